Context: an optimization exercise on an open-source flow, tuned for a short achievable clock period and few clock cycles per item. The choices shown serve that exercise and are no tape-out recipe.
Only simulation tests tie the RTL to the original design; equivalence was not proved.
Runs are listed by start time; runs that overlapped did not see each other's results, and the first one shown may already differ from the original design.
Some runs may be left out. An edit can pass the tests and still lose a function that they never use.
No activity file was given, so power comes from the tool's default toggle rates.

<file path="design/flow/run.sh">
#!/bin/bash
# synth_recipe.tcl (not shown) runs the flow's synth.tcl, then flattens the netlist and writes it again
# the make line also repeats each setting of config.mk as NAME=value (left out here)
make -C /OpenROAD-flow-scripts/flow DESIGN_CONFIG=/design/flow/config.mk WORK_HOME=/design/flow/orfs CLKGATE_MAP_FILE= SYNTH_SCRIPT=/design/flow/synth_recipe.tcl finish
</file>
<file path="design/flow/config.mk">
export PLATFORM = sky130hd
export DESIGN_NAME = core_top
export DESIGN_NICKNAME = core_top
export VERILOG_FILES = /design/flow/design.v
export SDC_FILE = /design/flow/constraint.sdc
export NUM_CORES = 4
export LEC_CHECK = 0
export CAP_MARGIN = 20
export CORE_MARGIN = 2
export CORE_UTILIZATION = 40
export SLEW_MARGIN = 20
</file>
<file path="design/flow/constraint.sdc">
create_clock -name core_clock -period 11.0 [get_ports {clk}]
set_input_delay 2.2000 -clock core_clock [delete_from_list [all_inputs] [get_ports {clk}]]
set_output_delay 2.2000 -clock core_clock [all_outputs]
set_load 0.01 [all_outputs]
</file>
<file path="design/flow/design.v">
package rv_pkg;
    localparam int xlen        = 32;
    localparam int imem_depth  = 16;
    localparam int dmem_depth  = 16;
    localparam int imem_aw     = $clog2(imem_depth);
    localparam int dmem_aw     = $clog2(dmem_depth);
    localparam int queue_depth = 4;
    localparam int qptr_w      = $clog2(queue_depth);    
    typedef enum logic [6:0] {
        op_r      = 7'b0110011,
        op_imm    = 7'b0010011,
        op_load   = 7'b0000011,
        op_store  = 7'b0100011,
        op_branch = 7'b1100011,
        op_lui    = 7'b0110111,
        op_auipc  = 7'b0010111,
        op_jal    = 7'b1101111
    } opcode_e;
    typedef enum logic [1:0] {
        aop_add    = 2'b00,    
        aop_funct  = 2'b01,    
        aop_branch = 2'b10,    
        aop_pass   = 2'b11     
    } alu_op_e;
    typedef struct packed {
        logic    mem_rd;
        logic    mem_wr;
        logic    reg_wr;
        logic    wb_link;        
        logic    alu_src_imm;    
        alu_op_e alu_op;
        logic    branch;         
        logic    jump;
    } ctrl_t;
endpackage
module fetch_unit (
    input  logic                       clk,
    input  logic                       rst,
    input  logic                       run,
    input  logic                       imem_we,
    input  logic [rv_pkg::imem_aw-1:0] imem_addr,
    input  logic [31:0]                imem_wdata,
    input  logic                       redirect,
    input  logic [rv_pkg::xlen-1:0]    redirect_pc,
    output logic                       fq_valid,
    input  logic                       fq_ready,
    output logic [rv_pkg::xlen-1:0]    fq_pc,
    output logic [31:0]                fq_instr
);
    logic [31:0]     imem [rv_pkg::imem_depth];
    logic [rv_pkg::xlen-1:0] pc;
    logic            valid_q;
    always_ff @(posedge clk) begin
        if (imem_we && !run) begin
            imem[imem_addr] <= imem_wdata;
        end
    end
    always_ff @(posedge clk) begin
        if (rst) begin
            pc      <= '0;
            valid_q <= 1'b0;
        end else if (redirect) begin
            pc      <= redirect_pc;    
            valid_q <= 1'b0;
        end else begin
            valid_q <= run;
            if (fq_valid && fq_ready) begin
                pc <= pc + rv_pkg::xlen'(4);
            end
        end
    end
    assign fq_valid = valid_q;
    assign fq_pc    = pc;
    assign fq_instr = imem[pc[rv_pkg::imem_aw+1:2]];    
endmodule
module inst_queue (
    input  logic                    clk,
    input  logic                    rst,
    input  logic                    redirect,
    input  logic                    fq_valid,
    output logic                    fq_ready,
    input  logic [rv_pkg::xlen-1:0] fq_pc,
    input  logic [31:0]             fq_instr,
    output logic                    qe_valid,
    input  logic                    qe_ready,
    output logic [rv_pkg::xlen-1:0] qe_pc,
    output logic [31:0]             qe_instr
);
    logic [rv_pkg::xlen-1:0]   pc_mem    [rv_pkg::queue_depth];
    logic [31:0]       instr_mem [rv_pkg::queue_depth];
    logic [rv_pkg::qptr_w-1:0] wr_ptr;
    logic [rv_pkg::qptr_w-1:0] rd_ptr;
    logic [rv_pkg::qptr_w:0]   count;
    logic              push;
    logic              pop;
    assign push     = fq_valid && fq_ready;
    assign pop      = qe_valid && qe_ready;
    assign fq_ready = (count != (rv_pkg::qptr_w+1)'(rv_pkg::queue_depth));    
    assign qe_valid = (count != '0);
    assign qe_pc    = pc_mem[rd_ptr];
    assign qe_instr = instr_mem[rd_ptr];
    always_ff @(posedge clk) begin
        if (push) begin
            pc_mem[wr_ptr]    <= fq_pc;
            instr_mem[wr_ptr] <= fq_instr;
        end
    end
    always_ff @(posedge clk) begin
        if (rst || redirect) begin    
            wr_ptr <= '0;
            rd_ptr <= '0;
            count  <= '0;
        end else begin
            if (push) begin
                wr_ptr <= wr_ptr + 1'b1;
            end
            if (pop) begin
                rd_ptr <= rd_ptr + 1'b1;
            end
            case ({push, pop})
                2'b10:   count <= count + 1'b1;
                2'b01:   count <= count - 1'b1;
                default: count <= count;
            endcase
        end
    end
endmodule
module control (
    input  rv_pkg::opcode_e opcode,
    output rv_pkg::ctrl_t   ctrl
);
    always_comb begin
        ctrl        = '0;    
        ctrl.alu_op = rv_pkg::aop_add;
        case (opcode)
            rv_pkg::op_r: begin
                ctrl.reg_wr = 1'b1;
                ctrl.alu_op = rv_pkg::aop_funct;
            end
            rv_pkg::op_imm: begin
                ctrl.reg_wr      = 1'b1;
                ctrl.alu_src_imm = 1'b1;
                ctrl.alu_op      = rv_pkg::aop_funct;
            end
            rv_pkg::op_load: begin
                ctrl.mem_rd      = 1'b1;
                ctrl.reg_wr      = 1'b1;
                ctrl.alu_src_imm = 1'b1;    
            end
            rv_pkg::op_store: begin
                ctrl.mem_wr      = 1'b1;    
                ctrl.alu_src_imm = 1'b1;
            end
            rv_pkg::op_branch: begin
                ctrl.branch = 1'b1;         
                ctrl.alu_op = rv_pkg::aop_branch;
            end
            rv_pkg::op_lui: begin
                ctrl.reg_wr      = 1'b1;
                ctrl.alu_src_imm = 1'b1;
                ctrl.alu_op      = rv_pkg::aop_pass;
            end
            rv_pkg::op_auipc: begin
                ctrl.reg_wr      = 1'b1;
                ctrl.alu_src_imm = 1'b1;    
            end
            rv_pkg::op_jal: begin
                ctrl.reg_wr      = 1'b1;
                ctrl.wb_link     = 1'b1;
                ctrl.alu_src_imm = 1'b1;
                ctrl.jump        = 1'b1;
            end
            default: begin
                ctrl.reg_wr = 1'b0;
            end
        endcase
    end
endmodule
module exec_unit (
    input  logic                    clk,
    input  logic                    rst,
    input  logic                    qe_valid,
    output logic                    qe_ready,
    input  logic [rv_pkg::xlen-1:0] qe_pc,
    input  logic [31:0]             qe_instr,
    output logic                    redirect,
    output logic [rv_pkg::xlen-1:0] redirect_pc,
    output logic                    retire_valid,
    output logic [rv_pkg::xlen-1:0] retire_pc,
    output logic [4:0]              retire_rd,
    output logic [rv_pkg::xlen-1:0] retire_data,
    output logic                    retire_we
);
    rv_pkg::opcode_e         opcode;
    rv_pkg::ctrl_t           ctrl;
    logic [31:0]     ins;
    logic [4:0]      rd;
    logic [4:0]      rs1;
    logic [4:0]      rs2;
    logic [2:0]      funct3;
    logic [rv_pkg::xlen-1:0] imm;
    logic [rv_pkg::xlen-1:0] rs1_val;
    logic [rv_pkg::xlen-1:0] rs2_val;
    logic [rv_pkg::xlen-1:0] op_a;
    logic [rv_pkg::xlen-1:0] op_b;
    logic [rv_pkg::xlen-1:0] alu_res;
    logic [rv_pkg::xlen-1:0] load_data;
    logic [rv_pkg::xlen-1:0] wb_data;
    logic            fire;
    logic            zero;
    logic            wr_en;
    logic [rv_pkg::xlen-1:0] regs [32];
    logic [rv_pkg::xlen-1:0] dmem [rv_pkg::dmem_depth];
    assign qe_ready = 1'b1;    
    assign fire     = qe_valid && qe_ready;
    assign ins      = qe_instr;
    assign opcode   = rv_pkg::opcode_e'(ins[6:0]);
    assign rd       = ins[11:7];
    assign funct3   = ins[14:12];
    assign rs1      = ins[19:15];
    assign rs2      = ins[24:20];
    control u_control (
        .opcode (opcode),
        .ctrl   (ctrl)
    );
    always_comb begin
        case (opcode)
            rv_pkg::op_store:         imm = {{20{ins[31]}}, ins[31:25], ins[11:7]};
            rv_pkg::op_branch:        imm = {{19{ins[31]}}, ins[31], ins[7], ins[30:25], ins[11:8], 1'b0};
            rv_pkg::op_lui, rv_pkg::op_auipc: imm = {ins[31:12], 12'b0};
            rv_pkg::op_jal:           imm = {{11{ins[31]}}, ins[31], ins[19:12], ins[20], ins[30:21], 1'b0};
            default:          imm = {{20{ins[31]}}, ins[31:20]};    
        endcase
    end
    assign rs1_val = (rs1 == 5'd0) ? '0 : regs[rs1];    
    assign rs2_val = (rs2 == 5'd0) ? '0 : regs[rs2];
    assign op_a    = (opcode == rv_pkg::op_auipc) ? qe_pc : rs1_val;
    assign op_b    = ctrl.alu_src_imm ? imm : rs2_val;
    always_comb begin
        case (ctrl.alu_op)
            rv_pkg::aop_branch: alu_res = op_a - op_b;
            rv_pkg::aop_pass:   alu_res = op_b;
            rv_pkg::aop_funct: begin
                case (funct3)
                    3'b000:  alu_res = (!ctrl.alu_src_imm && ins[30]) ? op_a - op_b : op_a + op_b;
                    3'b010:  alu_res = {{(rv_pkg::xlen-1){1'b0}}, $signed(op_a) < $signed(op_b)};
                    3'b100:  alu_res = op_a ^ op_b;
                    3'b110:  alu_res = op_a | op_b;
                    3'b111:  alu_res = op_a & op_b;
                    default: alu_res = '0;    
                endcase
            end
            default:    alu_res = op_a + op_b;
        endcase
    end
    assign zero        = (alu_res == '0);
    assign redirect    = fire && (ctrl.jump || (ctrl.branch && (funct3[0] ? !zero : zero)));
    assign redirect_pc = qe_pc + imm;
    assign load_data   = dmem[alu_res[rv_pkg::dmem_aw+1:2]];    
    assign wb_data     = ctrl.wb_link ? qe_pc + rv_pkg::xlen'(4) : (ctrl.mem_rd ? load_data : alu_res);
    assign wr_en       = fire && ctrl.reg_wr && (rd != 5'd0);
    always_ff @(posedge clk) begin
        if (rst) begin
            for (int i = 0; i < 32; i++) begin
                regs[i] <= '0;
            end
        end else if (wr_en) begin
            regs[rd] <= wb_data;
        end
    end
    always_ff @(posedge clk) begin
        if (fire && ctrl.mem_wr) begin
            dmem[alu_res[rv_pkg::dmem_aw+1:2]] <= rs2_val;
        end
    end
    always_ff @(posedge clk) begin
        if (rst) begin
            retire_valid <= 1'b0;
            retire_we    <= 1'b0;
        end else begin
            retire_valid <= fire;
            retire_we    <= wr_en;
        end
    end
    always_ff @(posedge clk) begin
        if (fire) begin
            retire_pc   <= qe_pc;
            retire_rd   <= rd;
            retire_data <= ctrl.mem_wr ? rs2_val : wb_data;    
        end
    end
endmodule
module core_top (
    input  logic                       clk,
    input  logic                       rst,
    input  logic                       run,
    input  logic                       imem_we,
    input  logic [rv_pkg::imem_aw-1:0] imem_addr,
    input  logic [31:0]                imem_wdata,
    output logic                       retire_valid,
    output logic [rv_pkg::xlen-1:0]    retire_pc,
    output logic [4:0]                 retire_rd,
    output logic [rv_pkg::xlen-1:0]    retire_data,
    output logic                       retire_we
);
    logic            redirect;
    logic [rv_pkg::xlen-1:0] redirect_pc;
    logic            fq_valid;    
    logic            fq_ready;
    logic [rv_pkg::xlen-1:0] fq_pc;
    logic [31:0]     fq_instr;
    logic            qe_valid;    
    logic            qe_ready;
    logic [rv_pkg::xlen-1:0] qe_pc;
    logic [31:0]     qe_instr;
    fetch_unit u_fetch (
        .clk         (clk),
        .rst         (rst),
        .run         (run),
        .imem_we     (imem_we),
        .imem_addr   (imem_addr),
        .imem_wdata  (imem_wdata),
        .redirect    (redirect),
        .redirect_pc (redirect_pc),
        .fq_valid    (fq_valid),
        .fq_ready    (fq_ready),
        .fq_pc       (fq_pc),
        .fq_instr    (fq_instr)
    );
    inst_queue u_queue (
        .clk      (clk),
        .rst      (rst),
        .redirect (redirect),
        .fq_valid (fq_valid),
        .fq_ready (fq_ready),
        .fq_pc    (fq_pc),
        .fq_instr (fq_instr),
        .qe_valid (qe_valid),
        .qe_ready (qe_ready),
        .qe_pc    (qe_pc),
        .qe_instr (qe_instr)
    );
    exec_unit u_exec (
        .clk          (clk),
        .rst          (rst),
        .qe_valid     (qe_valid),
        .qe_ready     (qe_ready),
        .qe_pc        (qe_pc),
        .qe_instr     (qe_instr),
        .redirect     (redirect),
        .redirect_pc  (redirect_pc),
        .retire_valid (retire_valid),
        .retire_pc    (retire_pc),
        .retire_rd    (retire_rd),
        .retire_data  (retire_data),
        .retire_we    (retire_we)
    );
endmodule
</file>
==> flow_summary.toml, run 1 <==
[setup_path]
cp.required_ps = 11790
cp_top_family = "simple AND/OR/NAND/NOR gates"
r2r_cells = 22
start_kind = "flip-flop"
endpoint_kind = "flip-flop"
setup.worst_path.end = "u_fetch.pc[31]"
worst-path-buf-inv = 1
critical_path.max_fanout = 51
critPathSlowestCell = "o41ai_1"
rr_endpoint = "u_fetch.pc[31]"
path_cells = "mux4_4 > buf_4 > mux4_2 > mux4_2 > nand2_1 > nand2_1 > a22o_1 > ha_1 > nor3_1 > o21ai_0 > a31oi_1 > o21ai_0 > o41ai_1 > xnor2_1 > a221oi_1 > nand2_1 > or4b_2 > or4_4 > nor4b_4 > mux2_4 > and2_2 > mux2_2"
path_depth = 22
slowest_delay_ps = 940
ff2ff_setup_slack_ps = 1160
critical_path_class = "reg -> reg"
worst_ep_arrival_time_ps = 10630
cpMostUsedCell = "nand2_1"

[yosys]
ys_warn_count = 4
syn_inst = 8213
async_flop_share_pct = 0
synth_ff_type = "edfxtp_1"
ys_seq_elements = 2421
synth-edff-count = 2373
synth.distinct_cells = 87
syn_area_per_cell_um2 = 14.0
synth_seq_area_share_pct = 62.6
synth_area_mm2 = 0.115

[place]
dpl.hpwl_um = 245000
port_buffers = 110
gp_congestion = 1.02

[die]
io_pins = 111
core.rowCount = 197
die_w_um = 541
dieHeight_um = 541
die-area_mm2 = 0.293
core_area_mm2 = 0.287
start_util_pct = 40.1

[sta]
finalCriticalPeriod_ps = 9840
clock_skew_ps = 72.3
fmax_mhz = 102
hold_viol_final = 0
slew_viol_final = 0
final-setup-viol-count = 0
rsz0062_at_grt = "no"
post-route-period-util_pct = 89.5
max_slew.worst_pin.slew_ps = 1190
tns_ps = 0
max-slew-margin-rel_pct = 20.8

[cts]
clk_pin_slew_ps = 60
cts_tree = "built"
cts_setup_buffers = 0
postCtsHoldBufs = 0
cts_max_level = 5
post_cts_resized = 0
cts_root_buffer = "clkbuf_16"
cts_buffers = 269
clock_sinks = 2421
clk_latency_ps = 900
clockBufferDepth = 4

[drt]
totalWireLength_um = 401000
via_per_inst = 6.30
dr_total_vias = 77300
drtPass1Iterations = 8
drt_iter0_markers = 11800
ant_nets = 0
wl_per_cell_um = 32.7
drc = 0

[cells_and_area]
finalNetCount = 8460
multi_input_area_mm2 = 0.0410
area_growth_pct = 13.2
fill_cells = 25100
drive_gt1_share_pct = 20.1
ff_latch_area_mm2 = 0.0722

[flow_run]
cap_viol_max_count = 0

[global_route]
grt_max_degree = 97
track_usage_pct = 27.0
grt.overflow.total = 0
grt_pass1_wl_um = 566000
grt_pass1_vias = 76500
antenna_found_initial = 22

[hold_path]
hold_class = "reg -> reg"

[status]
status = "finished clean"
worst min path at each step:
| stage | startpoint | end | slack, ps | cells past startpoint |
|---|---|---|---|---|
| after floorplan | u_fetch.pc[0] | u_queue.pc_mem[0][0] | 460 | 0 |
| after global placement | u_fetch.pc[25] | u_queue.pc_mem[0][25] | 530 | 0 |
| after detailed placement | u_queue.rd_ptr[1] | flip-flop | 530 | 2 |
| after CTS | u_fetch.pc[8] | u_queue.pc_mem[0][8] | 550 | 0 |
| after global routing | u_fetch.pc[25] | u_queue.pc_mem[0][25] | 560 | 0 |
| final | u_queue.rd_ptr[1] | flip-flop | 550 | 2 |
worst min-delay path, stage by stage (launching register included):
cell and delay [ps]:
dfxtp_1 310, xor2_1 140, nor3_1 60
final cells by class:
type | instances | share of cell area (%)
Multi-Input combinational cell | 5004 | 31.4
Clock buffer | 329 | 5.41
Clock inverter | 133 | 0.979
Inverter | 158 | 0.456
Tap cell | 3781 | 3.62
Sequential cell | 2421 | 55.3
Antenna cell | 13 | 0.0249
Timing Repair Buffer | 428 | 2.86
synth_stat cells (20+ instances only):
cell type / number / area, µm²
a211oi_1: 38 / 285
a21o_1: 34 / 255
a21oi_1: 160 / 801
a22o_1: 40 / 350
a311oi_1: 84 / 736
a31oi_1: 85 / 532
a32oi_1: 36 / 315
and2_1: 24 / 150
and3_1: 127 / 795
buf_1: 116 / 435
buf_2: 34 / 170
clkbuf_1: 504 / 1890
dfxtp_1: 48 / 961
edfxtp_1: 2373 / 71300
ha_1: 134 / 1680
inv_1: 156 / 586
mux2i_1: 55 / 551
mux4_2: 795 / 17900
nand2_1: 1113 / 4180
nand2b_1: 31 / 194
nand3_1: 244 / 1220
nand4_1: 25 / 156
nor2_1: 1206 / 4530
nor2b_1: 24 / 150
nor3_1: 70 / 350
o21a_1: 20 / 150
o21ai_0: 146 / 731
o22ai_1: 53 / 332
or3_1: 20 / 125
xnor2_1: 83 / 727
xor2_1: 40 / 350
registers in the layout, indices dropped and copies added (netlist names), named ones only:
register,cells
u_queue.instr_mem,128
u_fetch.pc,32
u_exec.retire_data,32
u_exec.dmem,512
u_queue.wr_ptr,2
u_exec.retire_pc,32
u_queue.pc_mem,128
u_queue.count,3
u_exec.retire_rd,5
u_fetch.valid_q,1
u_fetch.imem,512
u_exec.retire_valid,1
u_exec.regs,1024
u_queue.rd_ptr,2
u_exec.retire_we,1
cells in the final DEF, fill, tap and decap left out, drive strengths merged, types with 13 or more instances in the layout:
cell type	synthesis	layout
clkinv	2	97
xor2	40	40
clkdlybuf4s50	0	109
o211ai	17	17
and3	127	127
nand2	1115	1115
o21bai	16	16
nor4	14	14
o21a	20	20
a22o	40	40
clkbuf	504	329
o21ai	163	163
or3	20	20
nand2b	31	31
mux2	22	22
inv	156	168
mux4	795	795
ha	134	134
a311oi	84	84
nand4	25	25
xnor2	83	83
a211oi	38	38
and2	24	24
nor2	1206	1206
edfxtp	2373	2373
a21oi	161	161
a31oi	85	85
nor2b	24	24
a21o	34	34
buf	157	319
diode	0	13
conb	1	32
dfxtp	48	48
or2	15	15
nor3	71	71
nand3	244	244
o22ai	53	53
bufinv	0	18
a32oi	36	36
mux2i	55	55
per-layer routing:
layer / global-route usage (%) / vias to the layer above / share of wire, %
met3: 5.36 / 1161 / 11
met1: 36.4 / 39700 / 38
li1: - / 31400 / -
met4: 15.6 / 24 / 6.7
met5: 0 / - / 0.037
met2: 40.7 / 5003 / 45
cells by family (layout without fill, tap and decap cells):
group,count (synthesis),after routing,share of synthesized area (%)
compound gates,888,888,5.28
flops,2421,2421,62.6
simple gates,2951,2951,10.7
fa+ha+maj,138,138,1.52
buf+inv,819,1048,2.73
xor+xnor,123,123,0.934
other cells,1,45,0.00325
mux,872,872,16.2
per-stage QoR:
step / cells / utilization, % / area, µm² / hold slack [ps] / setup WS, ps
2_1_floorplan: 8244 / - / 116000 / 461 / 1550
3_3_place_gp: 11800 / 42.5 / 122000 / 530 / 1030
3_5_place_dp: 11800 / 42.6 / 122000 / 531 / 1450
4_1_cts: 12300 / 45.5 / 131000 / 546 / 1430
5_1_grt: 12300 / 45.5 / 131000 / 562 / 960
6_report: 12300 / 45.5 / 131000 / 545 / 1160
Testbench counts, summed over its fixed seeds: cycles 23,004, instrs 13,124.
Power of run 1 is not shown: default switching activity piles up to over one toggle a cycle in this logic, so the estimate is an artifact.
==> run 2: changes to the inputs <==
==> design/flow/design.v (replaced) <==
package rv_pkg;
    localparam int xlen        = 32;
    localparam int imem_depth  = 16;
    localparam int dmem_depth  = 16;
    localparam int imem_aw     = $clog2(imem_depth);
    localparam int dmem_aw     = $clog2(dmem_depth);
    localparam int queue_depth = 4;
    localparam int qptr_w      = $clog2(queue_depth);    
    typedef enum logic [6:0] {
        op_r      = 7'b0110011,
        op_imm    = 7'b0010011,
        op_load   = 7'b0000011,
        op_store  = 7'b0100011,
        op_branch = 7'b1100011,
        op_lui    = 7'b0110111,
        op_auipc  = 7'b0010111,
        op_jal    = 7'b1101111
    } opcode_e;
    typedef enum logic [1:0] {
        aop_add    = 2'b00,    
        aop_funct  = 2'b01,    
        aop_branch = 2'b10,    
        aop_pass   = 2'b11     
    } alu_op_e;
    typedef struct packed {
        logic    mem_rd;
        logic    mem_wr;
        logic    reg_wr;
        logic    wb_link;        
        logic    alu_src_imm;    
        alu_op_e alu_op;
        logic    branch;         
        logic    jump;
    } ctrl_t;
endpackage
module core_top (
    input  logic                       clk,
    input  logic                       rst,
    input  logic                       run,
    input  logic                       imem_we,
    input  logic [rv_pkg::imem_aw-1:0] imem_addr,
    input  logic [31:0]                imem_wdata,
    output logic                       retire_valid,
    output logic [rv_pkg::xlen-1:0]    retire_pc,
    output logic [4:0]                 retire_rd,
    output logic [rv_pkg::xlen-1:0]    retire_data,
    output logic                       retire_we
);
    localparam logic [6:0] OP_R     = 7'b0110011;
    localparam logic [6:0] OP_I     = 7'b0010011;
    localparam logic [6:0] OP_L     = 7'b0000011;
    localparam logic [6:0] OP_S     = 7'b0100011;
    localparam logic [6:0] OP_B     = 7'b1100011;
    localparam logic [6:0] OP_LUI   = 7'b0110111;
    localparam logic [6:0] OP_AUIPC = 7'b0010111;
    localparam logic [6:0] OP_JAL   = 7'b1101111;
    logic [31:0]   imem [16];
    logic [31:0]   dmem [16];
    logic [31:0]   xreg [32];        
    logic [511:0]  im;               
    logic [511:0]  im_eff;           
    logic [1023:0] rf;               
    logic        go;                 
    logic        ok;                 
    logic        rst_q;              
    logic        exec;
    logic        wq_en;              
    logic [3:0]  wq_addr;
    logic [31:0] wq_data;
    logic [31:0] pc, pc_s, pc_t;     
    logic [31:0] ir, ns_w, nt_w;     
    logic [31:0] opa, opb, opc;      
    always_comb begin
        for (int i = 0; i < 16; i++) begin
            im[i*32 +: 32]     = imem[i];
            im_eff[i*32 +: 32] = (wq_en && wq_addr == 4'(i)) ? wq_data : imem[i];
        end
        rf[31:0] = '0;
        for (int i = 1; i < 32; i++) begin
            rf[i*32 +: 32] = xreg[i];
        end
    end
    assign exec = go && ok;
    logic [6:0]  op;
    logic [2:0]  f3;
    logic [4:0]  rd;
    logic        is_r, is_i, is_l, is_s, is_b, is_lui, is_auipc, is_jal;
    logic        wr;
    logic [31:0] sum, diff, ld, result;
    logic        lt, eq, taken;
    logic        s_sum, s_diff, s_lt, s_xor, s_or, s_and;
    assign op       = ir[6:0];
    assign f3       = ir[14:12];
    assign rd       = ir[11:7];
    assign is_r     = (op == OP_R);
    assign is_i     = (op == OP_I);
    assign is_l     = (op == OP_L);
    assign is_s     = (op == OP_S);
    assign is_b     = (op == OP_B);
    assign is_lui   = (op == OP_LUI);
    assign is_auipc = (op == OP_AUIPC);
    assign is_jal   = (op == OP_JAL);
    assign wr       = (is_r || is_i || is_l || is_lui || is_auipc || is_jal) && (rd != 5'd0);
    assign sum  = opa + opb;
    assign diff = opa - opb;
    assign lt   = (opa[31] ^ opb[31]) ? opa[31] : diff[31];
    assign ld   = dmem[sum[5:2]];
    assign eq   = (opa == opc);
    assign taken = is_jal || (is_b && (eq ^ f3[0]));
    assign s_sum  = is_lui || is_auipc || ((is_i || (is_r && !ir[30])) && f3 == 3'b000);
    assign s_diff = is_r && ir[30] && f3 == 3'b000;
    assign s_lt   = (is_r || is_i) && f3 == 3'b010;
    assign s_xor  = (is_r || is_i) && f3 == 3'b100;
    assign s_or   = (is_r || is_i) && f3 == 3'b110;
    assign s_and  = (is_r || is_i) && f3 == 3'b111;
    assign result = ({32{s_sum}}  & sum)
                  | ({32{s_diff}} & diff)
                  | {31'b0, s_lt & lt}
                  | ({32{s_xor}}  & (opa ^ opb))
                  | ({32{s_or}}   & (opa | opb))
                  | ({32{s_and}}  & (opa & opb))
                  | ({32{is_l}}   & ld)
                  | ({32{is_jal}} & pc_s);
    logic [31:0] s_a, s_b, s_c, s_p4, s_pt, s_ws, s_wt;
    logic        s_fa, s_fb, s_fc;
    logic [31:0] t_a, t_b, t_c, t_p4, t_pt, t_ws, t_wt;
    logic        t_fa, t_fb, t_fc;
    logic [31:0] r_a, r_b, r_c, r_p4, r_pt, r_ws, r_wt;
    logic        r_fa, r_fb, r_fc;
    logic [31:0] pc_eff, ir_eff;
    logic        ir_good;
    next_cand u_s (
        .w (ns_w), .p (pc_s), .rf (rf), .rz (1'b0), .im (im), .rd_cur (rd), .wr_cur (wr),
        .a (s_a), .b (s_b), .c (s_c), .fa (s_fa), .fb (s_fb), .fc (s_fc),
        .p4 (s_p4), .pt (s_pt), .ws (s_ws), .wt (s_wt)
    );
    next_cand u_t (
        .w (nt_w), .p (pc_t), .rf (rf), .rz (1'b0), .im (im), .rd_cur (rd), .wr_cur (wr),
        .a (t_a), .b (t_b), .c (t_c), .fa (t_fa), .fb (t_fb), .fc (t_fc),
        .p4 (t_p4), .pt (t_pt), .ws (t_ws), .wt (t_wt)
    );
    assign pc_eff  = rst_q ? '0 : pc;
    assign ir_eff  = im_eff[{pc_eff[5:2], 5'b0} +: 32];
    assign ir_good = (ir == ir_eff);
    next_cand u_r (
        .w (ir), .p (pc_eff), .rf (rf), .rz (rst_q), .im (im_eff), .rd_cur (5'd0), .wr_cur (1'b0),
        .a (r_a), .b (r_b), .c (r_c), .fa (r_fa), .fb (r_fb), .fc (r_fc),
        .p4 (r_p4), .pt (r_pt), .ws (r_ws), .wt (r_wt)
    );
    logic        fwd_a, fwd_b, fwd_c;
    logic [31:0] oth_a, oth_b, oth_c;
    assign fwd_a = exec && (taken ? t_fa : s_fa);
    assign fwd_b = exec && (taken ? t_fb : s_fb);
    assign fwd_c = exec && (taken ? t_fc : s_fc);
    assign oth_a = exec ? (taken ? t_a : s_a) : r_a;
    assign oth_b = exec ? (taken ? t_b : s_b) : r_b;
    assign oth_c = exec ? (taken ? t_c : s_c) : r_c;
    always_ff @(posedge clk) begin
        opa <= fwd_a ? result : oth_a;
        opb <= fwd_b ? result : oth_b;
        opc <= fwd_c ? result : oth_c;
        if (exec) begin
            pc   <= taken ? pc_t : pc_s;
            pc_s <= taken ? t_p4 : s_p4;
            pc_t <= taken ? t_pt : s_pt;
            ir   <= taken ? nt_w : ns_w;
            ns_w <= taken ? t_ws : s_ws;
            nt_w <= taken ? t_wt : s_wt;
        end else begin
            pc   <= pc_eff;
            pc_s <= r_p4;
            pc_t <= r_pt;
            ir   <= ir_eff;
            ns_w <= r_ws;
            nt_w <= r_wt;
        end
        ok <= exec || ir_good;
    end
    always_ff @(posedge clk) begin
        go      <= run && !rst;
        rst_q   <= rst;
        wq_en   <= imem_we && !run;
        wq_addr <= imem_addr;
        wq_data <= imem_wdata;
    end
    always_ff @(posedge clk) begin
        for (int i = 0; i < 16; i++) begin
            if (wq_en && wq_addr == 4'(i)) begin
                imem[i] <= wq_data;
            end
        end
    end
    always_ff @(posedge clk) begin
        for (int i = 0; i < 16; i++) begin
            if (exec && is_s && sum[5:2] == 4'(i)) begin
                dmem[i] <= opc;
            end
        end
    end
    always_ff @(posedge clk) begin
        for (int i = 1; i < 32; i++) begin
            if (rst_q) begin
                xreg[i] <= '0;
            end else if (exec && wr && rd == 5'(i)) begin
                xreg[i] <= result;
            end
        end
    end
    always_ff @(posedge clk) begin
        retire_valid <= exec && !rst;
        retire_we    <= exec && wr && !rst;
        if (exec) begin
            retire_pc   <= pc;
            retire_rd   <= rd;
            retire_data <= is_s ? opc : result;
        end
    end
endmodule
module next_cand (
    input  logic [31:0]   w,
    input  logic [31:0]   p,
    input  logic [1023:0] rf,
    input  logic          rz,        
    input  logic [511:0]  im,
    input  logic [4:0]    rd_cur,
    input  logic          wr_cur,
    output logic [31:0]   a,
    output logic [31:0]   b,
    output logic [31:0]   c,
    output logic          fa,
    output logic          fb,
    output logic          fc,
    output logic [31:0]   p4,
    output logic [31:0]   pt,
    output logic [31:0]   ws,
    output logic [31:0]   wt
);
    logic [6:0]  op;
    logic [4:0]  rs1, rs2;
    logic        is_r, is_s, is_lui, is_auipc, is_jal;
    logic [31:0] r1, r2, imm, off;
    logic [5:0]  i4, it;
    assign op       = w[6:0];
    assign rs1      = w[19:15];
    assign rs2      = w[24:20];
    assign is_r     = (op == 7'b0110011);
    assign is_s     = (op == 7'b0100011);
    assign is_lui   = (op == 7'b0110111);
    assign is_auipc = (op == 7'b0010111);
    assign is_jal   = (op == 7'b1101111);
    assign r1 = rz ? '0 : rf[{rs1, 5'b0} +: 32];
    assign r2 = rz ? '0 : rf[{rs2, 5'b0} +: 32];
    always_comb begin
        if (is_s)                  imm = {{20{w[31]}}, w[31:25], w[11:7]};
        else if (is_lui || is_auipc) imm = {w[31:12], 12'b0};
        else                       imm = {{20{w[31]}}, w[31:20]};
        if (is_jal)                off = {{12{w[31]}}, w[19:12], w[20], w[30:21], 1'b0};
        else                       off = {{20{w[31]}}, w[7], w[30:25], w[11:8], 1'b0};
    end
    assign a  = is_auipc ? p : (is_lui ? '0 : r1);
    assign b  = is_r ? r2 : imm;
    assign c  = r2;
    assign fa = wr_cur && rs1 == rd_cur && !is_auipc && !is_lui;
    assign fb = wr_cur && rs2 == rd_cur && is_r;
    assign fc = wr_cur && rs2 == rd_cur;
    assign p4 = p + 32'd4;
    assign pt = p + off;
    assign i4 = p[5:0] + 6'd4;
    assign it = p[5:0] + off[5:0];
    assign ws = im[{i4[5:2], 5'b0} +: 32];
    assign wt = im[{it[5:2], 5'b0} +: 32];
endmodule
--- a/design/flow/config.mk
+++ b/design/flow/config.mk
@@ -5,7 +5,9 @@
 export SDC_FILE = /design/flow/constraint.sdc
 export NUM_CORES = 4
 export LEC_CHECK = 0
+export ABC_CLOCK_PERIOD_IN_PS = 3000
 export CAP_MARGIN = 20
 export CORE_MARGIN = 2
 export CORE_UTILIZATION = 40
+export SETUP_SLACK_MARGIN = 5
 export SLEW_MARGIN = 20
==> run 2 against run 1 <==
Now fails the layout checks on max-capacitance violations, max-slew violations. Wire length is 100% higher. Sequential cell count fell by 6. Largest cell class is now multi-input gates. Fmax rose by 58%. Critical endpoint is now ok. Design area up 41%. First-iteration DRC count up 130%. Count of clock-buffer cells in the layout grew 44. Sequential share of layout area down 26 points. Highest routed layer unchanged. Via count is 93% higher. Global-route usage rose by 9.7 points. Critical path depth is 10 lower.
==> flow_summary.toml, run 2 <==
[status]
status = "failed layout checks"
so_faults = "max-capacitance violations, max-slew violations"

[setup_path]
critPathSlowestCell = "a221oi_1"
cp.required_ps = 11950
critical_path.max_fanout = 14
slowest_delay_ps = 970
endpoint_kind = "flip-flop"
start_kind = "flip-flop"
path_cells = "and3b_1 > nand2_2 > buf_4 > buf_4 > mux2i_1 > mux2i_1 > a221oi_1 > xor2_1 > o211ai_1 > nor4_1 > nand4_1 > o41ai_2"
critical_path_class = "reg -> reg"
worst_ep_arrival_time_ps = 7170

[flow_run]
cap_viol_max_count = 1

[sta]
post-route-period-util_pct = 56.5
final-setup-viol-count = 0
hold_viol_final = 0
max_slew.worst_pin.slew_ps = 1540
max-slew-margin-rel_pct = -2.98
tns_ps = 0
rsz0062_at_grt = "yes"
finalCriticalPeriod_ps = 6210
fmax_mhz = 161
clock_skew_ps = 84.9
slew_viol_final = 3

[yosys]
synth_xor_area_share_pct = 1.32
synth_seq_area_share_pct = 32.5
synth_top_area_share_pct = 29.6
yosysTopAreaCell = "mux4_2"
ys_warn_count = 5
synth-compound-area-share_pct = 15.6
netlist_top_cells_count = "mux4_2, dfxtp_1, nor2_1, a211oi_1, clkbuf_1"
synthMuxAreaShare_pct = 35.2
syn_inst = 15200
async_flop_share_pct = 0
synth_fa_ha_area_share_pct = 1.48
synthTopCellsByArea = "mux4_2, dfxtp_1, edfxtp_1, a211oi_1, mux2i_1"
ys_seq_elements = 2415
synth_most_common_cell = "mux4_2"
synth-edff-count = 584
synth_area_mm2 = 0.167
synth_ff_type = "dfxtp_1"
synth-simple-area-share_pct = 8.48
synth_comb_area_leader = "multiplexers"
synth.distinct_cells = 116
syn_area_per_cell_um2 = 11.0

[global_route]
antenna_found_initial = 58
grt.overflow.total = 0
grt_pass1_wl_um = 1110000
grt_pass1_vias = 138000
top_usage_layer = "met2"
grt_use_met3_pct = 16.3
grt_max_degree = 171
met1_usage_pct = 46.4
track_usage_pct = 36.7
grt_util_met2_pct = 50.0

[pwr]
max-vdd-ir-drop_mv = 0.195
p_leak_nw = 64.7
powerDensity_mw_per_mm2 = 173

[die]
core_area_mm2 = 0.416
core.rowCount = 237
start_util_pct = 40.1
die_w_um = 650
dieHeight_um = 650
io_pins = 111
die-area_mm2 = 0.422

[cells_and_area]
finalInstanceArea_mm2 = 0.184
final_cell_count_no_fill = 20300
largest_reg_flops = 992
utilization_pct = 44.2
mostFrequentLayoutCells = "mux4_2, dfxtp_1, nor2_1, a211oi_1, nand2_1"
area_growth_pct = 10.2
drive_gt1_share_pct = 25.5
final_common_cell = "mux4_2"
fill_cells = 38500
largest_register = "xreg"
finalNetCount = 14800

[place]
port_buffers = 110
dp_cells = 19700
dpl.hpwl_um = 515000
placed_area_mm2 = 0.173
gp_congestion = 1.04

[drt]
dr_total_vias = 149000
drt_iter0_markers = 26800
wl_per_cell_um = 39.6
drc = 0
ant_nets = 0
via_per_inst = 7.34
totalWireLength_um = 805000
drtPass1Iterations = 14

[cts]
cts_tree = "built"
clock_sinks = 2415
clk_pin_slew_ps = 70
clk_latency_ps = 1050
cts_root_buffer = "clkbuf_16"
cts_buffers = 285
cts_max_level = 5
clockBufferDepth = 4

[hold_path]
hold_class = "reg -> reg"
run 2: cell types whose count changed in the layout (fill, tap and decap cells not counted), moves of 124 or more:
cell and delta:
mux2_2 +237, dfxtp_1 +1748, mux4_2 +1398, buf_4 +192
a22o_1 +181, a21oi_1 +493, mux2i_1 +578, inv_1 +442
edfxtp_1 -1789, a221oi_1 +124, a211oi_1 +1089, o21ai_0 +281
nor2_1 +393
run 2: cells by family after synthesis:
kind of cell,Yosys count
compound gates,3728
xor+xnor,243
fa+ha+maj,194
buf+inv,2224
flops,2415
mux,3093
simple gates,3301
run 2: through the flow:
step                power (mW)  worst slack [ps]  hold slack (ps)
detailed placement        21.1              4700              453
CTS                       31.2              5000              493
finish                    31.8              4790              471
floorplan                 17.0              5460              401
global placement          21.0              4670              453
global route              32.3              4840              476
run 2: layout make-up:
type                    instances  area (µm²)  area share [%]
clock inverters               140        1940            1.05
multi-input cells           10600      105000            57.0
clock buffers                 373        7940            4.32
inverters                     613        2330            1.27
well taps                    5497        6880            3.74
flip-flops and latches       2415       54300            29.6
diodes                         61         153          0.0831
repair buffers                638        5510            3.00
run 2: worst max-delay path, delay by kind of cell (launching register included):
family,cells,cell delay (ps)
and+or+nand+nor,4,2270
xor gates and xnor gates,1,480
muxes,2,520
AOI/OAI and AO/OA,3,1550
buffers and inverters,2,790
DFF,1,480
run 2: path summary, 6_finish.rpt:
path              startpoint      endpoint  slack [ps]  cells past startpoint
hold reg to reg        pc[6]  retire_pc[6]         470                      0
hold / removal         pc[6]  retire_pc[6]         470                      0
setup reg to reg  wq_addr[0]            ok        4790                     12
setup / recovery  wq_addr[0]            ok        4790                     12
run 2: where the power goes:
part | switching, mW | internal, mW | leakage, nW
sequential | 1.41 | 9.68 | 20.3
clock | 4.38 | 5.98 | 4.81
combinational | 6.64 | 3.73 | 39.6
run 2: layer usage:
metal  vias up  part of all wire [%]
li1      58300                     -
met3      3293                    16
met4        38                   8.5
met1     74000                    35
met5         -                  0.12
met2     13400                    40
run 2: timing repair:
| item | in CTS | in global routing |
|---|---|---|
| cloned | 1 | 5 |
| gates resized for setup | 8 | 28 |
| hold endpoints to repair | 0 | 0 |
| hold buffers | 0 | 0 |
| endpoints found under the setup margin | 77 | 225 |
| setup buffers | 1 | 15 |
| pin swaps | 1 | 10 |
Testbench counts for the RTL of run 2, summed over its fixed seeds: cycles 18,564, instrs 13,124.
==> run 3: changes to the inputs <==
==> design/flow/design.v (replaced) <==
package rv_pkg;
    localparam int xlen        = 32;
    localparam int imem_depth  = 16;
    localparam int dmem_depth  = 16;
    localparam int imem_aw     = $clog2(imem_depth);
    localparam int dmem_aw     = $clog2(dmem_depth);
    localparam int queue_depth = 4;
    localparam int qptr_w      = $clog2(queue_depth);    
    typedef enum logic [6:0] {
        op_r      = 7'b0110011,
        op_imm    = 7'b0010011,
        op_load   = 7'b0000011,
        op_store  = 7'b0100011,
        op_branch = 7'b1100011,
        op_lui    = 7'b0110111,
        op_auipc  = 7'b0010111,
        op_jal    = 7'b1101111
    } opcode_e;
    typedef enum logic [1:0] {
        aop_add    = 2'b00,    
        aop_funct  = 2'b01,    
        aop_branch = 2'b10,    
        aop_pass   = 2'b11     
    } alu_op_e;
    typedef struct packed {
        logic    mem_rd;
        logic    mem_wr;
        logic    reg_wr;
        logic    wb_link;        
        logic    alu_src_imm;    
        alu_op_e alu_op;
        logic    branch;         
        logic    jump;
    } ctrl_t;
endpackage
module core_top (
    input  logic                       clk,
    input  logic                       rst,
    input  logic                       run,
    input  logic                       imem_we,
    input  logic [rv_pkg::imem_aw-1:0] imem_addr,
    input  logic [31:0]                imem_wdata,
    output logic                       retire_valid,
    output logic [rv_pkg::xlen-1:0]    retire_pc,
    output logic [4:0]                 retire_rd,
    output logic [rv_pkg::xlen-1:0]    retire_data,
    output logic                       retire_we
);
    localparam logic [6:0] OP_R     = 7'b0110011;
    localparam logic [6:0] OP_I     = 7'b0010011;
    localparam logic [6:0] OP_L     = 7'b0000011;
    localparam logic [6:0] OP_S     = 7'b0100011;
    localparam logic [6:0] OP_B     = 7'b1100011;
    localparam logic [6:0] OP_LUI   = 7'b0110111;
    localparam logic [6:0] OP_AUIPC = 7'b0010111;
    localparam logic [6:0] OP_JAL   = 7'b1101111;
    logic [36:0]   imem [16];
    logic [31:0]   dmem [16];
    logic [31:0]   xreg [32];        
    logic [591:0]  im;               
    logic [1023:0] rf;               
    logic [4:0]    wb_rd;            
    logic [31:0]   wb_data;          
    logic        exec;               
    logic        zr;                 
    logic        ok;                 
    logic        load;               
    logic [31:0] pc, pc_s, pc_t;     
    logic [36:0] ir, ns_w, nt_w;     
    logic [31:0] opa, opb, opc;      
    function automatic logic [36:0] predecode(input logic [31:0] w);
        predecode = {w[6:0] == OP_B, w[6:0] == OP_JAL, w[6:0] == OP_AUIPC, w[6:0] == OP_LUI,
                     w[6:0] == OP_R, w};
    endfunction
    always_comb begin
        for (int i = 0; i < 16; i++) begin
            im[i*37 +: 37] = imem[i];
        end
        rf[31:0] = '0;
        for (int i = 1; i < 32; i++) begin
            rf[i*32 +: 32] = (wb_rd == 5'(i)) ? wb_data : xreg[i];
        end
    end
    logic [6:0]  op;
    logic [2:0]  f3;
    logic [4:0]  rd;
    logic        is_r, is_i, is_l, is_s, is_lui, is_auipc, is_jal;
    logic        wr;
    logic [31:0] sum, diff, ld, result;
    logic        lt, eq, taken;
    logic        s_sum, s_diff, s_lt, s_xor, s_or, s_and;
    assign op       = ir[6:0];
    assign f3       = ir[14:12];
    assign rd       = ir[11:7];
    assign is_r     = ir[32];
    assign is_i     = (op == OP_I);
    assign is_l     = (op == OP_L);
    assign is_s     = (op == OP_S);
    assign is_lui   = ir[33];
    assign is_auipc = ir[34];
    assign is_jal   = ir[35];
    assign wr       = (is_r || is_i || is_l || is_lui || is_auipc || is_jal) && (rd != 5'd0);
    always_comb begin
        logic [31:0] nb, g, p, gn, pn;
        for (int k = 0; k < 2; k++) begin
            nb = k ? ~opb : opb;
            g  = opa & nb;
            p  = opa ^ nb;
            g[0] = g[0] | (p[0] & k[0]);
            for (int d = 1; d < 32; d = d * 2) begin
                gn = g;
                pn = p;
                for (int i = d; i < 32; i++) begin
                    gn[i] = g[i] | (p[i] & g[i-d]);
                    pn[i] = p[i] & p[i-d];
                end
                g = gn;
                p = pn;
            end
            if (k == 0) sum  = (opa ^ nb) ^ {g[30:0], 1'b0};
            else        diff = (opa ^ nb) ^ {g[30:0], 1'b1};
        end
    end
    always_comb begin
        logic [31:0] l, e, ln, en;
        l = ~opa & opb;
        e = ~(opa ^ opb);
        l[31] = opa[31] & ~opb[31];    
        for (int d = 1; d < 32; d = d * 2) begin
            ln = l;
            en = e;
            for (int i = 0; i + d < 32; i = i + 2 * d) begin
                ln[i + 2*d - 1] = l[i + 2*d - 1] | (e[i + 2*d - 1] & l[i + d - 1]);
                en[i + 2*d - 1] = e[i + 2*d - 1] & e[i + d - 1];
            end
            l = ln;
            e = en;
        end
        lt = l[31];
    end
    logic [15:0] dsel;
    always_comb begin
        logic       c;
        logic [3:0] k;
        for (int i = 0; i < 16; i++) begin
            k       = 4'(i);
            c       = (opa[1] & opb[1]) | ((opa[1] | opb[1]) & opa[0] & opb[0]);
            dsel[i] = 1'b1;
            for (int j = 0; j < 4; j++) begin
                dsel[i] = dsel[i] & ((opa[j+2] ^ opb[j+2] ^ k[j]) == c);
                c       = k[j] ? (opa[j+2] & opb[j+2]) : (opa[j+2] | opb[j+2]);
            end
        end
        ld = '0;
        for (int i = 0; i < 16; i++) begin
            ld = ld | ({32{dsel[i]}} & dmem[i]);
        end
    end
    assign eq    = (opa == opc);
    assign taken = is_jal || (ir[36] && (eq ^ f3[0]));
    assign s_sum  = is_lui || is_auipc || ((is_i || (is_r && !ir[30])) && f3 == 3'b000);
    assign s_diff = is_r && ir[30] && f3 == 3'b000;
    assign s_lt   = (is_r || is_i) && f3 == 3'b010;
    assign s_xor  = (is_r || is_i) && f3 == 3'b100;
    assign s_or   = (is_r || is_i) && f3 == 3'b110;
    assign s_and  = (is_r || is_i) && f3 == 3'b111;
    assign result = ({32{s_sum}}  & sum)
                  | ({32{s_diff}} & diff)
                  | {31'b0, s_lt & lt}
                  | ({32{s_xor}}  & (opa ^ opb))
                  | ({32{s_or}}   & (opa | opb))
                  | ({32{s_and}}  & (opa & opb))
                  | ({32{is_l}}   & ld)
                  | ({32{is_jal}} & pc_s);
    logic [31:0] s_a, s_b, s_c, s_p4, s_pt;
    logic [36:0] s_ws, s_wt;
    logic        s_fa, s_fb, s_fc;
    logic [31:0] t_a, t_b, t_c, t_p4, t_pt;
    logic [36:0] t_ws, t_wt;
    logic        t_fa, t_fb, t_fc;
    next_cand u_s (
        .w (ns_w), .p (pc_s), .rf (rf), .im (im), .rd_cur (rd), .wr_cur (wr),
        .a (s_a), .b (s_b), .c (s_c), .fa (s_fa), .fb (s_fb), .fc (s_fc),
        .p4 (s_p4), .pt (s_pt), .ws (s_ws), .wt (s_wt)
    );
    next_cand u_t (
        .w (nt_w), .p (pc_t), .rf (rf), .im (im), .rd_cur (rd), .wr_cur (wr),
        .a (t_a), .b (t_b), .c (t_c), .fa (t_fa), .fb (t_fb), .fc (t_fc),
        .p4 (t_p4), .pt (t_pt), .ws (t_ws), .wt (t_wt)
    );
    logic [36:0] w0;
    logic [31:0] r_off, r_imm;
    assign w0 = im[36:0];
    always_comb begin
        if (w0[35]) r_off = {{12{w0[31]}}, w0[19:12], w0[20], w0[30:21], 1'b0};
        else        r_off = {{20{w0[31]}}, w0[7], w0[30:25], w0[11:8], 1'b0};
        if (w0[6:0] == OP_S)          r_imm = {{20{w0[31]}}, w0[31:25], w0[11:7]};
        else if (w0[33] || w0[34])    r_imm = {w0[31:12], 12'b0};
        else                          r_imm = {{20{w0[31]}}, w0[31:20]};
    end
    logic        fwd_a, fwd_b, fwd_c;
    assign fwd_a = taken ? t_fa : s_fa;
    assign fwd_b = taken ? t_fb : s_fb;
    assign fwd_c = taken ? t_fc : s_fc;
    always_ff @(posedge clk) begin
        if (exec) begin
            opa  <= fwd_a ? result : (taken ? t_a : s_a);
            opb  <= fwd_b ? result : (taken ? t_b : s_b);
            opc  <= fwd_c ? result : (taken ? t_c : s_c);
            pc   <= taken ? pc_t : pc_s;
            pc_s <= taken ? t_p4 : s_p4;
            pc_t <= taken ? t_pt : s_pt;
            ir   <= taken ? nt_w : ns_w;
            ns_w <= taken ? t_ws : s_ws;
            nt_w <= taken ? t_wt : s_wt;
        end else if (zr || rst) begin
            opa  <= '0;
            opb  <= w0[32] ? '0 : r_imm;
            opc  <= '0;
            pc   <= '0;
            pc_s <= 32'd4;
            pc_t <= r_off;
            ir   <= w0;
            ns_w <= im[37 +: 37];
            nt_w <= im[r_off[5:2]*37 +: 37];
        end
    end
    assign exec = run && !rst && (!zr || ok);
    assign load = imem_we && !run;
    always_ff @(posedge clk) begin
        zr <= rst || (zr && !exec);
        ok <= !(load && (imem_addr == 4'd0 || imem_addr == 4'd1 || imem_addr == r_off[5:2]));
    end
    always_ff @(posedge clk) begin
        for (int i = 0; i < 16; i++) begin
            if (load && imem_addr == 4'(i)) begin
                imem[i] <= predecode(imem_wdata);
            end
        end
    end
    always_ff @(posedge clk) begin
        for (int i = 0; i < 16; i++) begin
            if (exec && is_s && dsel[i]) begin
                dmem[i] <= opc;
            end
        end
    end
    always_ff @(posedge clk) begin
        for (int i = 1; i < 32; i++) begin
            if (rst) begin
                xreg[i] <= '0;
            end else if (wb_rd == 5'(i)) begin
                xreg[i] <= wb_data;
            end
        end
    end
    always_ff @(posedge clk) begin
        wb_rd   <= (exec && wr) ? rd : 5'd0;
        wb_data <= result;
    end
    always_ff @(posedge clk) begin
        retire_valid <= exec;
        retire_we    <= exec && wr;
        retire_rd    <= rd;                         
        retire_data  <= is_s ? opc : result;        
        if (exec) begin
            retire_pc <= pc;
        end
    end
endmodule
module next_cand (
    input  logic [36:0]   w,         
    input  logic [31:0]   p,
    input  logic [1023:0] rf,
    input  logic [591:0]  im,
    input  logic [4:0]    rd_cur,
    input  logic          wr_cur,
    output logic [31:0]   a,
    output logic [31:0]   b,
    output logic [31:0]   c,
    output logic          fa,
    output logic          fb,
    output logic          fc,
    output logic [31:0]   p4,
    output logic [31:0]   pt,
    output logic [36:0]   ws,
    output logic [36:0]   wt
);
    logic [4:0]  rs1, rs2;
    logic        is_r, is_s, is_lui, is_auipc;
    logic [31:0] r1, r2, imm, off;
    logic [5:0]  i4, it;
    assign rs1      = w[19:15];
    assign rs2      = w[24:20];
    assign is_r     = w[32];
    assign is_s     = (w[6:0] == 7'b0100011);
    assign is_lui   = w[33];
    assign is_auipc = w[34];
    assign r1 = rf[{rs1, 5'b0} +: 32];
    assign r2 = rf[{rs2, 5'b0} +: 32];
    always_comb begin
        if (is_s)                    imm = {{20{w[31]}}, w[31:25], w[11:7]};
        else if (is_lui || is_auipc) imm = {w[31:12], 12'b0};
        else                         imm = {{20{w[31]}}, w[31:20]};
        if (w[35])                   off = {{12{w[31]}}, w[19:12], w[20], w[30:21], 1'b0};
        else                         off = {{20{w[31]}}, w[7], w[30:25], w[11:8], 1'b0};
    end
    assign a  = is_auipc ? p : (is_lui ? '0 : r1);
    assign b  = is_r ? r2 : imm;
    assign c  = r2;
    assign fa = wr_cur && rs1 == rd_cur && !is_auipc && !is_lui;
    assign fb = wr_cur && rs2 == rd_cur && is_r;
    assign fc = wr_cur && rs2 == rd_cur;
    assign p4 = p + 32'd4;
    assign pt = p + off;
    assign i4 = p[5:0] + 6'd4;
    assign it = p[5:0] + off[5:0];
    assign ws = im[i4[5:2]*37 +: 37];
    assign wt = im[it[5:2]*37 +: 37];
endmodule
==> design/flow/config.mk (replaced) <==
export PLATFORM = sky130hd
export DESIGN_NAME = core_top
export DESIGN_NICKNAME = core_top
export VERILOG_FILES = /design/flow/design.v
export SDC_FILE = /design/flow/constraint.sdc
export NUM_CORES = 4
export LEC_CHECK = 0
export CAP_MARGIN = 40
export CELL_PAD_IN_SITES_DETAIL_PLACEMENT = 1
export CELL_PAD_IN_SITES_GLOBAL_PLACEMENT = 1
export CORE_MARGIN = 2
export CORE_UTILIZATION = 30
export PLACE_DENSITY = 0.5
export SETUP_SLACK_MARGIN = 5
export SLEW_MARGIN = 40
export SYNTH_HIERARCHICAL = 1
export SYNTH_MINIMUM_KEEP_SIZE = 0
==> run 3 against run 2 <==
Now clean on timing, DRC and antenna. Final cell count rose by 3.4%. Count of clock-buffer cells in the layout rose by 50. Utilization fell by 10 points. Sequential cell count rose by 78. Wire length fell by 1.3%. Synthesized area fell by 2.2%. Via count fell by 13%. Sequential share of layout area rose by 5.1 points. First-iteration DRC count fell by 43%. Largest power group is now combinational cells.
==> flow_summary.toml, run 3 <==
[place]
dpl.hpwl_um = 497000
port_buffers = 110
gp_congestion = 0.916
dp_slack_ps = 4740

[sta]
slew_viol_final = 0
hold_viol_final = 0
clock_skew_ps = 97.3
tns_ps = 0
fmax_mhz = 164
finalCriticalPeriod_ps = 6100
rsz0062_at_grt = "no"
max-slew-margin-rel_pct = 28.9
final-setup-viol-count = 0
setup_ws_ps = 4900
max_slew.worst_pin.slew_ps = 1070
post-route-period-util_pct = 55.5

[setup_path]
r2r_cells = 11
cp.required_ps = 11700
rr_endpoint = "opb[3]"
worst-path-buf-inv = 2
rr_startpoint = "opc[29]"
path_depth = 11
setup.worst_path.end = "opb[3]"
start_kind = "flip-flop"
worst_ep_arrival_time_ps = 6810
endpoint_kind = "flip-flop"
slowest_delay_ps = 740
critical_path.max_fanout = 50
path_cells = "xnor2_2 > nand4_1 > nor4_1 > nand2_1 > xnor2_1 > a21o_4 > buf_6 > mux2i_4 > buf_4 > o21ai_0 > o22ai_2"
critPathSlowestCell = "edfxtp_1"
critical_path_class = "reg -> reg"
cp_top_family = "compound AO/OA/AOI/OAI gates"
ff2ff_setup_slack_ps = 4900
timing.critical_path.from = "opc[29]"

[cells_and_area]
area_growth_pct = 13.4
drive_gt1_share_pct = 30.3
final_common_cell = "nand2_1"
fill_cells = 58000
largest_register = "xreg"
largest_reg_flops = 992
mostFrequentLayoutCells = "nand2_1, mux4_2, edfxtp_1, mux2_2, nor2b_1"
finalNetCount = 13800

[die]
start_util_pct = 30.2
core.rowCount = 270
dieHeight_um = 742
core_area_mm2 = 0.541
io_pins = 111
die-area_mm2 = 0.550
die_w_um = 742

[yosys]
synth_top_area_share_pct = 26.2
synth_xor_area_share_pct = 1.03
synth_fa_ha_area_share_pct = 1.54
synth_most_common_cell = "nand2_1"
ys_warn_count = 11
syn_inst = 13800
netlist_top_cells_count = "nand2_1, mux4_2, edfxtp_1, mux2_2, nor2b_1"
async_flop_share_pct = 0
synth.distinct_cells = 111
synth_comb_area_leader = "multiplexers"
synthMuxAreaShare_pct = 32.7
synth_ff_type = "edfxtp_1"
synth-simple-area-share_pct = 12.0
synth-edff-count = 1423
synth-compound-area-share_pct = 9.74
synthTopCellsByArea = "edfxtp_1, mux4_2, dfxtp_1, mux2_2, nor2b_1"
ys_seq_elements = 2493
yosysTopAreaCell = "edfxtp_1"
synth_area_mm2 = 0.163
syn_area_per_cell_um2 = 11.8
synth_seq_area_share_pct = 39.3

[global_route]
antenna_found_initial = 55
grt_pass1_wl_um = 1090000
grt_pass1_vias = 129000
grt_max_degree = 175
grt.overflow.total = 0
track_usage_pct = 27.9

[drt]
met3WireLength_um = 58000
drc = 0
dr_total_vias = 130000
drtPass1Iterations = 7
m1WireLength_um = 336000
wl_met2_um = 354000
drt_iter0_markers = 15200
wl_per_cell_um = 37.8
via_per_inst = 6.18
ant_nets = 0
top_layer_used = "met5"
totalWireLength_um = 794000

[cts]
cts_max_level = 5
clock_sinks = 2493
cts_buffers = 319
cts_root_buffer = "clkbuf_16"
clockBufferDepth = 4
cts_tree = "built"
postCtsHoldBufs = 0
clk_pin_slew_ps = 60
clk_latency_ps = 1000

[pwr]
finalPower_mw = 45.7
max-vdd-ir-drop_mv = 0.523
powerDensity_mw_per_mm2 = 247
p_leak_nw = 65.6

[hold_path]
hold_class = "reg -> reg"

[status]
status = "finished clean"

[flow_run]
cap_viol_max_count = 0
==> run 3: cell count changes in the layout (fill, tap and decap cells not counted), moves of 745 or more <==
cell      change
mux2_2      +988
dfxtp_1     -745
nor2b_1    +1037
edfxtp_1    +839
nor2_1     -1182
a211oi_1    -940
==> run 3: routing by layer <==
| metal | global-route usage (%) | up-vias |
|---|---|---|
| li1 | - | 52800 |
| met1 | 38.1 | 69600 |
| met2 | 43.2 | 5851 |
| met3 | 4.57 | 1437 |
| met4 | 13.5 | 26 |
| met5 | 0.0175 | - |
==> run 3: Yosys stat by module, one instance, submodules excluded <==
module	cells	copies in the design
next_cand	2683	2
core_top	8457	1
==> run 3: final cells by class <==
class,count,area (µm²),share of cell area [%]
antenna,23,57.6,0.0311
multi-input combinational,9951,94700,51.1
timing repair buffer,581,5880,3.18
clock buffer,423,8860,4.79
clock inverter,147,1780,0.960
sequential,2493,64200,34.7
tap,7208,9020,4.87
inverter,169,666,0.360
==> run 3: report_power, final <==
group | internal [mW] | switching, mW
clock network | 6.39 | 4.57
registers | 10.4 | 1.22
logic | 7.59 | 15.5
total | 24.4 | 21.3
==> run 3: how the worst min path moves through the flow <==
stage	startpoint	to	slack, ps	depth (start not counted)
after floorplan	pc[0]	retire_pc[0]	400	0
after global placement	pc[11]	retire_pc[11]	400	0
after detailed placement	pc[23]	retire_pc[23]	410	0
after CTS	pc[11]	retire_pc[11]	430	0
after global routing	pc[0]	retire_pc[0]	430	0
final	pc[0]	retire_pc[0]	430	0
==> run 3: stage by stage <==
stage               cells  hold slack, ps  util (%)  cell area [µm²]
floorplan           14000             400         -           164000
global placement    20300             405      31.9           173000
detailed placement  20400             406      32.1           174000
CTS                 21000             430      34.1           185000
global route        21000             434      34.2           185000
finish              21000             426      34.2           185000
==> run 3: what timing repair did <==
item,4_1_cts,5_1_grt
setup buffers,0,1
gates resized for setup,2,7
gates cloned,0,1
setup endpoints to repair,6,3
pin swaps,0,1
==> run 3: kinds of logic after synthesis <==
logic type / Yosys count
and+or+nand+nor: 3999
muxes: 3144
DFF: 2493
AOI/OAI and AO/OA: 2305
buffers and inverters: 1507
adders and majority gates: 196
xor gates and xnor gates: 178
other: 1
==> run 3: worst reg2reg max path, stage by stage (launching register included) <==
cell,delay (ps)
edfxtp_1,740
xnor2_2,550
nand4_1,240
nor4_1,600
nand2_1,360
xnor2_1,440
a21o_4,470
buf_6,520
mux2i_4,320
buf_4,540
o21ai_0,450
o22ai_2,580
Testbench counts for the RTL of run 3, summed over its fixed seeds: cycles 18,250, instrs 13,124.
==> run 4: changes to the inputs <==
--- a/design/flow/design.v
+++ b/design/flow/design.v
@@ -78,7 +78,7 @@
         end
         rf[31:0] = '0;
         for (int i = 1; i < 32; i++) begin
-            rf[i*32 +: 32] = (wb_rd == 5'(i)) ? wb_data : xreg[i];
+            rf[i*32 +: 32] = xreg[i];
         end
     end
     logic [6:0]  op;
@@ -179,12 +179,14 @@
     logic [36:0] t_ws, t_wt;
     logic        t_fa, t_fb, t_fc;
     next_cand u_s (
-        .w (ns_w), .p (pc_s), .rf (rf), .im (im), .rd_cur (rd), .wr_cur (wr),
+        .w (ns_w), .p (pc_s), .rf (rf), .wb_rd (wb_rd), .wb_data (wb_data), .im (im),
+        .rd_cur (rd), .wr_cur (wr),
         .a (s_a), .b (s_b), .c (s_c), .fa (s_fa), .fb (s_fb), .fc (s_fc),
         .p4 (s_p4), .pt (s_pt), .ws (s_ws), .wt (s_wt)
     );
     next_cand u_t (
-        .w (nt_w), .p (pc_t), .rf (rf), .im (im), .rd_cur (rd), .wr_cur (wr),
+        .w (nt_w), .p (pc_t), .rf (rf), .wb_rd (wb_rd), .wb_data (wb_data), .im (im),
+        .rd_cur (rd), .wr_cur (wr),
         .a (t_a), .b (t_b), .c (t_c), .fa (t_fa), .fb (t_fb), .fc (t_fc),
         .p4 (t_p4), .pt (t_pt), .ws (t_ws), .wt (t_wt)
     );
@@ -272,6 +274,8 @@
     input  logic [36:0]   w,         
     input  logic [31:0]   p,
     input  logic [1023:0] rf,
+    input  logic [4:0]    wb_rd,     
+    input  logic [31:0]   wb_data,
     input  logic [591:0]  im,
     input  logic [4:0]    rd_cur,
     input  logic          wr_cur,
@@ -296,8 +300,8 @@
     assign is_s     = (w[6:0] == 7'b0100011);
     assign is_lui   = w[33];
     assign is_auipc = w[34];
-    assign r1 = rf[{rs1, 5'b0} +: 32];
-    assign r2 = rf[{rs2, 5'b0} +: 32];
+    assign r1 = (wb_rd != 5'd0 && rs1 == wb_rd) ? wb_data : rf[{rs1, 5'b0} +: 32];
+    assign r2 = (wb_rd != 5'd0 && rs2 == wb_rd) ? wb_data : rf[{rs2, 5'b0} +: 32];
     always_comb begin
         if (is_s)                    imm = {{20{w[31]}}, w[31:25], w[11:7]};
         else if (is_lui || is_auipc) imm = {w[31:12], 12'b0};
==> design/flow/flow/run.sh (new file) <==
#!/bin/bash
# Own layout flow: the standard synthesis unchanged, then the standard
# place and route with a tighter setup repair target (SETUP_SLACK_MARGIN, in ns,
# read from flow/margin.txt), so repair_timing keeps improving paths that already meet 11 ns.
# The SDC and every other setting are the standard flow's.  Each step's log goes to
# flow_<step>.log here; ORFS's own per-stage logs stay under orfs/logs/.
set -euo pipefail
MARGIN=$(cat flow/margin.txt)
bash standard.sh synth > flow_synth.log 2>&1
bash standard.sh SETUP_SLACK_MARGIN="$MARGIN" finish > flow_finish.log 2>&1
==> design/flow/flow/margin.txt (new file) <==
7
==> design/flow/standard.sh (new file) <==
#!/bin/bash
# synth_recipe.tcl (not shown) runs the flow's synth.tcl, then flattens the netlist and writes it again
# the make line also repeats each setting of config.mk as NAME=value (left out here)
make -C /OpenROAD-flow-scripts/flow DESIGN_CONFIG=/design/flow/config.mk WORK_HOME=/design/flow/orfs CLKGATE_MAP_FILE= SYNTH_SCRIPT=/design/flow/synth_recipe.tcl "${@:-finish}"
--- a/design/flow/config.mk
+++ b/design/flow/config.mk
@@ -11,7 +11,6 @@
 export CORE_MARGIN = 2
 export CORE_UTILIZATION = 30
 export PLACE_DENSITY = 0.5
-export SETUP_SLACK_MARGIN = 5
 export SLEW_MARGIN = 40
 export SYNTH_HIERARCHICAL = 1
 export SYNTH_MINIMUM_KEEP_SIZE = 0
removed: design/flow/run.sh
==> run 4 against run 3 <==
Register-to-register slack improved by 1900 ps. Sequential power about the same. Clock skew decreased by 2.2 ps. Worst hold slack got worse by 7.7 ps. Count of clock-buffer cells in the layout decreased by 9. Critical path type unchanged. Wire length increased by 8.5%. Design area increased by 3.0%. Sequential cell count unchanged.
==> flow_summary.toml, run 4 <==
[status]
status = "finished clean"

[yosys]
synth-edff-count = 1423
synth.distinct_cells = 105
ys_seq_elements = 2493
synth_ff_type = "edfxtp_1"
synth_top_area_share_pct = 27.0
syn_area_per_cell_um2 = 11.1
synth_area_mm2 = 0.159
yosysTopAreaCell = "mux4_2"
synthMuxAreaShare_pct = 29.3
synthTopCellsByArea = "mux4_2, edfxtp_1, dfxtp_1, nand2_1, a21oi_1"
ys_warn_count = 11
synth_xor_area_share_pct = 1.08
syn_inst = 14300
synth_seq_area_share_pct = 40.3
synth_most_common_cell = "nand2_1"
synth_fa_ha_area_share_pct = 1.57
async_flop_share_pct = 0
synth-compound-area-share_pct = 11.8
synth-simple-area-share_pct = 12.1
synth_comb_area_leader = "multiplexers"
netlist_top_cells_count = "nand2_1, mux4_2, a21oi_1, edfxtp_1, dfxtp_1"

[drt]
totalWireLength_um = 861000
drtPass1Iterations = 8
via_per_inst = 6.37
drt_iter0_markers = 17700
drc = 0
wl_per_cell_um = 39.7
dr_total_vias = 138000
ant_nets = 0

[cts]
clock_sinks = 2493
clockBufferDepth = 4
cts_root_buffer = "clkbuf_16"
clk_pin_slew_ps = 60
clk_latency_ps = 1030
cts_tree = "built"
postCtsHoldBufs = 0
cts_buffers = 319
cts_max_level = 5

[place]
dpl.hpwl_um = 508000
placed_area_mm2 = 0.170
gp_congestion = 0.926
port_buffers = 110

[sta]
slew_viol_final = 0
tns_ps = 0
rsz0062_at_grt = "yes"
clock_skew_ps = 95.1
max-slew-margin-rel_pct = 30.2
fmax_mhz = 238
finalCriticalPeriod_ps = 4200
max_slew.worst_pin.slew_ps = 1050
post-route-period-util_pct = 38.2
holdWs_ps = 418
hold_viol_final = 0
final-setup-viol-count = 0

[cells_and_area]
largest_register = "xreg"
drive_gt1_share_pct = 27.2
multi_input_area_mm2 = 0.0935
finalInstanceArea_mm2 = 0.191
fill_cells = 56500
mostFrequentLayoutCells = "nand2_1, mux4_2, a21oi_1, edfxtp_1, dfxtp_1"
finalNetCount = 14600
ff_latch_area_mm2 = 0.0642
final_common_cell = "nand2_1"
utilization_pct = 36.1
largest_reg_flops = 992
area_growth_pct = 19.9

[setup_path]
cp.required_ps = 11770
critical_path.max_fanout = 12
start_kind = "flip-flop"
endpoint_kind = "flip-flop"
worst_ep_arrival_time_ps = 4970
critical_path_class = "reg -> reg"

[pwr]
max-vdd-ir-drop_mv = 0.569
p_clk_share_pct = 22.2
p_sw_mw = 22.3
p_comb_share_pct = 55.2
seqPwrFrac_pct = 22.6
p_leak_nw = 64.5
powerDensity_mw_per_mm2 = 265
p_int_mw = 28.1
sw_frac_of_total_pct = 44.3
finalPower_mw = 50.5

[die]
die_w_um = 732
core_area_mm2 = 0.528
dieHeight_um = 732
io_pins = 111
die-area_mm2 = 0.536
start_util_pct = 30.1
core.rowCount = 267

[global_route]
grt_pass1_vias = 135000
track_usage_pct = 30.9
grt.overflow.total = 0
antenna_found_initial = 79
grt_max_degree = 124
grt_pass1_wl_um = 1170000

[hold_path]
hold_class = "reg -> reg"

[flow_run]
cap_viol_max_count = 0
-- run 4: modules after synthesis (local to each module, per instance) --
module,cell area (µm²),cells inside,flops+latches,copies in the design
next_cand,28900,2319,0,2
core_top,101000,9665,2493,1
-- run 4: power groups by stage --
stage	sequential [mW]	clock, mW	combinational (mW)
2_1_floorplan	11.0	0	14.6
4_1_cts	11.4	11.3	26.3
5_1_grt	11.4	11.7	28.7
3_3_place_gp	11.8	0	22.2
3_5_place_dp	11.7	0	22.4
6_report	11.4	11.2	27.9
-- run 4: logic make-up after synthesis --
logic type | after synthesis
and+or+nand+nor | 4610
AOI/OAI and AO/OA | 3019
DFF | 2493
muxes | 2258
buffers and inverters | 1534
adders and majority gates | 196
xor gates and xnor gates | 192
other | 1
-- run 4: worst max-delay path: stages, from the launching register on --
cell and delay, ps:
edfxtp_1 490, inv_1 110, ha_2 500, nor2_1 140, a211o_1 330, o21ai_0 430
a21oi_1 280, o41ai_4 660, a21oi_2 190, mux2i_1 180, a211o_4 360, a211o_1 270
-- run 4: layout make-up --
cell class	instances	share of cell area, %
Clock inverter	156	1.06
Antenna cell	31	0.0407
Inverter	159	0.342
Multi-Input combinational cell	10400	49.0
Timing Repair Buffer	1026	6.68
Tap cell	6994	4.59
Clock buffer	414	4.60
Sequential cell	2493	33.7
-- run 4: stage by stage --
stage | worst slack (ps) | std cells
5_1_grt | 6840 | 21700
3_5_place_dp | 4960 | 20700
6_report | 6800 | 21700
2_1_floorplan | 6080 | 14400
3_3_place_gp | 4960 | 20600
4_1_cts | 6880 | 21500
-- run 4: worst paths after layout --
kind	from	end	slack (ps)	cells after the start
setup / recovery	opa[16]	opb[29]	6800	11
hold / removal	pc[13]	retire_pc[13]	420	0
setup reg to reg	opa[16]	opb[29]	6800	11
hold reg to reg	pc[13]	retire_pc[13]	420	0
-- run 4: what timing repair did --
item / in CTS / in global routing
resized for setup: 798 / 266
setup buffers: 216 / 122
cloned: 67 / 14
setup endpoints to repair: 1350 / 681
pin swaps: 124 / 142
-- run 4: routing by layer --
layer  vias up  GRT usage [%]  wire length [µm]
li1      54900              -                 -
met3      1707           6.19             79200
met5         -              0               197
met2      7694           46.8            379000
met1     73700           42.2            352000
met4        28           15.4             50400
Testbench counts for the RTL of run 4, summed over its fixed seeds: cycles 18,250, instrs 13,124.
==> run 5: changes to the inputs <==
==> design/flow/flow/margin.txt (replaced) <==
7.5
==> run 5 against run 4 <==
Synthesized area unchanged. Die area unchanged. Design area up 5.3%. Wire length up 5.2%. Non-clock buffer count up 390. Critical endpoint is now opb[8]. Highest routed layer unchanged.
==> flow_summary.toml, run 5 <==
[setup_path]
slowest_delay_ps = 570
start_kind = "flip-flop"
cp.required_ps = 11780
critPathSlowestCell = "fa_2"
critical_path_class = "reg -> reg"
cpMostUsedCell = "buf_12"
worst_ep_arrival_time_ps = 4880
critical_path.max_fanout = 6
path_cells = "ha_2 > inv_2 > fa_2 > buf_12 > buf_12 > buf_12 > nor3_2 > buf_4 > and2_4 > buf_12 > a222oi_1 > nor4bb_4 > a31oi_4 > nor3b_4 > inv_2 > a221o_1"
endpoint_kind = "flip-flop"

[sta]
max-slew-margin-rel_pct = 31.5
hold_viol_final = 0
post-route-period-util_pct = 37.3
max_slew.worst_pin.slew_ps = 1030
fmax_mhz = 244
rsz0062_at_grt = "yes"
clock_skew_ps = 93.6
tns_ps = 0
finalCriticalPeriod_ps = 4100
slew_viol_final = 0
final-setup-viol-count = 0

[yosys]
synth-edff-count = 1423
synth_seq_area_share_pct = 40.3
ys_seq_elements = 2493
yosysTopAreaCell = "mux4_2"
synthTopCellsByArea = "mux4_2, edfxtp_1, dfxtp_1, nand2_1, a21oi_1"
synth_top_area_share_pct = 27.0
async_flop_share_pct = 0
synth.distinct_cells = 105
netlist_top_cells_count = "nand2_1, mux4_2, a21oi_1, edfxtp_1, dfxtp_1"
synth_area_mm2 = 0.159
synth_ff_type = "edfxtp_1"
syn_inst = 14300
syn_area_per_cell_um2 = 11.1
synth_most_common_cell = "nand2_1"
ys_warn_count = 11

[cells_and_area]
fill_cells = 56000
largest_reg_flops = 992
mostFrequentLayoutCells = "nand2_1, mux4_2, edfxtp_1, a21oi_1, dfxtp_1"
drive_gt1_share_pct = 32.8
area_growth_pct = 26.3
finalNetCount = 15000
finalInstanceArea_mm2 = 0.201
final_common_cell = "nand2_1"
largest_register = "xreg"

[global_route]
grt.overflow.total = 0
grt_pass1_wl_um = 1210000
grt_pass1_vias = 139000
grt_max_degree = 104
antenna_found_initial = 79
track_usage_pct = 32.3

[cts]
postCtsHoldBufs = 0
clk_pin_slew_ps = 70
clk_latency_ps = 1030
cts_root_buffer = "clkbuf_16"
clockBufferDepth = 4
clock_sinks = 2493
cts_max_level = 5
cts_tree = "built"
cts_buffers = 321

[drt]
dr_total_vias = 142000
via_per_inst = 6.45
wl_per_cell_um = 41.0
totalWireLength_um = 906000
drc = 0
drt_iter0_markers = 19100
drtPass1Iterations = 6
ant_nets = 0

[status]
status = "finished clean"

[die]
die_w_um = 732
die-area_mm2 = 0.536
core.rowCount = 267
io_pins = 111
dieHeight_um = 732
start_util_pct = 30.1
core_area_mm2 = 0.528

[flow_run]
cap_viol_max_count = 0

[place]
gp_congestion = 0.952
placed_area_mm2 = 0.170
port_buffers = 110
dpl.hpwl_um = 505000

[pwr]
max-vdd-ir-drop_mv = 0.640
powerDensity_mw_per_mm2 = 278
finalPower_mw = 55.9
p_leak_nw = 69.3

[hold_path]
hold_class = "reg -> reg"
-- run 5: cell counts after synthesis --
No cell type changed its count.
-- run 5: where the power goes --
group | internal (mW) | switching (mW)
clock network | 6.48 | 4.78
logic | 14.1 | 19.2
registers | 10.5 | 0.879
-- run 5: worst max-delay path, delay by kind of cell, from the launching register on --
| family | cells | cell delay (ps) |
|---|---|---|
| AO/OA/AOI/OAI | 3 | 790 |
| buffers and inverters | 7 | 830 |
| AND/OR/NAND/NOR | 4 | 910 |
| adder cells (fa/ha/maj) | 2 | 820 |
| flip-flops | 1 | 470 |
-- run 5: logic make-up after synthesis --
logic type / share of synthesized area (%)
and+or+nand+nor: 12.1
AOI/OAI and AO/OA: 11.8
DFF: 40.3
muxes: 29.3
buffers and inverters: 3.89
adders and majority gates: 1.57
xor gates and xnor gates: 1.08
other: 0.00236
-- run 5: worst paths after layout --
| path | from | to | slack, ps | cells after the start |
|---|---|---|---|---|
| max | opa[3] | opb[8] | 6900 | 16 |
| min | pc[27] | retire_pc[27] | 440 | 0 |
| max reg2reg | opa[3] | opb[8] | 6900 | 16 |
| min reg2reg | pc[27] | retire_pc[27] | 440 | 0 |
-- run 5: Yosys stat by module (local to each module, per instance) --
module,cell area (µm²),cells,times used,flops+latches
core_top,101000,9665,1,2493
next_cand,28900,2319,2,0
-- run 5: metrics by stage --
| stage | std cells | setup WS, ps | hold WS (ps) | util [%] |
|---|---|---|---|---|
| 6_report | 22100 | 6900 | 442 | 38.0 |
| 5_1_grt | 22100 | 6860 | 446 | 38.0 |
| 4_1_cts | 21900 | 7000 | 453 | 37.2 |
| 3_5_place_dp | 20600 | 4980 | 438 | 32.2 |
| 3_3_place_gp | 20600 | 4130 | 447 | 31.9 |
| 2_1_floorplan | 14400 | 6080 | 400 | - |
-- run 5: what timing repair did --
action                                  in CTS  in global routing
resized for setup                         1793                578
pin swaps                                  386                339
setup buffers                              507                135
endpoints found under the setup margin    2076               1046
gates cloned                               143                 32
-- run 5: area by class of cell --
| class | instances | area, µm² | area share [%] |
|---|---|---|---|
| Clock inverter | 174 | 2050 | 1.02 |
| Timing Repair Buffer | 1416 | 19700 | 9.81 |
| Timing Repair inverter | 2 | 17.5 | 0.00872 |
| Inverter | 159 | 697 | 0.347 |
| Sequential cell | 2493 | 64200 | 32.0 |
| Multi-Input combinational cell | 10400 | 96500 | 48.0 |
| Antenna cell | 34 | 85.1 | 0.0424 |
| Clock buffer | 411 | 8840 | 4.40 |
| Tap cell | 6994 | 8750 | 4.36 |
-- run 5: routing by layer --
layer	vias to the layer above	share of wire [%]	GRT usage (%)	wire, µm
li1	55800	-	-	-
met1	75900	40	43.1	358000
met2	8679	44	48.9	395000
met3	2075	10	7.14	93000
met4	46	6.5	17.3	59100
met5	-	0.034	0	312

-- re-timing with driven ports --
In the flow no input, the clock included, has a driving cell. The finished layouts below were timed again as built, in two steps.
Step 1, drivers: a clkbuf_16 drives clk and a buf_2 each remaining input, both assumed.
Step 2, shift: input delay + t, output delay - t, t = (earliest + latest rising clock arrival at the registers) / 2. This alone moves slack from input paths to output paths.
Three values: no drivers, after step 1, after step 2; two values: the first two.
run	t, ns	slack for setup (ns)	worst hold slack (ns)	worst register clock-pin slew, ns
run 1	0.959	1.157 / 1.157 / 1.157	0.545 / 0.545 / 0.545	0.07 / 0.07
run 2	1.102	4.787 / 4.787 / 4.787	0.471 / 0.471 / 0.471	0.08 / 0.08
run 3	1.077	4.899 / 4.899 / 4.899	0.426 / 0.426 / 0.426	0.07 / 0.07
run 4	1.108	6.802 / 6.690 / 5.581	0.418 / 0.418 / 0.418	0.07 / 0.07
run 5	1.110	6.900 / 6.900 / 6.414	0.442 / 0.442 / 0.442	0.07 / 0.07
The setup slack of run 4, which loses most, moves by -0.112 ns with the drivers and by -1.221 ns with both steps.
